Source: an optimization exercise on an open RTL-to-GDS flow (aim: small area and a short achievable clock period). Production flows keep margins and buffers that such runs may drop. The RTL was checked by simulation tests, not by an equivalence proof against the original design. The runs stand in the order in which they began. Some may have run side by side, so a run need not build on the results above it, and the first need not be the original design. Some runs may be left out. An edit can pass the tests and still lose a function that they never use. Power and IR drop assume default switching activity.

[design/flow/run.sh]
#!/bin/bash
# synth_recipe.tcl (not shown) runs the flow's synth.tcl, then flattens the netlist and writes it again
# the make line also repeats each setting of config.mk as NAME=value (left out here)
make -C /OpenROAD-flow-scripts/flow DESIGN_CONFIG=/design/flow/config.mk WORK_HOME=/design/flow/orfs CLKGATE_MAP_FILE= SYNTH_SCRIPT=/design/flow/synth_recipe.tcl finish
[design/flow/config.mk]
export PLATFORM = sky130hd
export DESIGN_NAME = mem_subsystem
export DESIGN_NICKNAME = mem_subsystem
export VERILOG_FILES = /design/flow/design.v
export SDC_FILE = /design/flow/constraint.sdc
export NUM_CORES = 4
export LEC_CHECK = 0
export CAP_MARGIN = 20
export CORE_MARGIN = 2
export CORE_UTILIZATION = 40
export SLEW_MARGIN = 20
export SYNTH_MEMORY_MAX_BITS = 8192
[design/flow/constraint.sdc]
create_clock -name core_clock -period 9.0 [get_ports {clk}]
set_input_delay 1.8000 -clock core_clock [delete_from_list [all_inputs] [get_ports {clk}]]
set_output_delay 1.8000 -clock core_clock [all_outputs]
set_load 0.01 [all_outputs]
[design/flow/design.v]
`default_nettype none
package mem_subsystem_pkg;
	typedef logic [16-1:0]   addr_t;     
	typedef logic [16-1:0]   data_t;
	typedef logic [5-1:0] sb_idx_t;   
	typedef struct packed {
		logic    is_store;    
		addr_t   base;
		addr_t   offset;
		data_t   src_data;    
		sb_idx_t sb_index;    
	} ls_issue_t;
	typedef struct packed {
		sb_idx_t index;
		addr_t   addr;
		data_t   data;
	} sb_fill_t;
	typedef struct packed {
		logic  match;
		data_t data;
	} sb_search_t;
	typedef struct packed {
		logic  read;
		logic  write;
		addr_t addr;
		data_t data;
	} mem_req_t;
endpackage
`default_nettype wire
`default_nettype none
`timescale 1ns/1ps
module load_store_unit (
	input  wire clk,
	input  wire rst_n,
	input  wire issue_valid,
	input  wire mem_subsystem_pkg::ls_issue_t issue,
	output logic sb_fill_valid,
	output mem_subsystem_pkg::sb_fill_t sb_fill,
	output mem_subsystem_pkg::addr_t search_addr,
	input  wire mem_subsystem_pkg::sb_search_t sb_search,
	output logic load_req,
	output mem_subsystem_pkg::addr_t load_addr,
	input  wire mem_subsystem_pkg::data_t mem_rdata,
	output logic load_done,
	output mem_subsystem_pkg::data_t load_data
);
	mem_subsystem_pkg::addr_t eff_addr;
	logic is_load;
	logic load_pending_q;   
	mem_subsystem_pkg::sb_search_t fwd_q;      
	assign eff_addr = issue.base + issue.offset;
	assign is_load = issue_valid & ~issue.is_store;
	assign sb_fill_valid = issue_valid & issue.is_store;
	assign sb_fill = {issue.sb_index, eff_addr, issue.src_data};   
	assign search_addr = eff_addr;
	assign load_req = is_load;
	assign load_addr = eff_addr;
	always_ff @(posedge clk) begin
		if (!rst_n) begin
			load_pending_q <= 1'b0;
		end else begin
			load_pending_q <= is_load;
		end
	end
	always_ff @(posedge clk) begin
		fwd_q <= sb_search;
	end
	assign load_done = load_pending_q;
	assign load_data = fwd_q.match ? fwd_q.data : mem_rdata;   
endmodule
`default_nettype wire
`default_nettype none
`timescale 1ns/1ps
module store_buffer (
	input  wire clk,
	input  wire rst_n,
	input  wire reserve,
	output mem_subsystem_pkg::sb_idx_t reserve_index,
	output logic sb_full,
	output logic sb_empty,
	input  wire sb_fill_valid,
	input  wire mem_subsystem_pkg::sb_fill_t sb_fill,
	input  wire mem_subsystem_pkg::addr_t search_addr,
	output mem_subsystem_pkg::sb_search_t sb_search,
	input  wire retire_valid,
	input  wire mem_subsystem_pkg::sb_idx_t retire_index,
	input  wire flush,
	output logic drain_req,
	output mem_subsystem_pkg::addr_t drain_addr,
	output mem_subsystem_pkg::data_t drain_data,
	input  wire drain_pop
);
	logic [32-1:0] valid_q;       
	logic [32-1:0] filled_q;      
	logic [32-1:0] committed_q;   
	mem_subsystem_pkg::addr_t addr_q [32];
	mem_subsystem_pkg::data_t data_q [32];
	mem_subsystem_pkg::sb_idx_t head_q;     
	mem_subsystem_pkg::sb_idx_t tail_q;     
	mem_subsystem_pkg::sb_idx_t commit_q;   
	mem_subsystem_pkg::sb_idx_t commit_next;
	assign reserve_index = tail_q;
	assign sb_full = valid_q[tail_q];
	assign sb_empty = ~valid_q[head_q];
	assign commit_next = retire_valid ? retire_index + 1'b1 : commit_q;
	always_ff @(posedge clk) begin
		if (!rst_n) begin
			valid_q <= '0;
			filled_q <= '0;
			committed_q <= '0;
			head_q <= '0;
			tail_q <= '0;
			commit_q <= '0;
		end else begin
			if (reserve && !flush) begin
				valid_q[tail_q] <= 1'b1;
				filled_q[tail_q] <= 1'b0;
				committed_q[tail_q] <= 1'b0;
				tail_q <= tail_q + 1'b1;
			end
			if (sb_fill_valid) begin
				filled_q[sb_fill.index] <= 1'b1;
			end
			if (retire_valid) begin
				committed_q[retire_index] <= 1'b1;
			end
			commit_q <= commit_next;
			if (drain_pop) begin
				valid_q[head_q] <= 1'b0;
				filled_q[head_q] <= 1'b0;
				committed_q[head_q] <= 1'b0;
				head_q <= head_q + 1'b1;
			end
			if (flush) begin
				for (int i = 0; i < 32; i++) begin
					if (!committed_q[i] && !(retire_valid && retire_index == mem_subsystem_pkg::sb_idx_t'(i))) begin
						valid_q[i] <= 1'b0;
					end
				end
				tail_q <= commit_next;
			end
		end
	end
	always_ff @(posedge clk) begin
		if (sb_fill_valid) begin
			addr_q[sb_fill.index] <= sb_fill.addr;
			data_q[sb_fill.index] <= sb_fill.data;
		end
	end
	always_comb begin
		mem_subsystem_pkg::sb_idx_t idx;
		sb_search = '0;
		for (int k = 0; k < 32; k++) begin
			idx = head_q + mem_subsystem_pkg::sb_idx_t'(k);
			if (valid_q[idx] && filled_q[idx] && addr_q[idx] == search_addr) begin
				sb_search.match = 1'b1;
				sb_search.data = data_q[idx];
			end
		end
	end
	assign drain_req = valid_q[head_q] & filled_q[head_q] & committed_q[head_q];
	assign drain_addr = addr_q[head_q];
	assign drain_data = data_q[head_q];
endmodule
`default_nettype wire
`default_nettype none
`timescale 1ns/1ps
module data_memory (
	input  wire clk,
	input  wire load_req,
	input  wire mem_subsystem_pkg::addr_t load_addr,
	input  wire drain_req,
	input  wire mem_subsystem_pkg::addr_t drain_addr,
	input  wire mem_subsystem_pkg::data_t drain_data,
	output logic drain_pop,
	output mem_subsystem_pkg::data_t mem_rdata
);
	localparam int MEM_WORDS = 1 << 8;
	mem_subsystem_pkg::mem_req_t port_req;
	logic [8-1:0] word_idx;
	mem_subsystem_pkg::data_t mem [MEM_WORDS];
	always_comb begin
		port_req = '0;
		if (load_req) begin
			port_req.read = 1'b1;
			port_req.addr = load_addr;
		end else if (drain_req) begin
			port_req.write = 1'b1;
			port_req.addr = drain_addr;
			port_req.data = drain_data;
		end
	end
	assign drain_pop = port_req.write;   
	assign word_idx = port_req.addr[8-1:0];
	always_ff @(posedge clk) begin
		if (port_req.write) begin
			mem[word_idx] <= port_req.data;
		end
		if (port_req.read) begin
			mem_rdata <= mem[word_idx];   
		end
	end
endmodule
`default_nettype wire
`default_nettype none
`timescale 1ns/1ps
module mem_subsystem (
	input  wire clk,
	input  wire rst_n,
	input  wire reserve,
	output wire mem_subsystem_pkg::sb_idx_t reserve_index,
	output wire sb_full,
	output wire sb_empty,
	input  wire issue_valid,
	input  wire mem_subsystem_pkg::ls_issue_t issue,
	input  wire retire_valid,
	input  wire mem_subsystem_pkg::sb_idx_t retire_index,
	input  wire flush,
	output wire load_done,
	output wire mem_subsystem_pkg::data_t load_data
);
	logic sb_fill_valid;
	mem_subsystem_pkg::sb_fill_t sb_fill;
	mem_subsystem_pkg::addr_t search_addr;
	mem_subsystem_pkg::sb_search_t sb_search;
	logic load_req;
	mem_subsystem_pkg::addr_t load_addr;
	mem_subsystem_pkg::data_t mem_rdata;
	logic drain_req;
	mem_subsystem_pkg::addr_t drain_addr;
	mem_subsystem_pkg::data_t drain_data;
	logic drain_pop;
	load_store_unit u_lsu (
		.clk(clk), .rst_n(rst_n),
		.issue_valid(issue_valid), .issue(issue),
		.sb_fill_valid(sb_fill_valid), .sb_fill(sb_fill),
		.search_addr(search_addr), .sb_search(sb_search),
		.load_req(load_req), .load_addr(load_addr), .mem_rdata(mem_rdata),
		.load_done(load_done), .load_data(load_data)
	);
	store_buffer u_sb (
		.clk(clk), .rst_n(rst_n),
		.reserve(reserve), .reserve_index(reserve_index),
		.sb_full(sb_full), .sb_empty(sb_empty),
		.sb_fill_valid(sb_fill_valid), .sb_fill(sb_fill),
		.search_addr(search_addr), .sb_search(sb_search),
		.retire_valid(retire_valid), .retire_index(retire_index), .flush(flush),
		.drain_req(drain_req), .drain_addr(drain_addr), .drain_data(drain_data),
		.drain_pop(drain_pop)
	);
	data_memory u_dmem (
		.clk(clk),
		.load_req(load_req), .load_addr(load_addr),
		.drain_req(drain_req), .drain_addr(drain_addr), .drain_data(drain_data),
		.drain_pop(drain_pop), .mem_rdata(mem_rdata)
	);
endmodule
`default_nettype wire
==> results.txt, run 1 <==
vias in the first global route=197000; crit path DAT=around 9.4 ns; worst endpoint required time=9.85 ns; port bufs=88; height of the die=841 um; CTS sink cnt=5270; synthesis warning total=3; fin nets=20900; DR vias/cell=7.02; maximum vdd drop=0.000209 V; Reg2Reg Capture Point=u_dmem.mem_rdata[9]; Die Area=708000 um2; Slew @ Worst Pin=1.37 ns; grt total ovfl=0; final setup margin=0.500 ns; Remaining DRCs=0; HPWL after DPL=between 800 and 900 mm; first-pass GRT wire length=1740 mm; Final min period=8.50 ns; Clk pin slew, worst setup/hold paths=around 0.06 ns; synthesized area per cell=13.5 um2; EDFF count, synth=5136; metal2 WL=564 mm; Worst Setup Start Kind=flop; Post-CTS Setup Repair Bufs=0; fmax=about 120 MHz; most frequent cells in the layout=edfxtp_1, nand2_1, mux4_2; count of final setup violators=0; PnR Total Power=54600 uW; Pwr per Cell Area=between 150 and 200 nW/um2; total wire length=1300 mm; Layout Skew=0.107 ns; Global Route Usage Sum=a little over a third; Rows=307; Cell variety after synth=around 110; Mapped Area=281000 um2; clk root buf=clkbuf_16; max-slew violations=0; Seq cells post-synth=5270; Hold Crit Start=u_sb.committed_q[0]; total core area=699000 um2; Worst Path Max Fanout=28; Cells after Synth=20700; RSZ-0062 raised after global routing=false; fin crit share=a little over nine tenths; PostCTS Resize Cnt=0; die width=841 um; Finished Layout Cells=between 30000 and 40000; vias=215000; largest net degree at the start of global routing=185; Routed Antenna Nets=0; 1st-iter DRT viols=39700; Hold WC Path Type=reg -> reg; r2r setup slk=0.50 ns; Critical Path End=u_dmem.mem_rdata[9]; IO Count=89; Top Layer Used=met5; CTS Buf Count=570; R2R cell count=14; Initial Utilization=roughly two fifths; drt wl/cell=42.5 um; Crit Path Class=reg -> reg; Worst slew margin=8.44%; leakage power=about 0.10 uW; met3 WL=~170 mm; Synth Flop Type=edfxtp_1; Util after Layout=45.3%; initial antenna violation count=104; Clock H-tree levels=6; placed cell count=29500; hold_buf cts=0; setup slack at placement=0.578 ns; clk latency of the worst-skew pair=1.16 ns; Longest Clk Path Bufs=4; Max Cap Viol=0; GPL Wtd Cong=1.08; Layout area overhead=12.8%; first-pass detailed-route iteration total=11; Final Hold Fails=0; CTS tree=built; Seq/Total Area, Yosys=a little under three fifths; Crit. End Element=flop; status=timing/DRC/antenna clean; fraction of registers with async set/reset=0%; layout cell share with drive strength beyond 1=21.1%; most common cell after layout, fill and taps aside=edfxtp_1; met1 wire length=467 mm
routing by layer:
layer,GRT usage (%),up-vias
met1,45.5,110000
li1,-,83900
met4,23.3,73
met3,10.7,3566
met5,0,-
met2,52.6,17400
synth_stat cells (all sizes together), types with 160 or more instances:
cell type	number	area share, %
mux4	1881	15
xnor2	419	1.3
buf	1042	2.0
nor3	279	0.50
o21ai	685	1.2
nand4	160	0.36
a221oi	163	0.51
a22oi	720	1.9
nor2	1333	1.8
nand3	592	1.1
edfxtp	5136	55
mux2i	1211	4.3
clkbuf	762	1.0
nand2	2582	3.5
a222oi	664	2.4
a21oi	1103	2.0
final cells by class:
| class | count | area (um2) |
|---|---|---|
| antenna | 79 | 198 |
| clock buffer | 700 | 14800 |
| clock inverter | 311 | 3200 |
| fill | 61700 | 382000 |
| inverter | 67 | 285 |
| multi-input combinational | 13600 | 117000 |
| sequential | 5270 | 157000 |
| tap | 9270 | 11600 |
| timing repair buffer | 1334 | 12200 |
sequential cells by signal, summed over array words and instances (netlist names), named ones only:
register / cells
u_sb.filled_q: 32
u_lsu.load_pending_q: 1
u_sb.head_q: 5
u_dmem.mem_rdata: 16
u_dmem.mem: 4096
u_sb.committed_q: 32
u_sb.commit_q: 5
u_lsu.fwd_q: 17
u_sb.addr_q: 512
u_sb.data_q: 512
u_sb.tail_q: 5
u_sb.valid_q: 32
worst max-delay path: stages, from the launching register on:
cell,delay (ns)
dfxtp_2,1.11
clkinv_2,0.81
nor2_2,0.23
buf_4,0.35
a31oi_1,0.51
nand2_1,0.69
o31a_2,0.56
buf_4,0.30
nand2_4,0.55
a221oi_1,1.07
a21oi_1,0.45
nand4_1,0.45
nand4_1,0.17
o21ai_0,0.74
o211ai_1,0.19
power by group:
part	internal (uW)	total, uW	switching (uW)
logic	1310	4570	3270
registers	26700	26900	105
clock network	12800	23100	10400
cell families after synthesis:
kind of cell             synth area share, %
adder cells (fa/ha/maj)                0.221
buffers and inverters                   3.08
XOR/XNOR                                1.84
flip-flops                              55.9
AND/OR/NAND/NOR                         8.43
multiplexers                            19.8
AO/OA/AOI/OAI                           10.7
through the flow:
stage | hold WS [ns] | cell area (um2) | TNS (ns)
finish | 0.488 | 316000 | 0
global route | 0.513 | 316000 | 0
CTS | 0.484 | 316000 | 0
detailed placement | 0.476 | 298000 | 0
global placement | 0.470 | 298000 | -0.119
floorplan | 0.442 | 281000 | -2245.29
worst min-delay path by stage:
stage	depth (start not counted)	slack (ns)	end
2_1_floorplan	2	0.44	u_sb.committed_q[0]
3_3_place_gp	2	0.47	u_sb.committed_q[0]
3_5_place_dp	2	0.48	u_sb.committed_q[0]
4_1_cts	2	0.48	u_sb.committed_q[0]
5_1_grt	2	0.51	u_sb.committed_q[0]
6_report	2	0.49	u_sb.committed_q[0]
==> run 2: changes to the inputs <==
==> design/flow/design.v (replaced) <==
`default_nettype none
package mem_subsystem_pkg;
	typedef logic [16-1:0]   addr_t;     
	typedef logic [16-1:0]   data_t;
	typedef logic [5-1:0] sb_idx_t;   
	typedef struct packed {
		logic    is_store;    
		addr_t   base;
		addr_t   offset;
		data_t   src_data;    
		sb_idx_t sb_index;    
	} ls_issue_t;
	typedef struct packed {
		sb_idx_t index;
		addr_t   addr;
		data_t   data;
	} sb_fill_t;
	typedef struct packed {
		logic  match;
		data_t data;
	} sb_search_t;
	typedef struct packed {
		logic  read;
		logic  write;
		addr_t addr;
		data_t data;
	} mem_req_t;
endpackage
`default_nettype wire
`default_nettype none
`timescale 1ns/1ps
module load_store_unit (
	input  wire issue_valid,
	input  wire mem_subsystem_pkg::ls_issue_t issue,
	output logic is_load,
	output logic is_store,
	output mem_subsystem_pkg::addr_t eff_addr,
	output mem_subsystem_pkg::addr_t ab_xor,
	output mem_subsystem_pkg::addr_t ab_and,
	output mem_subsystem_pkg::addr_t ab_or
);
	assign is_load = issue_valid & ~issue.is_store;
	assign is_store = issue_valid & issue.is_store;
	assign eff_addr = issue.base + issue.offset;
	assign ab_xor = issue.base ^ issue.offset;
	assign ab_and = issue.base & issue.offset;
	assign ab_or = issue.base | issue.offset;
endmodule
`default_nettype wire
`default_nettype none
`timescale 1ns/1ps
module store_buffer (
	input  wire clk,
	input  wire rst_n,
	input  wire reserve,
	output mem_subsystem_pkg::sb_idx_t reserve_index,
	output logic sb_full,
	output logic sb_empty,
	input  wire fill_valid,
	input  wire mem_subsystem_pkg::sb_idx_t fill_index,
	input  wire mem_subsystem_pkg::addr_t fill_addr,
	input  wire mem_subsystem_pkg::data_t fill_data,
	input  wire mem_subsystem_pkg::addr_t ab_xor,
	input  wire mem_subsystem_pkg::addr_t ab_and,
	input  wire mem_subsystem_pkg::addr_t ab_or,
	output logic fwd_hit,
	output mem_subsystem_pkg::data_t fwd_data,
	input  wire retire_valid,
	input  wire mem_subsystem_pkg::sb_idx_t retire_index,
	input  wire flush,
	input  wire load_issue,                     
	output logic drain,
	output mem_subsystem_pkg::addr_t drain_addr,
	output mem_subsystem_pkg::data_t drain_data
);
	localparam int N = 32;
	logic [N-1:0] valid_q;       
	logic [N-1:0] filled_q;      
	logic [N-1:0] committed_q;   
	mem_subsystem_pkg::addr_t addr_q [N];
	mem_subsystem_pkg::data_t data_q [N];
	mem_subsystem_pkg::sb_idx_t head_q;     
	mem_subsystem_pkg::sb_idx_t tail_q;     
	mem_subsystem_pkg::sb_idx_t commit_q;   
	logic full_q;                           
	logic empty_q;                          
	logic [N-1:0] valid_n, filled_n, committed_n;
	mem_subsystem_pkg::sb_idx_t head_n, tail_n, commit_n;
	logic head_ready;
	assign reserve_index = tail_q;
	assign sb_full = full_q;
	assign sb_empty = empty_q;
	assign head_ready = valid_q[head_q] & filled_q[head_q] & committed_q[head_q];
	assign drain = head_ready & ~load_issue;
	assign drain_addr = addr_q[head_q];
	assign drain_data = data_q[head_q];
	always_comb begin
		valid_n = valid_q;
		filled_n = filled_q;
		committed_n = committed_q;
		head_n = head_q;
		tail_n = tail_q;
		commit_n = retire_valid ? retire_index + 1'b1 : commit_q;
		if (reserve && !flush) begin
			valid_n[tail_q] = 1'b1;
			filled_n[tail_q] = 1'b0;
			committed_n[tail_q] = 1'b0;
			tail_n = tail_q + 1'b1;
		end
		if (fill_valid) begin
			filled_n[fill_index] = 1'b1;
		end
		if (retire_valid) begin
			committed_n[retire_index] = 1'b1;
		end
		if (drain) begin
			valid_n[head_q] = 1'b0;
			filled_n[head_q] = 1'b0;
			committed_n[head_q] = 1'b0;
			head_n = head_q + 1'b1;
		end
		if (flush) begin
			for (int i = 0; i < N; i++) begin
				if (!committed_q[i] && !(retire_valid && retire_index == mem_subsystem_pkg::sb_idx_t'(i))) begin
					valid_n[i] = 1'b0;
				end
			end
			tail_n = commit_n;
		end
		if (!rst_n) begin
			valid_n = '0;
			filled_n = '0;
			committed_n = '0;
			head_n = '0;
			tail_n = '0;
			commit_n = '0;
		end
	end
	always_ff @(posedge clk) begin
		valid_q <= valid_n;
		filled_q <= filled_n;
		committed_q <= committed_n;
		head_q <= head_n;
		tail_q <= tail_n;
		commit_q <= commit_n;
		full_q <= valid_n[tail_n];
		empty_q <= ~valid_n[head_n];
	end
	always_ff @(posedge clk) begin
		if (fill_valid) begin
			addr_q[fill_index] <= fill_addr;
			data_q[fill_index] <= fill_data;
		end
	end
	logic [N-1:0] match;
	always_comb begin
		for (int i = 0; i < N; i++) begin
			logic [16-1:0] k, cin;
			k = addr_q[i];
			cin[0] = 1'b0;
			for (int b = 1; b < 16; b++) begin
				cin[b] = k[b-1] ? ab_and[b-1] : ab_or[b-1];
			end
			match[i] = valid_q[i] & filled_q[i] & ~|(ab_xor ^ k ^ cin);
		end
	end
	logic [2*N-1:0] ranked;
	logic [2*N-1:0] newer;    
	logic [N-1:0] pick;
	always_comb begin
		for (int i = 0; i < N; i++) begin
			ranked[i + N] = match[i] & (mem_subsystem_pkg::sb_idx_t'(i) < head_q);
			ranked[i] = match[i] & ~(mem_subsystem_pkg::sb_idx_t'(i) < head_q);
		end
		newer[2*N-1] = 1'b0;
		for (int p = 2*N-2; p >= 0; p--) begin
			newer[p] = newer[p+1] | ranked[p+1];
		end
		for (int i = 0; i < N; i++) begin
			pick[i] = (ranked[i + N] & ~newer[i + N]) | (ranked[i] & ~newer[i]);
		end
		fwd_hit = |match;
		fwd_data = '0;
		for (int i = 0; i < N; i++) begin
			fwd_data = fwd_data | (data_q[i] & {16{pick[i]}});
		end
	end
endmodule
`default_nettype wire
`default_nettype none
`timescale 1ns/1ps
module data_memory (
	input  wire clk,
	input  wire [8-1:0] read_addr,
	output mem_subsystem_pkg::data_t read_data,
	input  wire write_en,
	input  wire [8-1:0] write_addr,
	input  wire mem_subsystem_pkg::data_t write_data
);
	localparam int MEM_WORDS = 1 << 8;
	logic [MEM_WORDS-1:0][16-1:0] mem_q;
	always_ff @(posedge clk) begin
		for (int w = 0; w < MEM_WORDS; w++) begin
			if (write_en && write_addr == 8'(w)) begin
				mem_q[w] <= write_data;
			end
		end
	end
	always_comb begin
		read_data = '0;
		for (int w = 0; w < MEM_WORDS; w++) begin
			read_data = read_data | (mem_q[w] & {16{read_addr == 8'(w)}});
		end
	end
endmodule
`default_nettype wire
`default_nettype none
`timescale 1ns/1ps
module mem_subsystem (
	input  wire clk,
	input  wire rst_n,
	input  wire reserve,
	output wire mem_subsystem_pkg::sb_idx_t reserve_index,
	output wire sb_full,
	output wire sb_empty,
	input  wire issue_valid,
	input  wire mem_subsystem_pkg::ls_issue_t issue,
	input  wire retire_valid,
	input  wire mem_subsystem_pkg::sb_idx_t retire_index,
	input  wire flush,
	output wire load_done,
	output wire mem_subsystem_pkg::data_t load_data
);
	logic is_load, is_store;
	mem_subsystem_pkg::addr_t eff_addr, ab_xor, ab_and, ab_or;
	logic fwd_hit;
	mem_subsystem_pkg::data_t fwd_data;
	logic drain;
	mem_subsystem_pkg::addr_t drain_addr;
	mem_subsystem_pkg::data_t drain_data;
	mem_subsystem_pkg::data_t mem_rdata;
	load_store_unit u_lsu (
		.issue_valid(issue_valid), .issue(issue),
		.is_load(is_load), .is_store(is_store), .eff_addr(eff_addr),
		.ab_xor(ab_xor), .ab_and(ab_and), .ab_or(ab_or)
	);
	store_buffer u_sb (
		.clk(clk), .rst_n(rst_n),
		.reserve(reserve), .reserve_index(reserve_index),
		.sb_full(sb_full), .sb_empty(sb_empty),
		.fill_valid(is_store), .fill_index(issue.sb_index),
		.fill_addr(eff_addr), .fill_data(issue.src_data),
		.ab_xor(ab_xor), .ab_and(ab_and), .ab_or(ab_or),
		.fwd_hit(fwd_hit), .fwd_data(fwd_data),
		.retire_valid(retire_valid), .retire_index(retire_index), .flush(flush),
		.load_issue(is_load), .drain(drain),
		.drain_addr(drain_addr), .drain_data(drain_data)
	);
	data_memory u_dmem (
		.clk(clk),
		.read_addr(eff_addr[8-1:0]), .read_data(mem_rdata),
		.write_en(drain), .write_addr(drain_addr[8-1:0]),
		.write_data(drain_data)
	);
	logic load_q;
	mem_subsystem_pkg::data_t load_data_q;
	always_ff @(posedge clk) begin
		if (!rst_n) begin
			load_q <= 1'b0;
		end else begin
			load_q <= is_load;
		end
	end
	always_ff @(posedge clk) begin
		load_data_q <= fwd_hit ? fwd_data : mem_rdata;   
	end
	assign load_done = load_q;
	assign load_data = load_data_q;
endmodule
`default_nettype wire
--- a/design/flow/config.mk
+++ b/design/flow/config.mk
@@ -9,3 +9,3 @@
 export CORE_MARGIN = 2
-export CORE_UTILIZATION = 40
+export CORE_UTILIZATION = 55
 export SLEW_MARGIN = 20
==> run 2 against run 1 <==
  * The run now fails in global routing (5_1_grt)
  * Area after synthesis is 21% lower
  * Synthesized cell count fell by 29%
==> results.txt, run 2 <==
status=stopped before the end (was timing/DRC/antenna clean); Stop stage=global routing (5_1_grt); Tool Error=[ERROR GRT-0116] Global routing finished with congestion. Check the congestion regions in the DRC Viewer.; Cells after Synth=14700 (was 20700); Mapped Area=221000 um2 (was 281000 um2); most numerous cell in the Yosys netlist=edfxtp_1 (unchanged); PostCTS Resize Cnt=0 (unchanged); Rows=232 (was 307); vias in the first global route=192000; clk root buf=clkbuf_16 (unchanged); port bufs=88 (unchanged); CTS sink cnt=5250 (was 5270); EDFF count, synth=5120 (was 5136); commonest cells in the netlist=edfxtp_1, a22oi_1, nor2_1, nand2_1, xnor2_1 (was edfxtp_1, nand2_1, mux4_2, nor2_1, mux2i_1); IO Count=89 (unchanged); GPL Wtd Cong=1.41 (was 1.08); first-pass GRT wire length=2040 mm; hold_buf cts=0 (unchanged); height of the die=638 um (was 841 um); top cell type's share of synthesized area=69.5% (was 55.0%); synthesized area per cell=15.0 um2 (was 13.5 um2); Clock H-tree levels=6 (unchanged); largest net degree at the start of global routing=approximately 160; placed inst area=244000 um2 (was 298000 um2); die width=638 um (was 841 um); Cell variety after synth=130 (was 112); leading area contributor after synthesis=edfxtp_1 (unchanged); Seq/Total Area, Yosys=70.6% (was 55.9%); fraction of registers with async set/reset=0% (unchanged); grt total ovfl=between 100 and 150; Longest Clk Path Bufs=4 (unchanged); CTS Buf Count=549 (was 570); Seq cells post-synth=5250 (was 5270); HPWL after DPL=1070 mm (was 897 mm); synthesis warning total=3 (unchanged); Synth Flop Type=edfxtp_1 (unchanged); setup slack at placement=-0.385 ns (was 0.578 ns); Initial Utilization=55.3% (was 40.2%); Area contributors post-synth=edfxtp_1, a22oi_1, mux4_2 (was edfxtp_1, mux4_2, mux2i_1); Post-CTS Setup Repair Bufs=0 (unchanged); Global Route Usage Sum=around 80%
==> run 2: logic make-up after synthesis <==
| kind of cell | after synthesis | synth area share (%) |
|---|---|---|
| DFF | 5250 | 70.6 |
| and+or+nand+nor | 3994 | 9.45 |
| AOI/OAI and AO/OA | 3243 | 11.0 |
| buffers and inverters | 937 | 1.90 |
| xor gates and xnor gates | 733 | 3.02 |
| muxes | 504 | 3.68 |
| adders and majority gates | 53 | 0.303 |
==> run 2: worst min-delay path by stage <==
stage | start | end | slack [ns] | cells after the start
after CTS | u_sb.committed_q[31] | u_sb.committed_q[31] | 0.52 | 2
after global placement | u_sb.commit_q[4] | u_sb.commit_q[4] | 0.49 | 2
after floorplan | u_sb.committed_q[31] | u_sb.committed_q[31] | 0.46 | 2
after detailed placement | u_sb.committed_q[31] | u_sb.committed_q[31] | 0.51 | 2
==> run 2: metal layers <==
metal  overflow  GRT usage [%]
met4         31           68.5
met1         22           81.9
met5          2           52.2
met2         50           86.2
met3         19           69.5
==> run 2: power groups by stage <==
stage	Clock (uW)	Combinational [uW]	Sequential [uW]
2_1_floorplan	0	1990	27300
3_3_place_gp	0	5190	27500
3_5_place_dp	0	5260	27500
4_1_cts	22400	5280	27000
==> run 2: metrics by stage <==
stage | power, uW | instances | utilization [%]
after floorplan | 29300 | 14700 | -
after global placement | 32700 | 20900 | 60.7
after detailed placement | 32700 | 21000 | 61.0
after CTS | 54700 | 21900 | 65.4
==> run 3: changes to the inputs <==
--- a/design/flow/design.v
+++ b/design/flow/design.v
@@ -66,2 +66,4 @@
 	output logic fwd_hit,
+	output logic [32-1:0] fwd_pick,      
+	input  wire [32-1:0] fwd_pick_q,
 	output mem_subsystem_pkg::data_t fwd_data,
@@ -155,32 +157,75 @@
 	logic [N-1:0] match;
+	logic [N-1:0][16-1:0] slot_data;
+	for (genvar i = 0; i < N; i++) begin : g_match
+		sb_match u_match (
+			.key(addr_q[i]), .live(valid_q[i] & filled_q[i]),
+			.ab_xor(ab_xor), .ab_and(ab_and), .ab_or(ab_or),
+			.match(match[i])
+		);
+		assign slot_data[i] = data_q[i];
+	end
+	sb_newest u_newest (.match(match), .head(head_q), .pick(fwd_pick), .hit(fwd_hit));
+	sb_fwd_mux u_fwd_mux (.pick(fwd_pick_q), .slot_data(slot_data), .data(fwd_data));
+endmodule
+`default_nettype wire
+`default_nettype none
+module sb_match (
+	input  wire mem_subsystem_pkg::addr_t key,
+	input  wire live,
+	input  wire mem_subsystem_pkg::addr_t ab_xor,
+	input  wire mem_subsystem_pkg::addr_t ab_and,
+	input  wire mem_subsystem_pkg::addr_t ab_or,
+	output logic match
+);
+	mem_subsystem_pkg::addr_t cin;
 	always_comb begin
-		for (int i = 0; i < N; i++) begin
-			logic [16-1:0] k, cin;
-			k = addr_q[i];
-			cin[0] = 1'b0;
-			for (int b = 1; b < 16; b++) begin
-				cin[b] = k[b-1] ? ab_and[b-1] : ab_or[b-1];
-			end
-			match[i] = valid_q[i] & filled_q[i] & ~|(ab_xor ^ k ^ cin);
+		cin[0] = 1'b0;
+		for (int b = 1; b < 16; b++) begin
+			cin[b] = key[b-1] ? ab_and[b-1] : ab_or[b-1];
 		end
+		match = live & ~|(ab_xor ^ key ^ cin);
 	end
-	logic [2*N-1:0] ranked;
-	logic [2*N-1:0] newer;    
-	logic [N-1:0] pick;
+endmodule
+module sb_newest (
+	input  wire [32-1:0] match,
+	input  wire mem_subsystem_pkg::sb_idx_t head,
+	output logic [32-1:0] pick,
+	output logic hit
+);
+	localparam int N = 32;
+	logic [N-1:0] below;
+	logic [N-1:0] match_below;
+	logic [N:0] any_above;         
+	logic [N:0] any_below_above;   
 	always_comb begin
 		for (int i = 0; i < N; i++) begin
-			ranked[i + N] = match[i] & (mem_subsystem_pkg::sb_idx_t'(i) < head_q);
-			ranked[i] = match[i] & ~(mem_subsystem_pkg::sb_idx_t'(i) < head_q);
-		end
-		newer[2*N-1] = 1'b0;
-		for (int p = 2*N-2; p >= 0; p--) begin
-			newer[p] = newer[p+1] | ranked[p+1];
+			below[i] = mem_subsystem_pkg::sb_idx_t'(i) < head;
 		end
+		match_below = match & below;
+		any_above = suffix_or({1'b0, match});
+		any_below_above = suffix_or({1'b0, match_below});
 		for (int i = 0; i < N; i++) begin
-			pick[i] = (ranked[i + N] & ~newer[i + N]) | (ranked[i] & ~newer[i]);
+			pick[i] = match[i] & ~(below[i] ? any_below_above[i+1]
+				: (any_above[i+1] | any_below_above[0]));
 		end
-		fwd_hit = |match;
-		fwd_data = '0;
-		for (int i = 0; i < N; i++) begin
-			fwd_data = fwd_data | (data_q[i] & {16{pick[i]}});
+		hit = |match;
+	end
+	function automatic logic [N:0] suffix_or(input logic [N:0] v);
+		logic [N:0] r;
+		r = v;
+		for (int d = 1; d <= N; d = d * 2) begin
+			r = r | (r >> d);
+		end
+		suffix_or = r;
+	endfunction
+endmodule
+module sb_fwd_mux (
+	input  wire [32-1:0] pick,
+	input  wire [32-1:0][16-1:0] slot_data,
+	output mem_subsystem_pkg::data_t data
+);
+	always_comb begin
+		data = '0;
+		for (int i = 0; i < 32; i++) begin
+			data = data | (slot_data[i] & {16{pick[i]}});
 		end
@@ -194,3 +239,4 @@
 	input  wire [8-1:0] read_addr,
-	output mem_subsystem_pkg::data_t read_data,
+	input  wire read_mask,                         
+	output mem_subsystem_pkg::data_t read_data,    
 	input  wire write_en,
@@ -201,6 +247,16 @@
 	logic [MEM_WORDS-1:0][16-1:0] mem_q;
+	logic wr_pend_q;
+	logic [8-1:0] wr_addr_q;
+	mem_subsystem_pkg::data_t wr_data_q;
+	always_ff @(posedge clk) begin
+		wr_pend_q <= write_en;
+		wr_addr_q <= write_addr;
+		if (write_en) begin
+			wr_data_q <= write_data;   
+		end
+	end
 	always_ff @(posedge clk) begin
 		for (int w = 0; w < MEM_WORDS; w++) begin
-			if (write_en && write_addr == 8'(w)) begin
-				mem_q[w] <= write_data;
+			if (wr_pend_q && wr_addr_q == 8'(w)) begin
+				mem_q[w] <= wr_data_q;
 			end
@@ -208,6 +264,22 @@
 	end
+	logic [3:0][16-1:0] quarter_data;
+	logic bypass;
+	for (genvar q = 0; q < 4; q++) begin : g_quarter
+		mem_read_mux u_read_mux (
+			.words(mem_q[q*64 +: 64]), .addr(read_addr[5:0]), .data(quarter_data[q])
+		);
+	end
+	assign bypass = wr_pend_q && wr_addr_q == read_addr;
+	logic [3:0][16-1:0] quarter_data_q;
+	logic [3:0] quarter_sel_q;
+	logic bypass_q;
+	always_ff @(posedge clk) begin
+		quarter_data_q <= quarter_data;
+		quarter_sel_q <= (read_mask || bypass) ? 4'b0 : 4'(1) << read_addr[7:6];
+		bypass_q <= bypass && !read_mask;
+	end
 	always_comb begin
-		read_data = '0;
-		for (int w = 0; w < MEM_WORDS; w++) begin
-			read_data = read_data | (mem_q[w] & {16{read_addr == 8'(w)}});
+		read_data = wr_data_q & {16{bypass_q}};
+		for (int q = 0; q < 4; q++) begin
+			read_data = read_data | (quarter_data_q[q] & {16{quarter_sel_q[q]}});
 		end
@@ -215,2 +287,27 @@
 endmodule
+`default_nettype none
+module mem_read_mux (
+	input  wire [63:0][16-1:0] words,
+	input  wire [5:0] addr,
+	output mem_subsystem_pkg::data_t data
+);
+	logic [7:0] hi, lo;
+	logic [7:0][16-1:0] grp;
+	assign hi = 8'(1) << addr[5:3];
+	assign lo = 8'(1) << addr[2:0];
+	always_comb begin
+		for (int g = 0; g < 8; g++) begin
+			grp[g] = '0;
+			for (int j = 0; j < 8; j++) begin
+				grp[g] = grp[g] | (words[g*8+j] & {16{lo[j]}});
+			end
+		end
+		data = '0;
+		for (int g = 0; g < 8; g++) begin
+			data = data | (grp[g] & {16{hi[g]}});
+		end
+	end
+endmodule
+`default_nettype wire
+`default_nettype none
 `default_nettype wire
@@ -236,2 +333,4 @@
 	logic fwd_hit;
+	logic [32-1:0] fwd_pick;
+	logic [32-1:0] fwd_pick_q;
 	mem_subsystem_pkg::data_t fwd_data;
@@ -253,3 +352,4 @@
 		.ab_xor(ab_xor), .ab_and(ab_and), .ab_or(ab_or),
-		.fwd_hit(fwd_hit), .fwd_data(fwd_data),
+		.fwd_hit(fwd_hit), .fwd_pick(fwd_pick),
+		.fwd_pick_q(fwd_pick_q), .fwd_data(fwd_data),
 		.retire_valid(retire_valid), .retire_index(retire_index), .flush(flush),
@@ -260,3 +360,4 @@
 		.clk(clk),
-		.read_addr(eff_addr[8-1:0]), .read_data(mem_rdata),
+		.read_addr(eff_addr[8-1:0]), .read_mask(fwd_hit),
+		.read_data(mem_rdata),
 		.write_en(drain), .write_addr(drain_addr[8-1:0]),
@@ -265,3 +366,2 @@
 	logic load_q;
-	mem_subsystem_pkg::data_t load_data_q;
 	always_ff @(posedge clk) begin
@@ -274,6 +374,6 @@
 	always_ff @(posedge clk) begin
-		load_data_q <= fwd_hit ? fwd_data : mem_rdata;   
+		fwd_pick_q <= fwd_pick;
 	end
 	assign load_done = load_q;
-	assign load_data = load_data_q;
+	assign load_data = fwd_data | mem_rdata;
 endmodule
--- a/design/flow/config.mk
+++ b/design/flow/config.mk
@@ -9,4 +9,8 @@
 export CORE_MARGIN = 2
-export CORE_UTILIZATION = 55
+export CORE_UTILIZATION = 45
+export CTS_CLUSTER_DIAMETER = 100
+export CTS_CLUSTER_SIZE = 20
+export SETUP_SLACK_MARGIN = 4.0
 export SLEW_MARGIN = 20
 export SYNTH_MEMORY_MAX_BITS = 8192
+export TNS_END_PERCENT = 30
==> run 3 against run 2 <==
  * The run now finishes clean
  * Synthesized cell count fell by 9.5%
  * Area after synthesis is 2.2% lower
==> results.txt, run 3 <==
Final Hold Fails=0; Layout area overhead=11.7%; post-synthesis xor/xnor area fraction=3.54% (was 3.02%); total core area=479000 um2; worst endpoint required time=9.84 ns; Util after Layout=50.5%; Area contributors post-synth=edfxtp_1, a22oi_1, xnor2_1 (was edfxtp_1, a22oi_1, mux4_2); IO Count=89 (unchanged); Reg2Reg Capture Point=u_sb.empty_q; largest net degree at the start of global routing=between 150 and 200; DR vias/cell=6.84; port bufs=88 (unchanged); largest reg by FF count=u_dmem.mem_q; max-slew violations=0; most frequent cells in the layout=edfxtp_1, a22oi_1, xnor2_1; Seq/Total Area, Yosys=73.3% (was 70.6%); family with the most delay on the worst path=buffers and inverters; crit-path max cell delay=0.61 ns; leading area contributor after synthesis=edfxtp_1 (unchanged); most common cell after layout, fill and taps aside=edfxtp_1; complex-gate fraction of the synthesized area=11.7% (was 11.0%); CP max-delay cell=nor4_2; Sw Ratio=27.2%; post-synthesis mux area share=4.15% (was 3.68%); simple logic cell fraction of the synthesized area=5.07% (was 9.45%); Remaining DRCs=0; first-pass detailed-route iteration total=9; Pwr per Cell Area=204 nW/um2; leakage power=0.0735 uW; max reg flops=4096; Crit. End Element=flop; r2r setup slk=4.04 ns; grt total ovfl=0; fin nets=roughly 14000; Cells after Synth=13300 (was 14700); clk root buf=clkbuf_16 (unchanged); Clk pin slew, worst setup/hold paths=about 0.090 ns; setup slack at placement=1.28 ns (was -0.385 ns); Hold WC Path Type=reg -> reg; Slew @ Worst Pin=1.27 ns; Seq cells post-synth=5360 (was 5250); R2R cell count=9; Worst Path Max Fanout=29; CP Buf/Inv Count=4; RSZ-0062 raised after global routing=true; height of the die=698 um (was 638 um); count of final setup violators=0; Cell variety after synth=98 (was 130); reg-to-reg startpoint=u_sb.head_q[4]; clk latency of the worst-skew pair=1.03 ns; GPL Wtd Cong=0.997 (was 1.41); Routed Antenna Nets=0; Final min period=roughly 5.2 ns; setup TNS=0 ns; layout cell share with drive strength beyond 1=13.6%; commonest cells in the netlist=edfxtp_1, a22oi_1, xnor2_1, clkbuf_1, nor2_1 (was edfxtp_1, a22oi_1, nor2_1, nand2_1, xnor2_1); EDFF count, synth=5136 (was 5120); first-pass GRT wire length=1110 mm; fmax=191 MHz; most numerous cell in the Yosys netlist=edfxtp_1 (unchanged); fraction of registers with async set/reset=0% (unchanged); initial antenna violation count=70; CTS Buf Count=311 (was 549); drt wl/cell=about 40 um; Adder-Cell Fraction of Synth Area=0.310% (was 0.303%); CP most frequent cell=a21oi_2; synthesized area per cell=16.3 um2 (was 15.0 um2); Synth Flop Type=edfxtp_1 (unchanged); sequential share of power=56.9%; total wire length=between 800 and 900 mm; CTS sink cnt=5360 (was 5250); Die Area=~500000 um2; Global Route Usage Sum=around 33%; 1st-iter DRT viols=approximately 22000; Layout Skew=0.0500 ns; CTS tree=built; fin crit share=58.1%; Hold Crit Depth=2; vias in the first global route=130000; status=timing/DRC/antenna clean (was stopped before the end); Gate power share=approximately 13%; Crit Path Class=in -> reg; biggest regs=u_dmem.mem_q x4096, u_sb.addr_q x512, u_sb.data_q x512; crit path DAT=roughly 6 ns; Max Cap Viol=0; Initial Utilization=45.2% (was 55.3%); Longest Clk Path Bufs=4 (unchanged); Mapped Area=216000 um2 (was 221000 um2); HPWL after DPL=504 mm (was 1070 mm); Hold Crit Start=u_sb.committed_q[0]; top cell type's share of synthesized area=71.3% (was 69.5%); Internal Pwr Total=35900 uW; NetSw=13400 uW; power share of the clock group=a little under a third; vias=138000; final setup margin=3.77 ns; maximum vdd drop=between 0.00015 and 0.0002 V; Worst Setup Start Kind=primary input; worst-path cell chain=clkdlybuf4s50_1, inv_1, ha_4, a21o_1, a21oi_2, o21ai_0, a21oi_2, xnor2_4, buf_12, nand2_8, buf_4, a31oi_1, nor4_2, nand3_1; synthesis warning total=7 (was 3); die width=698 um (was 638 um); largest family of logic cells by synthesized area=compound AO/OA/AOI/OAI gates (unchanged); Rows=254 (was 232); Worst slew margin=15.3%; Worst Hold End=u_sb.committed_q[0]; Clock H-tree levels=5 (was 6)
[run 3: cell types whose count changed after synthesis, moves of 90 or more]
cell | before | now
nand2_1 | 652 | 232
and3_1 | 225 | 77
a222oi_1 | 141 | 16
a221oi_1 | 192 | 443
dfxtp_1 | 130 | 224
a32oi_1 | 99 | 9
clkbuf_1 | 490 | 631
nor3_1 | 250 | 130
nand3_1 | 503 | 175
o21ai_0 | 226 | 108
a22o_1 | 198 | 441
a31oi_1 | 58 | 347
nor2_1 | 923 | 499
[run 3: stage by stage]
step                hold WS, ns  power (uW)  instances  area [um2]
floorplan                 0.442       30800      13300      217000
global placement          0.470       34300      19500      227000
detailed placement        0.482       34300      19500      228000
CTS                       0.494       49100      20100      239000
global route              0.525       50300      20200      242000
finish                    0.496       49300      20200      242000
[run 3: power by group through the flow]
stage               Combinational [uW]  Sequential, uW  Clock (uW)
floorplan                         2930           27900           0
global placement                  5670           28600           0
detailed placement                5690           28600           0
CTS                               6040           28000       15000
global route                      6420           28100       15900
finish                            6280           28100       15000
[run 3: worst min-delay path, delay by kind of cell (launching register included)]
kind	cells	cell delay [ns]
compound gates	1	0.05
flops	1	0.34
simple gates	1	0.06
[run 3: worst max path at each step]
stage,start,cells after the start,slack (ns),end
global placement,issue[40],11,1.02,u_dmem.quarter_data_q[51]
floorplan,u_dmem.wr_data_q[0],4,3.31,load_data[0]
detailed placement,issue[22],13,1.28,u_dmem.quarter_data_q[51]
global route,fwd_pick_q[18],7,3.74,load_data[5]
finish,issue[38],14,3.77,u_dmem.quarter_data_q[21]
CTS,fwd_pick_q[4],7,3.74,load_data[3]
[run 3: repair_timing]
item                                    CTS  global route
hold buffers                              0             0
pin swaps                                58            70
setup buffers                           115           109
cloned                                    7             4
endpoints found under the setup margin  375           233
resized for setup                       229           213
[run 3: final cells by class]
type | count | area (um2)
inverters | 121 | 537
repair buffers | 863 | 8720
clock inverters | 31 | 505
well taps | 6400 | 8010
multi-input cells | 6962 | 56500
flip-flops and latches | 5360 | 159000
clock buffers | 460 | 8520
diodes | 33 | 82.6
fillers | 39200 | 237000
[run 3: metal layers]
metal	track usage [%]	up-vias	routed length [um]
met5	0	-	221
li1	-	54800	-
met3	7.59	2001	92000
met2	51.5	9856	380000
met4	19.6	30	59300
met1	41.1	71700	291000
[run 3: cells by family (layout without fill, tap and decap cells)]
| logic type | after synthesis | count (layout) |
|---|---|---|
| AO/OA/AOI/OAI | 3397 | 3397 |
| XOR/XNOR | 862 | 864 |
| adder cells (fa/ha/maj) | 53 | 53 |
| buffers and inverters | 999 | 1475 |
| flip-flops | 5360 | 5360 |
| multiplexers | 575 | 575 |
| other | 0 | 33 |
| AND/OR/NAND/NOR | 2070 | 2073 |
==> run 4: changes to the inputs <==
==> design/flow/flow/run.sh (new file) <==
#!/bin/bash
# The standard layout, with two changes to how the resizer works: it may
# swap a cell for one of another footprint (MATCH_CELL_FOOTPRINT=0), and the
# port buffers are plain buffers (buf_4) instead of the delay cells it picks
# on its own. Everything else, including synthesis, is standard.sh's.
set -euo pipefail
bash standard.sh MATCH_CELL_FOOTPRINT=0 \
	"BUFFER_PORTS_ARGS=-buffer_cell sky130_fd_sc_hd__buf_4" \
	finish > standard.log 2>&1
==> design/flow/standard.sh (new file) <==
#!/bin/bash
# synth_recipe.tcl (not shown) runs the flow's synth.tcl, then flattens the netlist and writes it again
# the make line also repeats each setting of config.mk as NAME=value (left out here)
make -C /OpenROAD-flow-scripts/flow DESIGN_CONFIG=/design/flow/config.mk WORK_HOME=/design/flow/orfs CLKGATE_MAP_FILE= SYNTH_SCRIPT=/design/flow/synth_recipe.tcl "${@:-finish}"
--- a/design/flow/config.mk
+++ b/design/flow/config.mk
@@ -9,3 +9,3 @@
 export CORE_MARGIN = 2
-export CORE_UTILIZATION = 45
+export CORE_UTILIZATION = 52
 export CTS_CLUSTER_DIAMETER = 100
removed: design/flow/run.sh
==> run 4 against run 3 <==
  * Sequential power hardly changed
  * Die area is 13% lower
  * Flip-flop and latch count did not move
  * Still clean
  * First-iteration DRC count grew 1.9%
  * Hold slack worse by 0.0052 ns
  * Critical path depth did not move
  * Critical path type unchanged
  * Area after synthesis unchanged
  * Clock power barely moved
  * Clock skew up 0.025 ns
==> results.txt, run 4 <==
most numerous cell in the Yosys netlist=edfxtp_1 (unchanged); Layout Skew=0.0755 ns (was 0.0500 ns); drt wl/cell=41.6 um (was 40.7 um); metal2 WL=365 mm (was 380 mm); worst-path cell chain=buf_4, ha_1, fa_2, xnor2_1, buf_4, nor3_4, buf_4, buf_12, buf_6, a22o_1, a221oi_1, a31oi_1, nor4_1, nand3_1 (was clkdlybuf4s50_1, inv_1, ha_4, a21o_1, a21oi_2, o21ai_0, a21oi_2, xnor2_4, buf_12, nand2_8, buf_4, a31oi_1, nor4_2, nand3_1); fin nets=13700 (about the same); 1st-iter DRT viols=22500 (was 22100); leakage power=0.0725 uW (was 0.0735 uW); CP most frequent cell=buf_4 (was a21oi_2); CTS sink cnt=5360 (unchanged); clk latency of the worst-skew pair=1.02 ns (was 1.03 ns); Hold Crit Depth=2 (unchanged); leading area contributor after synthesis=edfxtp_1 (unchanged); Global Route Usage Sum=36.9% (was 32.6%); Die Area=421000 um2 (was 487000 um2); layout cell share with drive strength beyond 1=12.9% (was 13.6%); most frequent cells in the layout=edfxtp_1, a22oi_1, buf_4 (was edfxtp_1, a22oi_1, xnor2_1); R2R cell count=13 (was 9); crit path DAT=6.14 ns (was 6.07 ns); Remaining DRCs=0 (unchanged); height of the die=649 um (was 698 um); status=timing/DRC/antenna clean (unchanged); met1 wire length=287 mm (was 291 mm); total wire length=799 mm (was 822 mm); crit-path max cell delay=0.58 ns (was 0.61 ns); worst endpoint required time=9.94 ns (was 9.84 ns); synthesized area per cell=16.3 um2 (unchanged); reg-to-reg startpoint=u_sb.head_q[2] (was u_sb.head_q[4]); grt total ovfl=0 (unchanged); count of final setup violators=0 (unchanged); Cells after Synth=13300 (unchanged); RSZ-0062 raised after global routing=true (unchanged); final hold slack=0.491 ns (was 0.496 ns); CTS tree=built (unchanged); Final Hold Fails=0 (unchanged); first-pass GRT wire length=1080 mm (was 1110 mm); commonest cells in the netlist=edfxtp_1, a22oi_1, xnor2_1, clkbuf_1, nor2_1 (unchanged); Clock H-tree levels=5 (unchanged); Area contributors post-synth=edfxtp_1, a22oi_1, xnor2_1 (unchanged); Rows=236 (was 254); DR vias/cell=7.16 (was 6.84); synthesis warning total=7 (unchanged); clk root buf=clkbuf_16 (unchanged); Synth Flop Type=edfxtp_1 (unchanged); top cell type's share of synthesized area=71.3% (unchanged); setup TNS=0 ns (unchanged); first-pass detailed-route iteration total=7 (was 9); largest reg by FF count=u_dmem.mem_q (unchanged); Top Layer Used=met5 (unchanged); r2r setup slk=3.82 ns (was 4.04 ns); Worst Hold End=u_sb.commit_q[4] (was u_sb.committed_q[0]); Hold Crit Start=u_sb.commit_q[4] (was u_sb.committed_q[0]); Layout area overhead=9.84% (was 11.7%); IO Count=89 (unchanged); Cell variety after synth=98 (unchanged); Seq/Total Area, Yosys=73.3% (unchanged); CP Buf/Inv Count=5 (was 4); port bufs=88 (unchanged); GPL Wtd Cong=0.987 (was 0.997); Worst Path Max Fanout=93 (was 29); maximum vdd drop=0.000212 V (was 0.000176 V); Hold WC Path Type=reg -> reg (unchanged); Worst slew margin=17.5% (was 15.3%); fin crit share=57.8% (was 58.1%); initial antenna violation count=48 (was 70); CP max-delay cell=nor3_4 (was nor4_2); max reg flops=4096 (unchanged); total core area=414000 um2 (was 479000 um2); largest net degree at the start of global routing=183 (was 197); Mapped Area=216000 um2 (unchanged); Final min period=5.20 ns (was 5.23 ns); vias in the first global route=130000 (about the same); vias=137000 (was 138000); Reg2Reg Capture Point=u_sb.empty_q (unchanged); biggest regs=u_dmem.mem_q x4096, u_sb.addr_q x512, u_sb.data_q x512 (unchanged); Slew @ Worst Pin=1.23 ns (was 1.27 ns); fmax=192 MHz (was 191 MHz); EDFF count, synth=5136 (unchanged); most common cell after layout, fill and taps aside=edfxtp_1 (unchanged); Crit. End Element=flop (unchanged); max-slew violations=0 (unchanged); Crit Path Class=in -> reg (unchanged); die width=649 um (was 698 um); Initial Utilization=52.3% (was 45.2%); Util after Layout=57.5% (was 50.5%); CTS Buf Count=310 (was 311); HPWL after DPL=496 mm (was 504 mm); Pwr per Cell Area=206 nW/um2 (was 204 nW/um2); Clk pin slew, worst setup/hold paths=0.09 ns (about the same); Longest Clk Path Bufs=4 (unchanged); Seq cells post-synth=5360 (unchanged); Max Cap Viol=0 (unchanged); Worst Setup Start Kind=primary input (unchanged); met3 WL=90.0 mm (was 92.0 mm); family with the most delay on the worst path=buffers and inverters (unchanged); fraction of registers with async set/reset=0% (unchanged); Routed Antenna Nets=0 (unchanged)
==> run 4: cell counts after synthesis <==
Identical to the previous run, type by type.
==> run 4: per-stage QoR <==
| stage | setup slack [ns] | std cells | area, um2 | total power [uW] |
|---|---|---|---|---|
| 2_1_floorplan | 3.31 | 13300 | 217000 | 30800 |
| 3_3_place_gp | 1.72 | 18600 | 226000 | 34300 |
| 3_5_place_dp | 1.75 | 18600 | 227000 | 34400 |
| 4_1_cts | 3.87 | 19100 | 237000 | 48800 |
| 5_1_grt | 3.76 | 19200 | 238000 | 50000 |
| 6_report | 3.80 | 19200 | 238000 | 49000 |
==> run 4: kinds of logic after synthesis <==
group	Yosys count	synth area share, %
compound gates	3397	11.7
mux	575	4.15
simple gates	2070	5.07
buf+inv	999	1.86
flops	5360	73.3
xor+xnor	862	3.54
fa+ha+maj	53	0.310
==> run 4: metal layers <==
metal	global-route usage (%)	up-vias
met5	0.113	-
met2	57.2	9744
met4	21.7	25
met1	48.2	71100
li1	-	54500
met3	8.19	1933
==> run 4: worst max path at each step <==
stage                               from                        end  slack, ns  depth (start not counted)
3_5_place_dp                   issue[23]  u_dmem.quarter_data_q[31]       1.75                         12
4_1_cts        u_dmem.quarter_data_q[53]               load_data[5]       3.87                          6
5_1_grt                   fwd_pick_q[14]               load_data[0]       3.76                          6
3_3_place_gp                   issue[39]  u_dmem.quarter_data_q[18]       1.72                         13
6_report                       issue[21]   u_dmem.quarter_data_q[4]       3.80                         14
2_1_floorplan        u_dmem.wr_data_q[0]               load_data[0]       3.31                          4
==> run 4: area by class of cell <==
class                           count  area (um2)
Antenna cell                       22        55.1
Clock buffer                      444        8450
Clock inverter                     33         452
Fill cell                       31400      176000
Inverter                          121         505
Multi-Input combinational cell   6959       55600
Sequential cell                  5360      159000
Tap cell                         5474        6850
Timing Repair Buffer              783        7050
Timing Repair inverter              1        5.00
==> run 4: report_power, final <==
part / switching [uW] / internal [uW]
sequential: 855 / 27200
clock: 8200 / 6670
combinational: 4260 / 1820
==> run 4: worst min-delay path, delay by kind of cell (launching register included) <==
kind               cells  cell delay [ns]
DFF                    1             0.31
and+or+nand+nor        1             0.08
AOI/OAI and AO/OA      1             0.06
==> run 4: what timing repair did <==
action | in CTS | in global routing
setup buffers | 49 | 44
hold buffers | 0 | 0
cloned | 2 | 1
resized for setup | 122 | 40
setup endpoints to repair | 246 | 186
pin swaps | 19 | 21
hold endpoints to repair | 0 | 0
==> run 5: changes to the inputs <==
--- a/design/flow/design.v
+++ b/design/flow/design.v
@@ -36,6 +36,3 @@
 	output logic is_store,
-	output mem_subsystem_pkg::addr_t eff_addr,
-	output mem_subsystem_pkg::addr_t ab_xor,
-	output mem_subsystem_pkg::addr_t ab_and,
-	output mem_subsystem_pkg::addr_t ab_or
+	output mem_subsystem_pkg::addr_t eff_addr
 );
@@ -44,5 +41,2 @@
 	assign eff_addr = issue.base + issue.offset;
-	assign ab_xor = issue.base ^ issue.offset;
-	assign ab_and = issue.base & issue.offset;
-	assign ab_or = issue.base | issue.offset;
 endmodule
@@ -62,5 +56,4 @@
 	input  wire mem_subsystem_pkg::data_t fill_data,
-	input  wire mem_subsystem_pkg::addr_t ab_xor,
-	input  wire mem_subsystem_pkg::addr_t ab_and,
-	input  wire mem_subsystem_pkg::addr_t ab_or,
+	input  wire mem_subsystem_pkg::addr_t search_base,
+	input  wire mem_subsystem_pkg::addr_t search_offset,
 	output logic fwd_hit,
@@ -158,2 +151,6 @@
 	logic [N-1:0][16-1:0] slot_data;
+	mem_subsystem_pkg::addr_t term_lo, term_hi;
+	sb_key_terms u_terms (
+		.base(search_base), .offset(search_offset), .term_lo(term_lo), .term_hi(term_hi)
+	);
 	for (genvar i = 0; i < N; i++) begin : g_match
@@ -161,3 +158,3 @@
 			.key(addr_q[i]), .live(valid_q[i] & filled_q[i]),
-			.ab_xor(ab_xor), .ab_and(ab_and), .ab_or(ab_or),
+			.term_lo(term_lo), .term_hi(term_hi),
 			.match(match[i])
@@ -171,2 +168,15 @@
 `default_nettype none
+module sb_key_terms (
+	input  wire mem_subsystem_pkg::addr_t base,
+	input  wire mem_subsystem_pkg::addr_t offset,
+	output mem_subsystem_pkg::addr_t term_lo,
+	output mem_subsystem_pkg::addr_t term_hi
+);
+	mem_subsystem_pkg::addr_t ab_xor, ab_and, ab_or;
+	assign ab_xor = base ^ offset;
+	assign ab_and = base & offset;
+	assign ab_or = base | offset;
+	assign term_lo = ab_xor ^ {ab_or[16-2:0], 1'b0};
+	assign term_hi = ab_xor ^ {ab_and[16-2:0], 1'b0};
+endmodule
 module sb_match (
@@ -174,14 +184,13 @@
 	input  wire live,
-	input  wire mem_subsystem_pkg::addr_t ab_xor,
-	input  wire mem_subsystem_pkg::addr_t ab_and,
-	input  wire mem_subsystem_pkg::addr_t ab_or,
+	input  wire mem_subsystem_pkg::addr_t term_lo,
+	input  wire mem_subsystem_pkg::addr_t term_hi,
 	output logic match
 );
-	mem_subsystem_pkg::addr_t cin;
+	mem_subsystem_pkg::addr_t miss;
 	always_comb begin
-		cin[0] = 1'b0;
+		miss[0] = key[0] ^ term_lo[0];
 		for (int b = 1; b < 16; b++) begin
-			cin[b] = key[b-1] ? ab_and[b-1] : ab_or[b-1];
+			miss[b] = key[b] ^ (key[b-1] ? term_hi[b] : term_lo[b]);
 		end
-		match = live & ~|(ab_xor ^ key ^ cin);
+		match = live & ~|miss;
 	end
@@ -266,5 +275,7 @@
 	logic bypass;
+	logic [63:0] word_sel;   
+	mem_decode6 u_decode (.addr(read_addr[5:0]), .sel(word_sel));
 	for (genvar q = 0; q < 4; q++) begin : g_quarter
 		mem_read_mux u_read_mux (
-			.words(mem_q[q*64 +: 64]), .addr(read_addr[5:0]), .data(quarter_data[q])
+			.words(mem_q[q*64 +: 64]), .sel(word_sel), .data(quarter_data[q])
 		);
@@ -288,21 +299,56 @@
 `default_nettype none
+module mem_decode6 (
+	input  wire [5:0] addr,
+	output logic [63:0] sel
+);
+	assign sel = 64'(1) << addr;
+endmodule
 module mem_read_mux (
 	input  wire [63:0][16-1:0] words,
-	input  wire [5:0] addr,
+	input  wire [63:0] sel,
 	output mem_subsystem_pkg::data_t data
 );
-	logic [7:0] hi, lo;
-	logic [7:0][16-1:0] grp;
-	assign hi = 8'(1) << addr[5:3];
-	assign lo = 8'(1) << addr[2:0];
+	logic [21:0][16-1:0] part_n;
+	for (genvar t = 0; t < 20; t++) begin : g_aoi3
+		mem_aoi3 u_aoi (
+			.d0(words[3*t]), .d1(words[3*t+1]), .d2(words[3*t+2]),
+			.s0(sel[3*t]), .s1(sel[3*t+1]), .s2(sel[3*t+2]),
+			.y_n(part_n[t])
+		);
+	end
+	for (genvar t = 0; t < 2; t++) begin : g_aoi2
+		mem_aoi2 u_aoi (
+			.d0(words[60+2*t]), .d1(words[61+2*t]),
+			.s0(sel[60+2*t]), .s1(sel[61+2*t]),
+			.y_n(part_n[20+t])
+		);
+	end
+	mem_nand22 u_nand (.a_n(part_n), .y(data));
+endmodule
+module mem_aoi3 (
+	input  wire mem_subsystem_pkg::data_t d0, d1, d2,
+	input  wire s0, s1, s2,
+	output mem_subsystem_pkg::data_t y_n
+);
+	assign y_n = ~((d0 & {16{s0}}) | (d1 & {16{s1}}) | (d2 & {16{s2}}));
+endmodule
+module mem_aoi2 (
+	input  wire mem_subsystem_pkg::data_t d0, d1,
+	input  wire s0, s1,
+	output mem_subsystem_pkg::data_t y_n
+);
+	assign y_n = ~((d0 & {16{s0}}) | (d1 & {16{s1}}));
+endmodule
+module mem_nand22 (
+	input  wire [21:0][16-1:0] a_n,
+	output mem_subsystem_pkg::data_t y
+);
 	always_comb begin
-		for (int g = 0; g < 8; g++) begin
-			grp[g] = '0;
-			for (int j = 0; j < 8; j++) begin
-				grp[g] = grp[g] | (words[g*8+j] & {16{lo[j]}});
+		for (int b = 0; b < 16; b++) begin
+			logic all_high;
+			all_high = 1'b1;
+			for (int t = 0; t < 22; t++) begin
+				all_high = all_high & a_n[t][b];
 			end
-		end
-		data = '0;
-		for (int g = 0; g < 8; g++) begin
-			data = data | (grp[g] & {16{hi[g]}});
+			y[b] = ~all_high;
 		end
@@ -331,3 +377,3 @@
 	logic is_load, is_store;
-	mem_subsystem_pkg::addr_t eff_addr, ab_xor, ab_and, ab_or;
+	mem_subsystem_pkg::addr_t eff_addr;
 	logic fwd_hit;
@@ -342,4 +388,3 @@
 		.issue_valid(issue_valid), .issue(issue),
-		.is_load(is_load), .is_store(is_store), .eff_addr(eff_addr),
-		.ab_xor(ab_xor), .ab_and(ab_and), .ab_or(ab_or)
+		.is_load(is_load), .is_store(is_store), .eff_addr(eff_addr)
 	);
@@ -351,3 +396,3 @@
 		.fill_addr(eff_addr), .fill_data(issue.src_data),
-		.ab_xor(ab_xor), .ab_and(ab_and), .ab_or(ab_or),
+		.search_base(issue.base), .search_offset(issue.offset),
 		.fwd_hit(fwd_hit), .fwd_pick(fwd_pick),
==> design/flow/run.sh (new file) <==
#!/bin/bash
# synth_recipe.tcl (not shown) runs the flow's synth.tcl, then flattens the netlist and writes it again
# the make line also repeats each setting of config.mk as NAME=value (left out here)
make -C /OpenROAD-flow-scripts/flow DESIGN_CONFIG=/design/flow/config.mk WORK_HOME=/design/flow/orfs CLKGATE_MAP_FILE= SYNTH_SCRIPT=/design/flow/synth_recipe.tcl finish
--- a/design/flow/config.mk
+++ b/design/flow/config.mk
@@ -14,3 +14,5 @@
 export SLEW_MARGIN = 20
+export SYNTH_HIERARCHICAL = 1
 export SYNTH_MEMORY_MAX_BITS = 8192
+export SYNTH_MINIMUM_KEEP_SIZE = 0
 export TNS_END_PERCENT = 30
removed: design/flow/flow/run.sh
removed: design/flow/standard.sh
==> run 5 against run 4 <==
  * Still clean
  * Area after synthesis decreased by 3.2%
  * Setup slack got worse by 0.16 ns
  * Synthesized cell count decreased by 15%
  * Maximum frequency decreased by 3.0%
  * Sequential share of layout area increased by 0.94 points
  * Core utilization increased by 0.83 points
  * Via count decreased by 6.7%
  * Die area decreased by 3.2%
  * Largest cell class unchanged
==> results.txt, run 5 <==
DR vias/cell=7.26 (was 7.16); CTS Buf Count=309 (was 310); Worst Setup SP=u_dmem.quarter_sel_q[2] (was issue[21]); Worst Setup Start Kind=flop (was primary input); maximum vdd drop=0.000176 V (was 0.000212 V); HPWL after DPL=447 mm (was 496 mm); synthesized area per cell=18.4 um2 (was 16.3 um2); Final Hold Fails=0 (unchanged); Cells after Synth=11400 (was 13300); leakage power=0.0738 uW (was 0.0725 uW); grt total ovfl=0 (unchanged); Hold Crit Start=u_dmem.mem_q[473] (was u_sb.commit_q[4]); first-pass detailed-route iteration total=13 (was 7); status=timing/DRC/antenna clean (unchanged); setup slack at placement=0.768 ns (was 1.75 ns); Pwr per Cell Area=202 nW/um2 (was 206 nW/um2); Layout area overhead=11.9% (was 9.84%); total core area=402000 um2 (was 414000 um2); largest reg by FF count=u_dmem.mem_q (unchanged); drt wl/cell=41.5 um (was 41.6 um); Crit Path Class=reg -> out (was in -> reg); Layout Skew=0.0719 ns (was 0.0755 ns); port bufs=88 (unchanged); vias=128000 (was 137000); Max Cap Viol=0 (unchanged); synthesis warning total=13 (was 7); Initial Utilization=52.1% (was 52.3%); most common cell after layout, fill and taps aside=edfxtp_1 (unchanged); crit path DAT=3.56 ns (was 6.14 ns); 1st-iter DRT viols=27100 (was 22500); Remaining DRCs=0 (unchanged); RSZ-0062 raised after global routing=true (unchanged); fin nets=12300 (was 13700); Crit. End Element=output pin (was flop); r2r setup slk=3.95 ns (was 3.82 ns); Clock H-tree levels=5 (unchanged); die width=639 um (was 649 um); fin crit share=59.5% (was 57.8%); layout cell share with drive strength beyond 1=17.8% (was 12.9%); clk latency of the worst-skew pair=1.01 ns (was 1.02 ns); Die Area=408000 um2 (was 421000 um2); most frequent cells in the layout=edfxtp_1, a222oi_1, buf_4 (was edfxtp_1, a22oi_1, buf_4); CTS tree=built (unchanged); max-slew violations=0 (unchanged); largest net degree at the start of global routing=185 (was 183); Hold WC Path Type=reg -> reg (unchanged); Longest Clk Path Bufs=4 (unchanged); Mapped Area=210000 um2 (was 216000 um2); clk root buf=clkbuf_16 (unchanged); Slew @ Worst Pin=1.30 ns (was 1.23 ns); CTS sink cnt=5360 (unchanged); worst endpoint required time=7.20 ns (was 9.94 ns); Clk pin slew, worst setup/hold paths=0.09 ns (about the same); setup TNS=0 ns (unchanged); initial antenna violation count=50 (was 48); total wire length=733 mm (was 799 mm); Rows=233 (was 236); Worst slew margin=13.3% (was 17.5%); count of final setup violators=0 (unchanged); Final min period=5.36 ns (was 5.20 ns); max reg flops=4096 (unchanged); GPL Wtd Cong=0.914 (was 0.987); Routed Antenna Nets=0 (unchanged); fmax=187 MHz (was 192 MHz); first-pass GRT wire length=991 mm (was 1080 mm); biggest regs=u_dmem.mem_q x4096, u_sb.addr_q x512, u_sb.data_q x512 (unchanged); IO Count=89 (unchanged); final setup margin=3.64 ns (was 3.80 ns); reg-to-reg startpoint=u_sb.head_q[1] (was u_sb.head_q[2]); Worst Path Max Fanout=16 (was 93); vias in the first global route=121000 (was 130000); Global Route Usage Sum=34.9% (was 36.9%); height of the die=639 um (was 649 um)
[run 5: critical path, stage by stage (launching register included)]
cell and delay (ns):
dfxtp_2 0.52, a222oi_1 0.73, nand2_2 0.42, or2_1 0.37
clkdlybuf4s50_1 0.49
[run 5: stage by stage]
step	instances	util, %	hold slack, ns	power, uW	area, um2
detailed placement	16800	54.7	0.469	32200	220000
floorplan	11400	-	0.443	29800	210000
finish	17700	58.3	0.486	47300	234000
CTS	17500	57.9	0.477	47100	233000
global placement	16800	54.7	0.451	32200	220000
global route	17600	58.3	0.497	48300	234000
[run 5: power breakdown]
part           switching [uW]  total [uW]  internal (uW)
Combinational            3430        5130           1700
Clock                    8090       14700           6610
Sequential                232       27500          27300
Total                   11700       47300          35600
[run 5: per-layer routing]
| metal | track usage (%) | wire length [um] | vias up |
|---|---|---|---|
| met5 | 0.295 | 198 | - |
| li1 | - | - | 50500 |
| met1 | 46.6 | 264000 | 66400 |
| met3 | 6.94 | 85100 | 1558 |
| met2 | 55.7 | 343000 | 9620 |
| met4 | 15.7 | 40800 | 30 |
[run 5: final timing paths]
check	to	depth (start not counted)
min reg2reg	u_dmem.quarter_data_q[9]	2
max reg2reg	u_dmem.wr_data_q[9]	8
min	u_dmem.quarter_data_q[9]	2
max	load_data[7]	4
[run 5: repair_timing]
action	4_1_cts	5_1_grt
setup endpoints to repair	124	128
pin swaps	180	54
setup buffers	186	53
hold buffers	0	0
resized for setup	276	186
gates cloned	39	14
[run 5: final cells by class]
| cell class | count | area [um2] |
|---|---|---|
| fillers | 29500 | 168000 |
| well taps | 5287 | 6620 |
| inverters | 93 | 369 |
| repair buffers | 1008 | 9790 |
| clock buffers | 441 | 8400 |
| multi-input cells | 5393 | 49900 |
| flip-flops and latches | 5360 | 159000 |
| clock inverters | 30 | 459 |
| diodes | 49 | 123 |
==> run 6: changes to the inputs <==
--- a/design/flow/design.v
+++ b/design/flow/design.v
@@ -206,4 +206,4 @@
 	logic [N-1:0] match_below;
-	logic [N:0] any_above;         
-	logic [N:0] any_below_above;   
+	logic [N:0] any_above_n;         
+	logic [N:0] any_below_above_n;   
 	always_comb begin
@@ -212,19 +212,70 @@
 		end
-		match_below = match & below;
-		any_above = suffix_or({1'b0, match});
-		any_below_above = suffix_or({1'b0, match_below});
-		for (int i = 0; i < N; i++) begin
-			pick[i] = match[i] & ~(below[i] ? any_below_above[i+1]
-				: (any_above[i+1] | any_below_above[0]));
-		end
-		hit = |match;
 	end
-	function automatic logic [N:0] suffix_or(input logic [N:0] v);
-		logic [N:0] r;
-		r = v;
-		for (int d = 1; d <= N; d = d * 2) begin
-			r = r | (r >> d);
-		end
-		suffix_or = r;
-	endfunction
+	assign match_below = match & below;
+	sb_suffix_nor u_sfx_all (.v(match), .y_n(any_above_n));
+	sb_suffix_nor u_sfx_below (.v(match_below), .y_n(any_below_above_n));
+	for (genvar i = 0; i < N; i++) begin : g_pick
+		sb_pick_gate u_pick (
+			.match(match[i]), .below(below[i]),
+			.none_below_above(any_below_above_n[i+1]),
+			.none_above(any_above_n[i+1]),
+			.none_below(any_below_above_n[0]),
+			.pick(pick[i])
+		);
+	end
+	assign hit = ~any_above_n[0];
+endmodule
+module sb_suffix_nor (
+	input  wire [32-1:0] v,
+	output logic [32:0] y_n
+);
+	localparam int N = 32;
+	logic [N-1:0] s1, s2, s3, s4, s5;
+	for (genvar i = 0; i < N; i++) begin : g_s
+		if (i + 1 < N) begin : g1
+			sb_nor2 u1 (.a(v[i]), .b(v[i+1]), .y(s1[i]));
+		end else begin : g1e
+			sb_inv u1 (.a(v[i]), .y(s1[i]));
+		end
+		if (i + 2 < N) begin : g2
+			sb_nand2 u2 (.a(s1[i]), .b(s1[i+2]), .y(s2[i]));
+		end else begin : g2e
+			sb_inv u2 (.a(s1[i]), .y(s2[i]));
+		end
+		if (i + 4 < N) begin : g3
+			sb_nor2 u3 (.a(s2[i]), .b(s2[i+4]), .y(s3[i]));
+		end else begin : g3e
+			sb_inv u3 (.a(s2[i]), .y(s3[i]));
+		end
+		if (i + 8 < N) begin : g4
+			sb_nand2 u4 (.a(s3[i]), .b(s3[i+8]), .y(s4[i]));
+		end else begin : g4e
+			sb_inv u4 (.a(s3[i]), .y(s4[i]));
+		end
+		if (i + 16 < N) begin : g5
+			sb_nor2 u5 (.a(s4[i]), .b(s4[i+16]), .y(s5[i]));
+		end else begin : g5e
+			sb_inv u5 (.a(s4[i]), .y(s5[i]));
+		end
+	end
+	assign y_n = {1'b1, s5};
+endmodule
+module sb_pick_gate (
+	input  wire match,
+	input  wire below,
+	input  wire none_below_above,
+	input  wire none_above,
+	input  wire none_below,
+	output logic pick
+);
+	assign pick = match & (below ? none_below_above : (none_above & none_below));
+endmodule
+module sb_nor2 (input wire a, input wire b, output logic y);
+	assign y = ~(a | b);
+endmodule
+module sb_nand2 (input wire a, input wire b, output logic y);
+	assign y = ~(a & b);
+endmodule
+module sb_inv (input wire a, output logic y);
+	assign y = ~a;
 endmodule
@@ -345,12 +396,37 @@
 );
-	always_comb begin
-		for (int b = 0; b < 16; b++) begin
-			logic all_high;
-			all_high = 1'b1;
-			for (int t = 0; t < 22; t++) begin
-				all_high = all_high & a_n[t][b];
-			end
-			y[b] = ~all_high;
-		end
-	end
+	logic [10:0][16-1:0] l1;
+	logic [5:0][16-1:0] l2;
+	logic [2:0][16-1:0] l3;
+	logic [1:0][16-1:0] l4;
+	for (genvar t = 0; t < 11; t++) begin : g_l1
+		mem_nand2 u (.a(a_n[2*t]), .b(a_n[2*t+1]), .y(l1[t]));
+	end
+	for (genvar t = 0; t < 5; t++) begin : g_l2
+		mem_nor2 u (.a(l1[2*t]), .b(l1[2*t+1]), .y(l2[t]));
+	end
+	mem_inv u_l2e (.a(l1[10]), .y(l2[5]));
+	for (genvar t = 0; t < 3; t++) begin : g_l3
+		mem_nand2 u (.a(l2[2*t]), .b(l2[2*t+1]), .y(l3[t]));
+	end
+	mem_nor2 u_l4a (.a(l3[0]), .b(l3[1]), .y(l4[0]));
+	mem_inv u_l4b (.a(l3[2]), .y(l4[1]));
+	mem_nand2 u_y (.a(l4[0]), .b(l4[1]), .y(y));
+endmodule
+module mem_nand2 (
+	input  wire mem_subsystem_pkg::data_t a, b,
+	output mem_subsystem_pkg::data_t y
+);
+	assign y = ~(a & b);
+endmodule
+module mem_nor2 (
+	input  wire mem_subsystem_pkg::data_t a, b,
+	output mem_subsystem_pkg::data_t y
+);
+	assign y = ~(a | b);
+endmodule
+module mem_inv (
+	input  wire mem_subsystem_pkg::data_t a,
+	output mem_subsystem_pkg::data_t y
+);
+	assign y = ~a;
 endmodule
==> design/flow/flow/run.sh (new file) <==
#!/bin/bash
# The standard layout, with two changes to how the resizer works: it may
# swap a cell for one of another footprint (MATCH_CELL_FOOTPRINT=0), and the
# port buffers are plain buffers (buf_4) instead of the delay cells it picks
# on its own. Everything else, including synthesis, is standard.sh's.
set -euo pipefail
bash standard.sh MATCH_CELL_FOOTPRINT=0 \
	"BUFFER_PORTS_ARGS=-buffer_cell sky130_fd_sc_hd__buf_4" \
	finish > standard.log 2>&1
==> design/flow/standard.sh (new file) <==
#!/bin/bash
# synth_recipe.tcl (not shown) runs the flow's synth.tcl, then flattens the netlist and writes it again
# the make line also repeats each setting of config.mk as NAME=value (left out here)
make -C /OpenROAD-flow-scripts/flow DESIGN_CONFIG=/design/flow/config.mk WORK_HOME=/design/flow/orfs CLKGATE_MAP_FILE= SYNTH_SCRIPT=/design/flow/synth_recipe.tcl "${@:-finish}"
removed: design/flow/run.sh
==> run 6 against run 5 <==
  * Clock skew down 0.013 ns
  * Non-clock buffer count fell by 179
  * Combinational power decreased by 1%
  * Global-route usage increased by 0.14 points
  * Synthesized cell count increased by 11%
  * Setup slack gained 0.16 ns
  * Critical path type is now in -> reg
  * Largest power group unchanged
  * Highest routed layer unchanged
==> results.txt, run 6 <==
largest reg by FF count=u_dmem.mem_q (unchanged); Final Hold Fails=0 (unchanged); port bufs=88 (unchanged); vias=132000 (was 128000); HPWL after DPL=464 mm (was 447 mm); grt total ovfl=0 (unchanged); Max Cap Viol=0 (unchanged); leakage power=0.0785 uW (was 0.0738 uW); Routed Antenna Nets=0 (unchanged); drt wl/cell=39.5 um (was 41.5 um); most frequent cells in the layout=edfxtp_1, a222oi_1, nand2_1 (was edfxtp_1, a222oi_1, buf_4); Worst Path Max Fanout=64 (was 16); layout cell share with drive strength beyond 1=15.8% (was 17.8%); Layout Skew=0.0585 ns (was 0.0719 ns); first-pass GRT wire length=1010 mm (was 991 mm); synthesis warning total=12 (was 13); max-slew violations=0 (unchanged); Slew @ Worst Pin=1.33 ns (was 1.30 ns); fin nets=13400 (was 12300); hold_buf cts=0 (unchanged); GPL Wtd Cong=0.959 (was 0.914); crit-path max cell delay=0.43 ns (was 0.73 ns); largest net degree at the start of global routing=170 (was 185); status=timing/DRC/antenna clean (unchanged); Cells after Synth=12600 (was 11400); worst-path cell chain=buf_4, ha_2, fa_2, a21oi_4, nor2b_1, nor2_2, xnor2_4, or2_4, buf_4, buf_4, nor2_4, buf_12, a222oi_1, nand2_1, nor2_1, nand2_1, nor2_1, nand2_1 (was a222oi_1, nand2_2, or2_1, clkdlybuf4s50_1); maximum vdd drop=0.000197 V (was 0.000176 V); CTS sink cnt=5360 (unchanged); Final min period=5.20 ns (was 5.36 ns); fmax=192 MHz (was 187 MHz); fin crit share=57.8% (was 59.5%); count of final setup violators=0 (unchanged); IO Count=89 (unchanged); Crit. End Element=flop (was output pin); most common cell after layout, fill and taps aside=edfxtp_1 (unchanged); clk latency of the worst-skew pair=0.99 ns (was 1.01 ns); CTS tree=built (unchanged); Worst slew margin=11.4% (was 13.3%); Worst Setup Start Kind=primary input (was flop); DR vias/cell=6.98 (was 7.26); total wire length=747 mm (was 733 mm); 1st-iter DRT viols=26200 (was 27100); Crit Path Class=in -> reg (was reg -> out); RSZ-0062 raised after global routing=true (unchanged); Mapped Area=213000 um2 (was 210000 um2); first-pass detailed-route iteration total=11 (was 13); total core area=409000 um2 (was 402000 um2); initial antenna violation count=65 (was 50); max reg flops=4096 (unchanged); synthesized area per cell=16.9 um2 (was 18.4 um2); Rows=235 (was 233); Longest Clk Path Bufs=4 (unchanged); worst endpoint required time=9.89 ns (was 7.20 ns); PnR Total Power=47400 uW (was 47300 uW); Layout area overhead=10.2% (was 11.9%); Hold WC Path Type=reg -> reg (unchanged); biggest regs=u_dmem.mem_q x4096, u_sb.addr_q x512, u_sb.data_q x512 (unchanged); CTS Buf Count=312 (was 309); Global Route Usage Sum=35.0% (was 34.9%); Clock H-tree levels=5 (unchanged); crit path DAT=6.08 ns (was 3.56 ns); Die Area=415000 um2 (was 408000 um2); Remaining DRCs=0 (unchanged); CP max-delay cell=a222oi_1 (unchanged); die width=644 um (was 639 um); vias in the first global route=126000 (was 121000); clk root buf=clkbuf_16 (unchanged); Initial Utilization=52.1% (about the same); height of the die=644 um (was 639 um); Pwr per Cell Area=202 nW/um2 (about the same); setup TNS=0 ns (unchanged); Clk pin slew, worst setup/hold paths=0.09 ns (about the same)
run 6: per-layer routing:
layer	track usage, %	routed length, um	vias to the layer above
met1	47.6	274000	68300
met3	9.09	96300	1461
met5	0	245	-
met2	52.8	333000	9494
li1	-	-	52800
met4	16.9	43400	38
run 6: worst paths after layout:
kind / start / end / slack, ns / depth (start not counted)
worst max-delay path: issue[21] / u_dmem.quarter_data_q[27] / 3.80 / 18
worst min-delay path: u_sb.filled_q[14] / u_sb.filled_q[14] / 0.47 / 2
worst max register to register: u_sb.head_q[0] / u_sb.empty_q / 4.01 / 14
worst min register to register: u_sb.filled_q[14] / u_sb.filled_q[14] / 0.47 / 2
run 6: layout make-up:
| type | count | area (um2) |
|---|---|---|
| Sequential cell | 5360 | 159000 |
| Timing Repair Buffer | 829 | 7170 |
| Multi-Input combinational cell | 6483 | 52000 |
| Clock inverter | 32 | 405 |
| Inverter | 271 | 1020 |
| Fill cell | 31200 | 174000 |
| Clock buffer | 446 | 8530 |
| Tap cell | 5451 | 6820 |
| Antenna cell | 47 | 118 |
run 6: timing repair:
item                       in CTS  in global routing
gates cloned                   19                  2
setup endpoints to repair     119                118
setup buffers                  85                 35
gates resized for setup       175                 99
pin swaps                      54                 32
run 6: worst max-delay path, delay by kind of cell:
kind / cells / cell delay, ns
AOI/OAI and AO/OA: 2 / 0.64
xor gates and xnor gates: 1 / 0.26
adders and majority gates: 2 / 0.61
buffers and inverters: 4 / 0.86
and+or+nand+nor: 9 / 1.70
run 6: per-stage QoR:
step / setup WS [ns] / std cells / utilization [%] / area, um2 / hold WS, ns
3_3_place_gp: 1.51 / 18200 / 54.6 / 223000 / 0.442
2_1_floorplan: 3.45 / 12600 / - / 214000 / 0.431
5_1_grt: 3.87 / 18900 / 57.4 / 235000 / 0.505
3_5_place_dp: 1.61 / 18300 / 54.6 / 223000 / 0.457
4_1_cts: 3.83 / 18800 / 57.2 / 234000 / 0.469
6_report: 3.80 / 18900 / 57.4 / 235000 / 0.471
run 6: power by group:
group	total [uW]	internal [uW]	leakage [uW]	switching (uW)
sequential	27500	27300	0.0480	276
combinational	5060	1370	0.0262	3690
clock	14800	6700	0.00430	8090
total	47400	35300	0.0785	12100
==> run 7: changes to the inputs <==
--- a/design/flow/design.v
+++ b/design/flow/design.v
@@ -175,7 +175,22 @@
 	mem_subsystem_pkg::addr_t ab_xor, ab_and, ab_or;
-	assign ab_xor = base ^ offset;
-	assign ab_and = base & offset;
-	assign ab_or = base | offset;
-	assign term_lo = ab_xor ^ {ab_or[16-2:0], 1'b0};
-	assign term_hi = ab_xor ^ {ab_and[16-2:0], 1'b0};
+	sb_vec_xor u_xor (.a(base), .b(offset), .y(ab_xor));
+	sb_vec_and_or u_and_or (.a(base), .b(offset), .y_and(ab_and), .y_or(ab_or));
+	sb_vec_xor u_lo (.a(ab_xor), .b({ab_or[16-2:0], 1'b0}), .y(term_lo));
+	sb_vec_xor u_hi (.a(ab_xor), .b({ab_and[16-2:0], 1'b0}), .y(term_hi));
+endmodule
+module sb_vec_xor (
+	input  wire mem_subsystem_pkg::addr_t a,
+	input  wire mem_subsystem_pkg::addr_t b,
+	output mem_subsystem_pkg::addr_t y
+);
+	assign y = a ^ b;
+endmodule
+module sb_vec_and_or (
+	input  wire mem_subsystem_pkg::addr_t a,
+	input  wire mem_subsystem_pkg::addr_t b,
+	output mem_subsystem_pkg::addr_t y_and,
+	output mem_subsystem_pkg::addr_t y_or
+);
+	assign y_and = a & b;
+	assign y_or = a | b;
 endmodule
@@ -313,5 +328,3 @@
 		wr_addr_q <= write_addr;
-		if (write_en) begin
-			wr_data_q <= write_data;   
-		end
+		wr_data_q <= write_data;
 	end
@@ -334,14 +347,16 @@
 	assign bypass = wr_pend_q && wr_addr_q == read_addr;
+	logic [3:0] quarter_sel;
 	logic [3:0][16-1:0] quarter_data_q;
-	logic [3:0] quarter_sel_q;
-	logic bypass_q;
+	mem_subsystem_pkg::data_t bypass_data_q;
+	assign quarter_sel = (read_mask || bypass) ? 4'b0 : 4'(1) << read_addr[7:6];
 	always_ff @(posedge clk) begin
-		quarter_data_q <= quarter_data;
-		quarter_sel_q <= (read_mask || bypass) ? 4'b0 : 4'(1) << read_addr[7:6];
-		bypass_q <= bypass && !read_mask;
+		for (int q = 0; q < 4; q++) begin
+			quarter_data_q[q] <= quarter_data[q] & {16{quarter_sel[q]}};
+		end
+		bypass_data_q <= wr_data_q & {16{bypass && !read_mask}};
 	end
 	always_comb begin
-		read_data = wr_data_q & {16{bypass_q}};
+		read_data = bypass_data_q;
 		for (int q = 0; q < 4; q++) begin
-			read_data = read_data | (quarter_data_q[q] & {16{quarter_sel_q[q]}});
+			read_data = read_data | quarter_data_q[q];
 		end
==> run 7 against run 6 <==
  * Cell count rose by 1.2%
  * Hold slack improved by 0.017 ns
  * Maximum frequency fell by 1.2%
  * Setup slack got worse by 0.063 ns
  * Register-to-register slack improved by 0.14 ns
  * Power barely moved
  * Global-route usage rose by 0.96 points
  * Wire length rose by 2.5%
  * Non-clock buffer count rose by 131
  * Critical path type unchanged
  * Critical endpoint is now u_dmem.quarter_data_q[30]
  * Largest power group unchanged
  * Highest routed layer unchanged
==> results.txt, run 7 <==
status=timing/DRC/antenna clean (unchanged); fmax=190 MHz (was 192 MHz); Hold WC Path Type=reg -> reg (unchanged); most common cell after layout, fill and taps aside=edfxtp_1 (unchanged); Cells after Synth=12700 (was 12600); DR vias/cell=7.01 (was 6.98); CTS tree=built (unchanged); Die Area=415000 um2 (about the same); Worst Setup SP=issue[23] (was issue[21]); first-pass detailed-route iteration total=14 (was 11); r2r setup slk=4.15 ns (was 4.01 ns); Internal Pwr Total=35300 uW (about the same); Reg area=159000 um2 (about the same); Clock H-tree levels=5 (unchanged); Slew @ Worst Pin=1.25 ns (was 1.33 ns); Remaining DRCs=0 (unchanged); power share of the clock group=30.8% (was 31.2%); Crit Path Class=in -> reg (unchanged); NetSw=12100 uW (about the same); grt total ovfl=0 (unchanged); Final min period=5.26 ns (was 5.20 ns); Worst slew margin=16.9% (was 11.4%); worst endpoint required time=9.87 ns (was 9.89 ns); largest reg by FF count=u_dmem.mem_q (unchanged); reg-to-reg startpoint=u_sb.head_q[0] (unchanged); IO Count=89 (unchanged); crit path DAT=6.13 ns (was 6.08 ns); Clk pin slew, worst setup/hold paths=0.10 ns (was 0.09 ns); placed cell count=18300 (about the same); Hold Crit Start=u_sb.filled_q[31] (was u_sb.filled_q[14]); height of the die=644 um (about the same); Worst Setup Start Kind=primary input (unchanged); Final Hold Fails=0 (unchanged); setup TNS=0 ns (unchanged); Fillers=31000 (was 31200); count of final setup violators=0 (unchanged); port bufs=88 (unchanged); CTS Buf Count=309 (was 312); Worst Path Max Fanout=35 (was 64); total wire length=765 mm (was 747 mm); RSZ-0062 raised after global routing=true (unchanged); vias in the first global route=127000 (was 126000); max reg flops=4096 (unchanged); layout cell share with drive strength beyond 1=16.6% (was 15.8%); biggest regs=u_dmem.mem_q x4096, u_sb.addr_q x512, u_sb.data_q x512 (unchanged); Max Cap Viol=0 (unchanged); first-pass GRT wire length=1030 mm (was 1010 mm); leakage power=0.0794 uW (was 0.0785 uW); Sw Ratio=25.5% (was 25.4%); Reg2Reg Capture Point=u_sb.empty_q (unchanged); largest net degree at the start of global routing=171 (was 170); total core area=409000 um2 (unchanged); Layout Skew=0.0663 ns (was 0.0585 ns); Finished Layout Cells=19100 (was 18900); max-slew violations=0 (unchanged); initial antenna violation count=72 (was 65); clk root buf=clkbuf_16 (unchanged); hold_buf cts=0 (unchanged); Layout area overhead=11.1% (was 10.2%); CTS sink cnt=5371 (was 5360); Longest Clk Path Bufs=4 (unchanged); synthesis warning total=12 (unchanged); sequential share of power=57.8% (was 58.1%); fin nets=13600 (was 13400); GPL Wtd Cong=0.973 (was 0.959); HPWL after DPL=476 mm (was 464 mm); 1st-iter DRT viols=26800 (was 26200); Global Route Usage Sum=36.0% (was 35.0%); die width=644 um (about the same); multi-input logic area=52900 um2 (was 52000 um2); fin crit share=58.5% (was 57.8%); synthesized area per cell=16.8 um2 (was 16.9 um2); Crit. End Element=flop (unchanged); Rows=235 (unchanged); vias=134000 (was 132000); Util after Layout=58.0% (was 57.4%); drt wl/cell=40.0 um (was 39.5 um); maximum vdd drop=0.000165 V (was 0.000197 V); Critical Path End=u_dmem.quarter_data_q[30] (was u_dmem.quarter_data_q[27]); most frequent cells in the layout=edfxtp_1, a222oi_1, nand2_1 (unchanged); Gate power share=11.5% (was 10.7%); Pwr per Cell Area=200 nW/um2 (was 202 nW/um2); Initial Utilization=52.1% (about the same); Mapped Area=213000 um2 (about the same); clk latency of the worst-skew pair=1.02 ns (was 0.99 ns); Routed Antenna Nets=0 (unchanged); R2R cell count=12 (was 14)
run 7: how the worst min path moves through the flow:
stage | endpoint | slack, ns | cells after the start
after detailed placement | u_sb.filled_q[31] | 0.47 | 2
after floorplan | u_sb.committed_q[0] | 0.44 | 2
after CTS | u_sb.filled_q[31] | 0.49 | 2
after global routing | u_sb.filled_q[30] | 0.51 | 2
after global placement | u_sb.filled_q[29] | 0.47 | 2
final | u_sb.filled_q[31] | 0.49 | 2
run 7: power by group through the flow:
stage	clock, uW	sequential [uW]	combinational (uW)
6_report	14600	27400	5440
2_1_floorplan	0	27900	2210
5_1_grt	15500	27400	5460
3_3_place_gp	0	27900	4630
3_5_place_dp	0	27900	4640
4_1_cts	14700	27400	5170
run 7: worst max-delay path: stages:
cell       delay, ns
buf_4           0.13
ha_4            0.29
a21oi_4         0.21
buf_6           0.21
a21oi_1         0.11
nor2_2          0.25
xnor2_4         0.15
buf_12          0.16
buf_8           0.28
nand4bb_4       0.23
buf_12          0.16
buf_12          0.13
nor2_4          0.07
buf_4           0.26
a222oi_1        0.60
nand2_1         0.12
nor2_1          0.14
nand2_1         0.18
nor2_1          0.36
nand2_1         0.10
nor4b_1         0.15
run 7: layout make-up:
type                       instances  share of cell area, %
antenna                           43                 0.0454
inverter                         232                  0.373
timing repair buffer             960                   3.70
sequential                      5371                   67.0
multi-input combinational       6620                   22.3
clock buffer                     432                   3.51
tap                             5451                   2.88
clock inverter                    28                  0.145
run 7: metrics by stage:
stage	setup slack, ns	area, um2	hold slack, ns	power, uW
global route	3.85	237000	0.511	48300
CTS	3.91	236000	0.492	47200
global placement	1.43	224000	0.468	32600
finish	3.74	237000	0.488	47400
detailed placement	1.42	224000	0.475	32600
floorplan	4.01	214000	0.442	30100
run 7: layer usage:
| layer | GRT usage [%] | vias to the layer above | part of all wire, % |
|---|---|---|---|
| met5 | 0 | - | 0.042 |
| met1 | 48.3 | 69300 | 36 |
| met2 | 54.4 | 9690 | 45 |
| met3 | 8.92 | 1606 | 13 |
| met4 | 19.4 | 54 | 6.5 |
| li1 | - | 53400 | - |
run 7: repair_timing:
| action | CTS | global route |
|---|---|---|
| pin swaps | 108 | 19 |
| resized for setup | 212 | 58 |
| setup buffers | 230 | 22 |
| setup endpoints to repair | 130 | 122 |
| cloned | 54 | 2 |
==> run 8: changes to the inputs <==
--- a/design/flow/design.v
+++ b/design/flow/design.v
@@ -56,4 +56,4 @@
 	input  wire mem_subsystem_pkg::data_t fill_data,
-	input  wire mem_subsystem_pkg::addr_t search_base,
-	input  wire mem_subsystem_pkg::addr_t search_offset,
+	input  wire mem_subsystem_pkg::addr_t term_lo,
+	input  wire mem_subsystem_pkg::addr_t term_hi,
 	output logic fwd_hit,
@@ -151,6 +151,2 @@
 	logic [N-1:0][16-1:0] slot_data;
-	mem_subsystem_pkg::addr_t term_lo, term_hi;
-	sb_key_terms u_terms (
-		.base(search_base), .offset(search_offset), .term_lo(term_lo), .term_hi(term_hi)
-	);
 	for (genvar i = 0; i < N; i++) begin : g_match
@@ -313,3 +309,4 @@
 	input  wire clk,
-	input  wire [8-1:0] read_addr,
+	input  wire [8-1:0] read_term_lo,
+	input  wire [8-1:0] read_term_hi,
 	input  wire read_mask,                         
@@ -339,17 +336,21 @@
 	logic bypass;
-	logic [63:0] word_sel;   
-	mem_decode6 u_decode (.addr(read_addr[5:0]), .sel(word_sel));
+	logic [255:0] word_sel;   
+	mem_decode8 u_decode (.term_lo(read_term_lo), .term_hi(read_term_hi), .sel(word_sel));
 	for (genvar q = 0; q < 4; q++) begin : g_quarter
 		mem_read_mux u_read_mux (
-			.words(mem_q[q*64 +: 64]), .sel(word_sel), .data(quarter_data[q])
+			.words(mem_q[q*64 +: 64]), .sel(word_sel[q*64 +: 64]), .data(quarter_data[q])
 		);
 	end
-	assign bypass = wr_pend_q && wr_addr_q == read_addr;
-	logic [3:0] quarter_sel;
+	always_comb begin
+		bypass = wr_pend_q;
+		for (int b = 0; b < 8; b++) begin
+			bypass = bypass & ~(wr_addr_q[b] ^ ((b > 0 && wr_addr_q[b > 0 ? b-1 : 0])
+				? read_term_hi[b] : read_term_lo[b]));
+		end
+	end
 	logic [3:0][16-1:0] quarter_data_q;
 	mem_subsystem_pkg::data_t bypass_data_q;
-	assign quarter_sel = (read_mask || bypass) ? 4'b0 : 4'(1) << read_addr[7:6];
 	always_ff @(posedge clk) begin
 		for (int q = 0; q < 4; q++) begin
-			quarter_data_q[q] <= quarter_data[q] & {16{quarter_sel[q]}};
+			quarter_data_q[q] <= quarter_data[q] & {16{!(read_mask || bypass)}};
 		end
@@ -365,7 +366,25 @@
 `default_nettype none
-module mem_decode6 (
-	input  wire [5:0] addr,
-	output logic [63:0] sel
-);
-	assign sel = 64'(1) << addr;
+module mem_decode8 (
+	input  wire [8-1:0] term_lo,
+	input  wire [8-1:0] term_hi,
+	output logic [255:0] sel
+);
+	logic [7:0] lo;     
+	logic [15:0] mid;   
+	logic [7:0] hi;     
+	function automatic logic bit_ok(input int b, input logic wb, input logic wb_below);
+		bit_ok = ~(wb ^ ((b > 0 && wb_below) ? term_hi[b] : term_lo[b]));
+	endfunction
+	always_comb begin
+		for (int u = 0; u < 8; u++) begin
+			lo[u] = bit_ok(0, u[0], 1'b0) & bit_ok(1, u[1], u[0]) & bit_ok(2, u[2], u[1]);
+			hi[u] = bit_ok(6, u[1], u[0]) & bit_ok(7, u[2], u[1]);
+		end
+		for (int v = 0; v < 16; v++) begin
+			mid[v] = bit_ok(3, v[1], v[0]) & bit_ok(4, v[2], v[1]) & bit_ok(5, v[3], v[2]);
+		end
+		for (int w = 0; w < 256; w++) begin
+			sel[w] = lo[w % 8] & mid[(w / 4) % 16] & hi[w / 32];
+		end
+	end
 endmodule
@@ -481,2 +500,6 @@
 	);
+	mem_subsystem_pkg::addr_t term_lo, term_hi;
+	sb_key_terms u_terms (
+		.base(issue.base), .offset(issue.offset), .term_lo(term_lo), .term_hi(term_hi)
+	);
 	store_buffer u_sb (
@@ -487,3 +510,3 @@
 		.fill_addr(eff_addr), .fill_data(issue.src_data),
-		.search_base(issue.base), .search_offset(issue.offset),
+		.term_lo(term_lo), .term_hi(term_hi),
 		.fwd_hit(fwd_hit), .fwd_pick(fwd_pick),
@@ -496,3 +519,4 @@
 		.clk(clk),
-		.read_addr(eff_addr[8-1:0]), .read_mask(fwd_hit),
+		.read_term_lo(term_lo[8-1:0]), .read_term_hi(term_hi[8-1:0]),
+		.read_mask(fwd_hit),
 		.read_data(mem_rdata),
==> run 8 against run 7 <==
  * Area after synthesis up 1.1%
  * Die area up 1.1%
  * Clock power about the same
  * Sequential power about the same
  * Flip-flop and latch count unchanged
  * Sequential share of layout area down 0.071 points
  * Clock-buffer cell count up 21
  * Combinational power down about 30%
  * Global-route usage down 1.5 points
  * Critical path type unchanged
  * Largest power group unchanged
==> results.txt, run 8 <==
CP Buf/Inv Count=5 (was 7); Crit Path Class=in -> reg (unchanged); most frequent cells in the layout=edfxtp_1, nand2_1, a222oi_1 (was edfxtp_1, a222oi_1, nand2_1); max-slew violations=0 (unchanged); Layout Skew=0.0572 ns (was 0.0663 ns); setup slack at placement=1.64 ns (was 1.42 ns); RSZ-0062 raised after global routing=true (unchanged); grt total ovfl=0 (unchanged); Rows=236 (was 235); Max Cap Viol=0 (unchanged); 1st-iter DRT viols=25600 (was 26800); Cells after Synth=13200 (was 12700); fmax=189 MHz (was 190 MHz); hold_buf cts=0 (unchanged); synthesized area per cell=16.3 um2 (was 16.8 um2); Clock H-tree levels=5 (unchanged); fin nets=13900 (was 13600); first-pass GRT wire length=1010 mm (was 1030 mm); placed cell count=18900 (was 18300); height of the die=648 um (was 644 um); grt peak-use layer=met2 (unchanged); clk root buf=clkbuf_16 (unchanged); Clk pin slew, worst setup/hold paths=0.08 ns (was 0.10 ns); design area=237000 um2 (about the same); most common cell after layout, fill and taps aside=edfxtp_1 (unchanged); Worst Setup Start Kind=primary input (unchanged); Initial Utilization=52.2% (was 52.1%); setup TNS=0 ns (unchanged); Routed Antenna Nets=0 (unchanged); Pwr per Cell Area=193 nW/um2 (was 200 nW/um2); first-pass detailed-route iteration total=14 (unchanged); Worst Hold End=u_sb.filled_q[11] (was u_sb.filled_q[31]); die width=648 um (was 644 um); port bufs=88 (unchanged); drt wl/cell=38.0 um (was 40.0 um); IO Count=89 (unchanged); DR vias/cell=6.93 (was 7.01); HPWL after DPL=461 mm (was 476 mm); count of final setup violators=0 (unchanged); layout cell share with drive strength beyond 1=15.0% (was 16.6%); biggest regs=u_dmem.mem_q x4096, u_sb.addr_q x512, u_sb.data_q x512 (unchanged); Longest Clk Path Bufs=4 (unchanged); placed inst area=226000 um2 (was 224000 um2); CTS sink cnt=5371 (unchanged); CP max-delay cell=nor2_1 (was a222oi_1); Remaining DRCs=0 (unchanged); Die Area=420000 um2 (was 415000 um2); GRT met2 Usage=53.2% (was 54.4%); Hold Crit Start=u_sb.filled_q[11] (was u_sb.filled_q[31]); Hold WC Path Type=reg -> reg (unchanged); worst endpoint required time=9.90 ns (was 9.87 ns); reg-to-reg startpoint=u_sb.head_q[1] (was u_sb.head_q[0]); fin crit share=58.9% (was 58.5%); final setup margin=3.70 ns (was 3.74 ns); Mapped Area=216000 um2 (was 213000 um2); Reg2Reg Capture Point=u_sb.full_q (was u_sb.empty_q); Global Route Usage Sum=34.5% (was 36.0%); Layout area overhead=10.0% (was 11.1%); total core area=413000 um2 (was 409000 um2); initial antenna violation count=55 (was 72); clk latency of the worst-skew pair=1.00 ns (was 1.02 ns); met1 usage=46.8% (was 48.3%); Final Hold Fails=0 (unchanged); GPL Wtd Cong=0.951 (was 0.973); Worst slew margin=17.5% (was 16.9%); leakage power=0.0800 uW (was 0.0794 uW); CTS Buf Count=310 (was 309); Slew @ Worst Pin=1.24 ns (was 1.25 ns); maximum vdd drop=0.000205 V (was 0.000165 V); Hold Crit Depth=2 (unchanged); R2R cell count=12 (unchanged); crit path DAT=6.20 ns (was 6.13 ns); worst-path cell chain=buf_4, xor2_1, buf_4, xor2_4, buf_12, buf_12, nand4bb_1, nor2_1, buf_4, a222oi_1, nand2_1, nor2_1, nand2_1, nor2_1, nand2_1, nand2b_1, a21oi_1 (was buf_4, ha_4, a21oi_4, buf_6, a21oi_1, nor2_2, xnor2_4, buf_12, buf_8, nand4bb_4, buf_12, buf_12, nor2_4, buf_4, a222oi_1, nand2_1, nor2_1, nand2_1, nor2_1, nand2_1, nor4b_1); Finished Layout Cells=19500 (was 19100); family with the most delay on the worst path=simple AND/OR/NAND/NOR gates (unchanged); vias=135000 (was 134000); Final min period=5.30 ns (was 5.26 ns); max reg flops=4096 (unchanged); Crit. End Element=flop (unchanged); M3 GR Usage=6.98% (was 8.92%); total wire length=741 mm (was 765 mm); status=timing/DRC/antenna clean (unchanged); largest reg by FF count=u_dmem.mem_q (unchanged); Worst Path Max Fanout=41 (was 35); CTS tree=built (unchanged); crit-path max cell delay=1.01 ns (was 0.60 ns); synthesis warning total=13 (was 12); largest net degree at the start of global routing=184 (was 171); vias in the first global route=129000 (was 127000); Util after Layout=57.4% (was 58.0%); r2r setup slk=4.05 ns (was 4.15 ns)
[run 8: metrics by stage]
step / power (uW) / hold WS [ns]
after global placement: 31400 / 0.462
final: 45900 / 0.490
after detailed placement: 31400 / 0.471
after global routing: 47000 / 0.530
after floorplan: 29500 / 0.446
after CTS: 45900 / 0.490
[run 8: layout make-up]
cell class | instances | area [um2]
Multi-Input combinational cell | 6997 | 54200
Clock inverter | 31 | 423
Fill cell | 31700 | 176000
Antenna cell | 21 | 52.6
Sequential cell | 5371 | 159000
Inverter | 253 | 960
Tap cell | 5474 | 6850
Timing Repair Buffer | 907 | 7470
Clock buffer | 453 | 8440
[run 8: repair_timing]
item                                    in CTS  in global routing
cloned                                       7                  1
endpoints found under the setup margin     127                128
pin swaps                                   23                 12
resized for setup                           85                 55
setup buffers                               74                 15
[run 8: worst max-delay path by stage]
stage / slack (ns) / endpoint / cells past startpoint / start
4_1_cts: 3.68 / load_data[0] / 5 / fwd_pick_q[20]
3_3_place_gp: 1.71 / u_dmem.quarter_data_q[63] / 17 / issue[34]
6_report: 3.70 / u_dmem.quarter_data_q[40] / 17 / issue[44]
2_1_floorplan: 3.95 / u_dmem.quarter_data_q[20] / 15 / issue[22]
5_1_grt: 3.85 / load_data[1] / 5 / fwd_pick_q[21]
3_5_place_dp: 1.64 / u_dmem.quarter_data_q[54] / 17 / issue[34]
[run 8: power breakdown]
group	leakage, uW	switching, uW	internal, uW	total [uW]
Sequential	0.0481	150	27300	27400
Combinational	0.0277	2750	1080	3830
Clock	0.00425	8060	6620	14700
[run 8: worst reg2reg max path: cells and delay by family (launching register included)]
family,cells,cell delay [ns]
adders and majority gates,1,0.49
buffers and inverters,2,0.65
AOI/OAI and AO/OA,4,1.17
and+or+nand+nor,5,1.90
DFF,1,0.62
[run 8: metal layers]
metal  up-vias  wire length, um
met4        34            44200
met5         -              210
met3      1517            83400
met2      9237           338000
li1      54700                -
met1     69800           275000

[what the ideal ports hide]
The results above use ideal ports. As a check the final layouts listed here were re-extracted and re-timed, cells and wires unchanged. Step 1 sets driving cells, clkbuf_16 on the clock port and buf_2 on the other inputs (assumed; they add their load-dependent delay and slew). Step 2 moves the port delays by t, midway between the first and last clock arrival at a register: inputs arrive t later, outputs are due t later. That takes back most of the time a late clock gives input paths. a / b / c = ideal ports / drivers / drivers and shift; a / b = the first two.
run | shift t [ns] | setup slack, ns | hold WS [ns]
run 1 | 1.262 | 0.500 / 0.500 / 0.244 | 0.488 / 0.488 / 0.488
run 3 | 1.114 | 3.771 / 3.684 / 2.734 | 0.496 / 0.496 / 0.496
run 4 | 1.095 | 3.801 / 3.695 / 2.792 | 0.491 / 0.491 / 0.491
run 5 | 1.094 | 3.641 / 3.528 / 2.742 | 0.486 / 0.486 / 0.486
run 6 | 1.089 | 3.802 / 3.705 / 2.742 | 0.471 / 0.471 / 0.471
run 7 | 1.091 | 3.739 / 3.515 / 2.424 | 0.488 / 0.488 / 0.488
run 8 | 1.096 | 3.700 / 3.752 / 2.698 | 0.490 / 0.490 / 0.490
After both steps every run listed still meets setup and hold. For run 7, which loses most, drivers alone change the setup slack by -0.224 ns; drivers and shift together by -1.315 ns.
